This design comes from an exercise in tuning for small area, a short achievable clock period and few clock cycles per item on the open sky130 flow, not from production work. Only simulation tests tie the RTL to the original design; equivalence was not proved. Runs are listed by start time; runs that overlapped did not see each other's results, and the first one shown may already differ from the original design. Not every run is shown, and edits may drop behaviour that the tests do not exercise. Power and IR drop assume default switching activity.

File: flow/design.v
package rau_pkg;
    localparam logic [2:0] ACT_ADD = 3'd0;
    localparam logic [2:0] ACT_SUB = 3'd1;
    localparam logic [2:0] ACT_MUL = 3'd2;
    localparam logic [2:0] ACT_DIV = 3'd3;
    localparam logic [2:0] ACT_CMP = 3'd4;
    localparam logic [1:0] ST_OK   = 2'd0;
    localparam logic [1:0] ST_OVF  = 2'd1;
    localparam logic [1:0] ST_DIVZ = 2'd2;
    localparam logic [1:0] ST_ZDEN = 2'd3;
endpackage
module rational_arithmetic_unit_core #(
    parameter int WIDTH = 32
) (
    input  logic         i_clk,
    input  logic         i_rst_n,
    input  logic         i_s_axis_tvalid,
    output logic         o_s_axis_tready,
    input  logic [135:0] i_s_axis_tdata,
    output logic         o_m_axis_tvalid,
    input  logic         i_m_axis_tready,
    output logic [71:0]  o_m_axis_tdata
);
    localparam int SH = 2;
    logic s_idle, s_fint, s_lda, s_ga, s_ldb, s_gb, s_m1, s_comb, s_m2, s_gr;
    logic s_c1, s_c2, s_c3, s_cs;
    logic        r_tready;
    logic        r_mvalid;
    logic [32:0] r_u;
    logic [31:0] r_v;
    logic [31:0] r_x1, r_x2, r_y1, r_y2;
    logic [31:0] r_rn, r_rd;
    logic        r_mul, r_div, r_sub;
    logic        r_sa, r_sb, r_sn;
    logic        r_ovx, r_ovy, r_stk;
    logic [1:0]  r_status;
    logic        r_lt, r_gt, r_eq, r_ok;
    logic [2:0]  p_act;
    logic [31:0] p_an, p_ad, p_bn, p_bd;
    assign p_act = i_s_axis_tdata[2:0];
    assign p_an  = i_s_axis_tdata[34:3];
    assign p_ad  = i_s_axis_tdata[66:35];
    assign p_bn  = i_s_axis_tdata[98:67];
    assign p_bd  = i_s_axis_tdata[130:99];
    logic        m_gcd, m_mul;
    logic        c_x, c_y;
    logic [33:0] a_w;
    logic        a_sub;
    logic [33:0] a_du;
    logic        a_gu;
    logic [32:0] a_dv;
    logic [33:0] a_su1, a_su2;
    logic        r_gcd, r_wv, r_gu;    
    assign m_gcd = r_gcd;
    assign m_mul = s_m1 || s_m2;
    assign c_x   = r_x1[31];
    logic        c_mx0, c_mx1, c_my0, c_my1, c_rx, c_ry;
    assign c_mx0 = r_mul ? r_u[0] : r_v[0];
    assign c_mx1 = r_mul ? r_u[1] : r_v[1];
    assign c_my0 = r_mul ? r_v[0] : r_u[0];
    assign c_my1 = r_mul ? r_v[1] : r_u[1];
    assign c_rx  = r_mul ? (r_u[31:2] != 30'd0) : (r_v[31:2] != 30'd0);
    assign c_ry  = r_mul ? (r_v[31:2] != 30'd0) : (r_u[31:2] != 30'd0);
    assign c_y   = r_y1[31];
    always_comb begin
        a_w   = '0;
        a_sub = 1'b1;
        if (s_cs) begin
            case ({c_x, c_y})
                2'b10:   begin a_w = {2'b00, r_v};               a_sub = 1'b0; end
                2'b01:   begin a_w = {2'b00, r_x2};              a_sub = 1'b1; end
                2'b11:   begin a_w = {{2{r_y2[31]}}, r_y2};      a_sub = 1'b0; end
                default: begin a_w = '0;                         a_sub = 1'b0; end
            endcase
        end else if (s_c3) begin
            a_w = {2'b00, r_x2};
        end else if (r_wv) begin
            a_w = {2'b00, r_v};
        end
    end
    assign a_du  = {r_u[32], r_u} + (a_w ^ {34{a_sub}}) + {33'd0, a_sub};
    assign a_gu  = r_gu;
    assign a_dv  = {1'b0, r_v} - (a_gu ? {1'b0, r_u[31:0]} : 33'd0);
    logic [31:0] k_ax, k_bx, k_sx, k_ay, k_by, k_sy;
    logic [32:0] k_cx, k_cy;
    assign k_ax  = (m_mul && !c_mx0) ? 32'd0 : r_x2;
    assign k_bx  = (m_mul && c_mx1) ? {r_x2[30:0], 1'b0} : 32'd0;
    assign k_sx  = r_x1 ^ k_ax ^ k_bx;
    assign k_cx  = {(r_x1 & k_ax) | (r_x1 & k_bx) | (k_ax & k_bx), 1'b0};
    assign k_ay  = (m_mul && !c_my0) ? 32'd0 : r_y2;
    assign k_by  = (m_mul && c_my1) ? {r_y2[30:0], 1'b0} : 32'd0;
    assign k_sy  = r_y1 ^ k_ay ^ k_by;
    assign k_cy  = {(r_y1 & k_ay) | (r_y1 & k_by) | (k_ay & k_by), 1'b0};
    assign a_su1 = {2'b00, k_sx} + {1'b0, k_cx};
    assign a_su2 = {2'b00, k_sy} + {1'b0, k_cy};
    function automatic int unsigned shamt(input logic [SH:0] d);
        int unsigned k;
        k = SH;
        for (int i = SH - 1; i >= 1; i--) begin
            if (d[i]) k = i;
        end
        shamt = k;
    endfunction
    logic        g_eu, g_ev, g_zu, g_eq, g_fin, g_e2, g_k1;
    logic        g_ustep, g_vstep;
    logic [32:0] g_ush;
    logic [31:0] g_vsh;
    int unsigned g_ku, g_kv;
    logic [31:0] g_r1, g_r2;
    assign g_eu    = ~r_u[0];
    assign g_ev    = ~r_v[0];
    assign g_e2    = g_eu && g_ev;
    assign g_zu    = (r_u[31:0] == 32'd0);
    assign g_eq    = (r_u[31:0] == r_v);
    assign g_fin   = g_zu || g_eq;
    assign g_ustep = g_eu || (!g_ev && !a_du[33]);
    assign g_vstep = g_ev || (!g_eu && a_du[33]);
    assign g_k1    = s_cs || g_e2;
    assign g_ku    = m_mul ? 2 : g_k1 ? 1 : shamt(a_du[SH:0]);
    assign g_kv    = m_mul ? 2 : g_k1 ? 1 : shamt(a_dv[SH:0]);
    assign g_ush   = {s_cs && a_du[33], a_du[32:1]} >> (g_ku - 1);
    assign g_vsh   = a_dv[31:0] >> g_kv;
    assign g_r1    = g_zu ? r_x2 : a_su1[31:0];
    assign g_r2    = g_zu ? r_y2 : a_su2[31:0];
    function automatic logic mfits(input logic [31:0] m, input logic s);
        mfits = !m[31] || (s && (m[30:0] == 31'd0));
    endfunction
    function automatic logic [31:0] rev32(input logic [31:0] a);
        for (int i = 0; i < 32; i++) rev32[i] = a[31 - i];
    endfunction
    logic        i_start, i_cmp, i_fast;
    logic        i_za, i_zb, i_sa, i_sb;
    assign i_start = i_s_axis_tvalid && (!r_mvalid || i_m_axis_tready);
    assign i_cmp   = (p_act == rau_pkg::ACT_CMP);
    assign i_za    = (p_an == 32'd0);
    assign i_zb    = (p_bn == 32'd0);
    assign i_sa    = p_an[31] ^ p_ad[31];
    assign i_sb    = p_bn[31] ^ p_bd[31];
    assign i_fast  = p_act > rau_pkg::ACT_CMP || p_ad == 32'd0 || p_bd == 32'd0 ||
                     (i_cmp && (i_za || i_zb || (i_sa != i_sb)));
    logic        f_sx, f_sq, f_same, f_sn;
    logic [32:0] f_nmag;
    always_comb begin
        f_sx   = r_mul ? (r_sa ^ r_sb) : r_sa;
        f_sq   = r_sb ^ r_sub;
        f_same = (f_sq == r_sa);
        if (f_same) begin
            f_nmag = a_su1[32:0];
            f_sn   = r_sa;
        end else if (!a_du[33]) begin
            f_nmag = a_du[32:0];
            f_sn   = r_sa;
        end else begin
            f_nmag = a_dv;
            f_sn   = f_sq;
        end
    end
    logic m1_end, m2_end;
    logic a_bad, b_bad, b_divz, m1_bad, comb_bad, m2_bad, r_bad, cs_end;
    assign m1_end   = (r_u[31:0] == 32'd0) && (r_v == 32'd0);
    assign m2_end   = (r_v == 32'd0);
    assign a_bad    = !mfits(g_r1, r_sa) || g_r2[31];
    assign b_bad    = !mfits(g_r1, r_sb) || g_r2[31];
    assign b_divz   = r_div && g_zu;
    assign m1_bad   = r_ovx || r_ovy ||
                      (m1_end && (!mfits(r_x1, f_sx) ||
                                  !mfits(r_y1, !r_mul && (r_div ? r_sb : f_sq))));
    assign comb_bad = 1'b0;
    assign m2_bad   = r_ovx || (m2_end && r_x1[31]) ||
                      !(r_u[32:31] == 2'b00 || (r_sn && r_u[32:0] == 33'h080000000));
    assign r_bad    = g_r2[31] || (!r_sn && g_r1[31]);
    assign cs_end   = (r_x1 == 32'd0) && (r_y1 == 32'd0);
    logic t_ga, t_gb, t_m1, t_m2, t_gr;
    assign t_ga = s_ga && g_fin;
    assign t_gb = s_gb && g_fin;
    assign t_gr = s_gr && g_fin;
    assign t_m1 = s_m1 && m1_end && !m1_bad;
    assign t_m2 = s_m2 && m2_end && !m2_bad;
    logic fin;        
    assign fin = s_fint || (t_gb && (b_bad || b_divz)) || (s_m1 && m1_bad) ||
                 (s_comb && comb_bad) || (s_m2 && m2_bad) || t_gr || (s_cs && cs_end);
    logic n_idle, n_fint, n_lda, n_ga, n_ldb, n_gb, n_m1, n_comb, n_m2, n_gr;
    logic n_c1, n_c2, n_c3, n_cs;
    assign n_idle = (s_idle && !i_start) || fin;
    assign n_fint = (s_idle && i_start && i_fast) || (t_ga && a_bad);
    assign n_lda  = s_idle && i_start && !i_fast && !i_cmp;
    assign n_ga   = s_lda || (s_ga && !g_fin);
    assign n_ldb  = t_ga && !a_bad;
    assign n_gb   = s_ldb || (s_gb && !g_fin);
    assign n_m1   = (t_gb && !b_bad && !b_divz) || (s_m1 && !m1_bad && !m1_end);
    assign n_comb = t_m1 && !r_mul && !r_div;
    assign n_m2   = (s_comb && !comb_bad) || (s_m2 && !m2_bad && !m2_end);
    assign n_gr   = (t_m1 && (r_mul || r_div)) || t_m2 || (s_gr && !g_fin);
    assign n_c1   = s_idle && i_start && !i_fast && i_cmp;
    assign n_c2   = s_c1;
    assign n_c3   = s_c2;
    assign n_cs   = s_c3 || (s_cs && !cs_end);
    always_ff @(posedge i_clk) begin
        if (!i_rst_n) begin
            s_idle   <= 1'b1;
            s_fint   <= 1'b0;
            s_lda    <= 1'b0;
            s_ga     <= 1'b0;
            s_ldb    <= 1'b0;
            s_gb     <= 1'b0;
            s_m1     <= 1'b0;
            s_comb   <= 1'b0;
            s_m2     <= 1'b0;
            s_gr     <= 1'b0;
            s_c1     <= 1'b0;
            s_c2     <= 1'b0;
            s_c3     <= 1'b0;
            s_cs     <= 1'b0;
            r_gcd    <= 1'b0;
            r_wv     <= 1'b0;
            r_gu     <= 1'b0;
            r_tready <= 1'b0;
            r_mvalid <= 1'b0;
        end else begin
            if (fin) begin
                r_mvalid <= 1'b1;
            end else if (i_m_axis_tready) begin
                r_mvalid <= 1'b0;
            end
            r_tready <= (s_idle && i_start && (i_fast || i_cmp)) || t_ga;
            s_idle <= n_idle;
            s_fint <= n_fint;
            s_lda  <= n_lda;
            s_ga   <= n_ga;
            s_ldb  <= n_ldb;
            s_gb   <= n_gb;
            s_m1   <= n_m1;
            s_comb <= n_comb;
            s_m2   <= n_m2;
            s_gr   <= n_gr;
            s_c1   <= n_c1;
            s_c2   <= n_c2;
            s_c3   <= n_c3;
            s_cs   <= n_cs;
            r_gcd  <= n_ga || n_gb || n_gr;
            r_wv   <= ((n_ga || n_gb || n_gr) && (e_u ? d_u[0] : r_u[0])) || n_comb;
            r_gu   <= ((n_ga || n_gb || n_gr) && (e_v ? d_v[0] : r_v[0])) || n_comb;
        end
    end
    always_ff @(posedge i_clk) begin
        if (s_idle) begin
            r_mul <= (p_act == rau_pkg::ACT_MUL);
            r_div <= (p_act == rau_pkg::ACT_DIV);
            r_sub <= (p_act == rau_pkg::ACT_SUB);
            r_sa  <= i_sa;
        end
        if (t_ga) r_sb <= i_sb;
        if (t_m1) r_sn <= r_sa ^ r_sb;
        if (s_comb) r_sn <= f_sn;
        if (t_gb || s_comb) begin
            r_ovx <= 1'b0;
            r_ovy <= 1'b0;
        end else if (m_mul) begin
            r_ovx <= r_ovx || ((c_mx0 || c_mx1) && (a_su1[33:32] != 2'b00)) ||
                     (r_x2[31] && c_mx1) || ((r_x2[31:30] != 2'b00) && c_rx);
            r_ovy <= r_ovy || ((c_my0 || c_my1) && (a_su2[33:32] != 2'b00)) ||
                     (r_y2[31] && c_my1) || ((r_y2[31:30] != 2'b00) && c_ry);
        end
        if (s_c3) r_stk <= 1'b0;
        else if (s_cs) r_stk <= r_stk | a_du[0];
        if (s_idle && i_start) begin
            r_status <= (p_act <= rau_pkg::ACT_CMP && (p_ad == 32'd0 || p_bd == 32'd0)) ?
                        rau_pkg::ST_ZDEN : rau_pkg::ST_OK;
            r_ok     <= 1'b0;
            if (i_cmp && p_ad != 32'd0 && p_bd != 32'd0) begin
                r_eq <= i_za && i_zb;
                r_lt <= (i_za && !i_zb && !i_sb) || (!i_za && i_zb && i_sa) ||
                        (!i_za && !i_zb && i_sa && !i_sb);
                r_gt <= (i_za && !i_zb && i_sb) || (!i_za && i_zb && !i_sa) ||
                        (!i_za && !i_zb && !i_sa && i_sb);
            end else begin
                r_eq <= 1'b0;
                r_lt <= 1'b0;
                r_gt <= 1'b0;
            end
        end
        if ((t_ga && a_bad) || (t_gb && b_bad) || (s_m1 && m1_bad) || (s_comb && comb_bad) ||
            (s_m2 && m2_bad) || (t_gr && r_bad)) begin
            r_status <= rau_pkg::ST_OVF;
        end else if (t_gb && b_divz) begin
            r_status <= rau_pkg::ST_DIVZ;
        end
        if (t_gr && !r_bad) r_ok <= 1'b1;
        if (s_cs && cs_end) begin
            if (r_u == 33'd0 && !r_stk) begin
                r_eq <= 1'b1;
            end else if (r_u[32] ^ r_sa) begin
                r_lt <= 1'b1;
            end else begin
                r_gt <= 1'b1;
            end
        end
    end
    logic g_run, g_both, g_us, g_vs, g_cu, g_cv, m1_run, m2_run;
    assign g_run  = m_gcd && !g_fin;
    assign g_both = g_run && g_e2;                   
    assign g_us   = g_run && !g_e2 && g_ustep;       
    assign g_vs   = g_run && !g_e2 && g_vstep;       
    assign g_cu   = g_us && !g_eu;                   
    assign g_cv   = g_vs && !g_ev;                   
    assign m1_run = s_m1 && !m1_end;
    assign m2_run = s_m2 && !m2_end;
    logic [31:0] p_xa, p_xd;
    logic        p_sa, p_sd;
    assign p_xa = s_idle ? (p_an ^ {32{p_an[31]}}) : (p_bn ^ {32{p_bn[31]}});
    assign p_xd = s_idle ? (p_ad ^ {32{p_ad[31]}}) : (p_bd ^ {32{p_bd[31]}});
    assign p_sa = s_idle ? p_an[31] : p_bn[31];
    assign p_sd = s_idle ? p_ad[31] : p_bd[31];
    logic k_port, k_init, k_neg;
    assign k_port = s_idle || t_ga || s_c1;
    assign k_init = s_lda || s_ldb || (t_m1 && (r_mul || r_div)) || t_m2;
    assign k_neg  = (t_m1 && (r_sa ^ r_sb)) || (t_m2 && r_sn);
    logic        u_su1, u_sh, u_r1, u_x1, u_nm, u_0;
    logic        v_su2, v_sh, v_r2, v_y1, v_rn, v_x1, v_u;
    logic        x1_sh, x1_su1, x1_0, x1_rev;
    logic        x2_su1, x2_y1, x2_sh, x2_rn, x2_rd;
    logic        y1_sh, y1_su2, y1_0, y1_rev;
    logic        y2_su2, y2_sh, y2_rd, y2_du;
    assign u_su1  = s_lda || s_ldb || s_c1;
    assign u_sh   = g_us || g_both || m1_run || s_cs;
    assign u_r1   = t_gb;
    assign u_x1   = t_m1;
    assign u_nm   = s_comb;
    assign u_0    = s_c3;
    assign v_su2  = s_lda || s_ldb || s_c1;
    assign v_sh   = g_vs || g_both || m1_run || m2_run;
    assign v_r2   = t_gb;
    assign v_y1   = t_m1;
    assign v_rn   = s_comb;
    assign v_x1   = t_m2;
    assign v_u    = s_c2;
    assign x1_sh  = g_us || s_cs;
    assign x1_su1 = g_cv || ((m1_run || m2_run) && (c_mx0 || c_mx1));
    assign x1_0   = t_gb || s_comb;
    assign x1_rev = s_c2;
    assign x2_su1 = g_cu || s_c2;
    assign x2_y1  = t_m1 && !r_mul && !r_div;
    assign x2_sh  = g_vs || m1_run || m2_run;
    assign x2_rn  = t_gb;
    assign x2_rd  = s_comb;
    assign y1_sh  = g_us || s_cs;
    assign y1_su2 = g_cv || (m1_run && (c_my0 || c_my1));
    assign y1_0   = t_gb;
    assign y1_rev = s_c2;
    assign y2_su2 = g_cu;
    assign y2_sh  = g_vs || m1_run;
    assign y2_rd  = t_gb;
    assign y2_du  = s_c3;
    logic        e_u, e_v, e_x1, e_x2, e_y1, e_y2;
    logic [32:0] d_u;
    logic [31:0] d_v, d_x1, d_x2, d_y1, d_y2;
    always_comb begin
        e_u  = u_su1 || u_sh || u_r1 || u_x1 || u_nm || u_0;
        d_u  = ({33{u_su1}} & {1'b0, a_su1[31:0]})
             | ({33{u_sh}}  & g_ush)
             | ({33{u_r1}}  & {1'b0, g_r1})
             | ({33{u_x1}}  & {1'b0, r_x1})
             | ({33{u_nm}}  & f_nmag);
        e_v  = v_su2 || v_sh || v_r2 || v_y1 || v_rn || v_x1 || v_u;
        d_v  = ({32{v_su2}} & a_su2[31:0])
             | ({32{v_sh}}  & g_vsh)
             | ({32{v_r2}}  & g_r2)
             | ({32{v_y1}}  & r_y1)
             | ({32{v_rn}}  & r_rn)
             | ({32{v_x1}}  & r_x1)
             | ({32{v_u}}   & r_u[31:0]);
        e_x1 = k_port || k_init || x1_sh || x1_su1 || x1_0 || x1_rev;
        d_x1 = ({32{k_port}} & p_xa)
             | ({32{k_init}} & (k_neg ? 32'hffff_ffff : 32'd1))
             | ({32{x1_sh}}  & (r_x1 << g_ku))
             | ({32{x1_su1}} & a_su1[31:0])
             | ({32{x1_rev}} & rev32(a_su2[31:0]));
        e_x2 = k_port || k_init || x2_su1 || x2_y1 || x2_sh || x2_rn || x2_rd;
        d_x2 = ({32{k_port}} & {31'd0, p_sa})
             | ({32{x2_su1}} & a_su1[31:0])
             | ({32{x2_y1}}  & r_y1)
             | ({32{x2_sh}}  & (r_x2 << g_kv))
             | ({32{x2_rn}}  & r_rn)
             | ({32{x2_rd}}  & r_rd);
        e_y1 = k_port || k_init || y1_sh || y1_su2 || y1_0 || y1_rev;
        d_y1 = ({32{k_port}} & p_xd)
             | ({32{y1_sh}}  & (r_y1 << g_ku))
             | ({32{y1_su2}} & a_su2[31:0])
             | ({32{y1_rev}} & rev32(r_v));
        e_y2 = k_port || k_init || y2_su2 || y2_sh || y2_rd || y2_du;
        d_y2 = ({32{k_port}} & {31'd0, p_sd})
             | ({32{k_init}} & 32'd1)
             | ({32{y2_su2}} & a_su2[31:0])
             | ({32{y2_sh}}  & (r_y2 << g_kv))
             | ({32{y2_rd}}  & r_rd)
             | ({32{y2_du}}  & a_du[31:0]);
    end
    always_ff @(posedge i_clk) begin
        if (e_u)  r_u  <= d_u;
        if (e_v)  r_v  <= d_v;
        if (e_x1) r_x1 <= d_x1;
        if (e_x2) r_x2 <= d_x2;
        if (e_y1) r_y1 <= d_y1;
        if (e_y2) r_y2 <= d_y2;
        if (t_ga || t_gr) begin
            r_rn <= g_r1;
            r_rd <= g_r2;
        end else if (t_gb) begin
            r_rn <= g_r2;
        end
    end
    assign o_s_axis_tready = r_tready;
    assign o_m_axis_tvalid = r_mvalid;
    assign o_m_axis_tdata  = {4'd0, r_eq, r_gt, r_lt, r_status,
                              r_ok ? r_rd[30:0] : 31'd1, r_ok ? r_rn : 32'd0};
endmodule
File: flow/run.sh
#!/bin/bash
# synth_recipe.tcl (not shown) runs the flow's synth.tcl, then flattens the netlist and writes it again
# the make line also repeats each setting of config.mk as NAME=value (left out here)
make -C /OpenROAD-flow-scripts/flow DESIGN_CONFIG=/design/flow/config.mk WORK_HOME=/design/flow/orfs CLKGATE_MAP_FILE= SYNTH_SCRIPT=/design/flow/synth_recipe.tcl finish
File: flow/config.mk
export PLATFORM = sky130hd
export DESIGN_NAME = rational_arithmetic_unit_core
export DESIGN_NICKNAME = rational_arithmetic_unit_core
export VERILOG_FILES = /design/flow/design.v
export SDC_FILE = /design/flow/constraint.sdc
export NUM_CORES = 4
export LEC_CHECK = 0
export CAP_MARGIN = 20
export CORE_MARGIN = 2
export CORE_UTILIZATION = 40
export SETUP_SLACK_MARGIN = 5
export SLEW_MARGIN = 20
File: flow/constraint.sdc
create_clock -name core_clock -period 10.0 [get_ports {i_clk}]
set_input_delay 2.0000 -clock core_clock [delete_from_list [all_inputs] [get_ports {i_clk}]]
set_output_delay 2.0000 -clock core_clock [all_outputs]
set_load 0.01 [all_outputs]
==> metrics.cfg, run 1 <==
[sta]
finClkSkew_ns = 0.04515
min_period_ns = 5.808
hold_viol_final = 0
clock.fmax_ghz = 0.1722
setup_tns_ns = 0
slew_viol_final = 0
fin_crit_sh = 0.5808
rsz0062_at_grt = true
tightest_slew_ns = 1.319
setup_violations = 0
setup_ws_ns = 4.192
maxSlewHeadroom = 0.1164

[route]
routed_via_density = 7.164
via_count = 36740
postRouteWirelength_mm = 188.7
ant_nets = 0
wl_per_cell_um = 36.80
drc = 0
first_pass_iters = 8
drtIter0Drc = 6770

[layout]
fin_util = 0.5042
fillers = 7602
area_delta_synth_final_pct = 25.03
fin_nets = 4371
drive_gt1_frac = 0.1512

[power_and_ir_drop]
switching_share = 0.4685
switchingPower_mw = 3.132
p_comb_frac = 0.497
power_density_nw_per_um2 = 168.1
power.leakage_nw = 15.27
sequentialPowerShare = 0.278
ir_drop_mv = 0.1189
p_clk_frac = 0.225
p_int_mw = 3.553

[min_path]
hold_class = flip-flop to flip-flop

[clocking]
cts_tree = built
cts.sink_count = 291
root_buffer = clkbuf_16
clk_pin_slew_ns = 0.06
cts_buffers = 40
clk_latency_ns = 0.62
htreeDepth = 2
cts_max_path_buffers = 3

[synth]
syn_area_per_cell_um2 = 8.346
yosys_warnings = 1
synth_edf_count = 263
async_flop_share = 0
synth_ff_type = edfxtp_1
synthesis.area_um2 = 31810
synthesis.instances = 3811
ys_seq_elements = 291
synth.distinct_cells = 91
seq_area_frac_synth = 0.2659

[grt]
grt_pass1_vias = 33250
grt_pass1_wl_mm = 254.4
grt_usage = 0.4363
grt_max_degree = 72
grt-ovfl-total = 0
antenna_found_initial = 15

[place]
place_ws_ns = 2.545
portBuffers = 204
hpwlAfterDp_mm = 131.7
gp_congestion = 1.087

[die]
initial_core_util = 0.4033
ios = 214
die_area_um2 = 81790
die_y_um = 286.0
die_w_um = 286.0
core_um2 = 78870
rows = 103

[run_status]
status = complete, no violations

[critical_path]
start_kind = flip-flop
crit_fanout = 4
worstPathRequired_ns = 10.50
cp-end-kind = flip-flop
path_class = flip-flop to flip-flop
critPathArrivalTime_ns = 6.31

[flow_run]
drv_cap = 0

[path summary, 6_finish.rpt]
kind | startpoint | end | slack (ns) | depth (start not counted)
setup / recovery | r_mul | s_ldb | 4.19 | 23
hold / removal | r_lt | r_lt | 0.48 | 1
setup reg to reg | r_mul | s_ldb | 4.19 | 23
hold reg to reg | r_lt | r_lt | 0.48 | 1
[cells in the final DEF, fill, tap and decap left out, types with 68 or more instances in the layout]
cell type and count:
a21o_1 68, a21oi_1 208, a222oi_1 80, and2_1 156
buf_4 198, clkdlybuf4s50_1 200, edfxtp_1 263, ha_1 103
inv_1 126, mux2i_1 197, nand2_1 465, nor2_1 202
o21ai_0 246, o221ai_1 78, xnor2_1 122, xor2_1 112
[cells by family after synthesis]
logic type,count (synthesis),share of synthesized area
AOI/OAI and AO/OA,1230,0.2664
and+or+nand+nor,1164,0.1726
buffers and inverters,431,0.05468
DFF,291,0.2659
xor gates and xnor gates,267,0.07352
muxes,227,0.07254
adders and majority gates,200,0.09425
other,1,0.0001179
[metal layers]
layer | wire length [um] | vias up | track usage | part of all wire
li1 | - | 14770 | - | -
met1 | 66440 | 17570 | 0.5335 | 0.35
met2 | 72200 | 3406 | 0.5917 | 0.38
met3 | 31130 | 970 | 0.2043 | 0.16
met4 | 18560 | 18 | 0.3215 | 0.098
met5 | 370 | - | 0.01512 | 0.0020
[worst max-delay path, stage by stage (launching register included)]
cell and delay, ns:
edfxtp_1 0.53, buf_6 0.18, mux2i_2 0.15, nor2_4 0.27
nand2_2 0.09, fa_1 0.52, inv_2 0.05, ha_4 0.15
fa_2 0.41, a211oi_4 0.27, o21ai_2 0.13, and3_4 0.22
buf_6 0.12, o32ai_4 0.35, xor2_4 0.20, buf_12 0.16
a21oi_4 0.09, a2111oi_4 0.32, nand4_1 0.44, nor4_2 0.39
buf_4 0.23, buf_4 0.14, a21oi_2 0.05, nor4_1 0.22
[cells in the mapped netlist (15+ instances only)]
master,number,area share
a222oi_1,80,0.025
o21ai_0,280,0.044
and3_1,17,0.0033
a22o_1,40,0.011
clkbuf_1,227,0.027
o21ai_1,43,0.0068
o31ai_1,16,0.0038
ha_1,134,0.053
a221o_1,17,0.0053
o21a_1,22,0.0052
buf_2,15,0.0024
nor4_1,66,0.013
a22oi_1,29,0.0068
edfxtp_1,263,0.25
nand3_1,46,0.0072
nand4_1,43,0.0085
nor3_1,52,0.0082
xnor2_1,142,0.039
inv_1,133,0.016
xor2_1,125,0.034
o211ai_1,37,0.0087
a211oi_1,17,0.0040
o21bai_1,24,0.0057
a31oi_1,32,0.0063
fa_1,66,0.042
a221oi_1,77,0.021
or3_1,19,0.0037
nor2_1,214,0.025
o221ai_1,84,0.023
nand2b_1,21,0.0041
mux2i_1,202,0.064
a21oi_1,236,0.037
buf_1,36,0.0042
and2_1,158,0.031
a21boi_0,33,0.0078
dfxtp_1,28,0.018
nand2_1,481,0.057
mux2_2,19,0.0067
a21o_1,69,0.016
[registers in the layout, summed over array words and instances (netlist names), 2 cells and up]
signal	cells
r_x2	32
r_rd	32
r_u	33
r_x1	32
r_v	32
r_status	2
r_rn	32
r_y1	32
r_y2	32
[per-stage QoR]
| stage | cells | area, um^2 | hold WS [ns] | power (mW) |
|---|---|---|---|---|
| after floorplan | 3814 | 32030 | 0.4320 | 3.170 |
| after global placement | 4881 | 35030 | 0.4580 | 4.373 |
| after detailed placement | 4881 | 35030 | 0.4683 | 4.385 |
| after CTS | 5029 | 38030 | 0.4803 | 6.123 |
| after global routing | 5115 | 39740 | 0.4895 | 6.752 |
| final | 5128 | 39770 | 0.4788 | 6.685 |
[final cells by class]
type	count	area, um^2	share of cell area
clock buffer	53	1122	0.02822
sequential	291	8481	0.2132
antenna	17	42.54	0.001070
multi-input combinational	3096	23590	0.5931
inverter	134	518.0	0.01303
timing repair buffer	468	4533	0.1140
tap	1050	1314	0.03303
clock inverter	19	172.7	0.004342
[power groups by stage]
stage / combinational, mW / clock, mW / sequential, mW
4_1_cts: 2.82 / 1.49 / 1.81
3_3_place_gp: 2.54 / 0 / 1.84
5_1_grt: 3.39 / 1.53 / 1.83
2_1_floorplan: 1.54 / 0 / 1.63
6_report: 3.32 / 1.50 / 1.86
3_5_place_dp: 2.55 / 0 / 1.84
[what timing repair did]
item,CTS,global route
hold buffers,0,0
pin swaps,43,88
setup buffers,73,73
gates cloned,3,6
endpoints found under the setup margin,447,387
resized for setup,182,203
Testbench counts, summed over its fixed seeds: cycles 56,768, items 1,200.
==> run 2, diff against run 1 <==
--- a/flow/design.v
+++ b/flow/design.v
@@ -21,7 +21,7 @@
     input  logic         i_m_axis_tready,
     output logic [71:0]  o_m_axis_tdata
 );
-    localparam int SH = 2;
+    localparam int SH = 3;
     logic s_idle, s_fint, s_lda, s_ga, s_ldb, s_gb, s_m1, s_comb, s_m2, s_gr;
     logic s_c1, s_c2, s_c3, s_cs;
     logic        r_tready;
@@ -57,38 +57,28 @@
     logic        c_mx0, c_mx1, c_my0, c_my1, c_rx, c_ry;
     assign c_mx0 = r_mul ? r_u[0] : r_v[0];
     assign c_mx1 = r_mul ? r_u[1] : r_v[1];
-    assign c_my0 = r_mul ? r_v[0] : r_u[0];
-    assign c_my1 = r_mul ? r_v[1] : r_u[1];
+    assign c_my0 = (r_mul || s_m2) ? r_v[0] : r_u[0];
+    assign c_my1 = (r_mul || s_m2) ? r_v[1] : r_u[1];
     assign c_rx  = r_mul ? (r_u[31:2] != 30'd0) : (r_v[31:2] != 30'd0);
-    assign c_ry  = r_mul ? (r_v[31:2] != 30'd0) : (r_u[31:2] != 30'd0);
+    assign c_ry  = (r_mul || s_m2) ? (r_v[31:2] != 30'd0) : (r_u[31:2] != 30'd0);
     assign c_y   = r_y1[31];
-    always_comb begin
-        a_w   = '0;
-        a_sub = 1'b1;
-        if (s_cs) begin
-            case ({c_x, c_y})
-                2'b10:   begin a_w = {2'b00, r_v};               a_sub = 1'b0; end
-                2'b01:   begin a_w = {2'b00, r_x2};              a_sub = 1'b1; end
-                2'b11:   begin a_w = {{2{r_y2[31]}}, r_y2};      a_sub = 1'b0; end
-                default: begin a_w = '0;                         a_sub = 1'b0; end
-            endcase
-        end else if (s_c3) begin
-            a_w = {2'b00, r_x2};
-        end else if (r_wv) begin
-            a_w = {2'b00, r_v};
-        end
-    end
+    logic        r_wx2, r_wy2, r_wsub;
+    assign a_w   = ({34{r_wv}}  & {2'b00, r_v})
+                 | ({34{r_wx2}} & {2'b00, r_x2})
+                 | ({34{r_wy2}} & {{2{r_y2[31]}}, r_y2});
+    assign a_sub = r_wsub;
     assign a_du  = {r_u[32], r_u} + (a_w ^ {34{a_sub}}) + {33'd0, a_sub};
     assign a_gu  = r_gu;
     assign a_dv  = {1'b0, r_v} - (a_gu ? {1'b0, r_u[31:0]} : 33'd0);
     logic [31:0] k_ax, k_bx, k_sx, k_ay, k_by, k_sy;
     logic [32:0] k_cx, k_cy;
-    assign k_ax  = (m_mul && !c_mx0) ? 32'd0 : r_x2;
-    assign k_bx  = (m_mul && c_mx1) ? {r_x2[30:0], 1'b0} : 32'd0;
+    logic        r_kx0, r_kx1, r_ky0, r_ky1;
+    assign k_ax  = r_kx0 ? r_x2 : 32'd0;
+    assign k_bx  = r_kx1 ? {r_x2[30:0], 1'b0} : 32'd0;
     assign k_sx  = r_x1 ^ k_ax ^ k_bx;
     assign k_cx  = {(r_x1 & k_ax) | (r_x1 & k_bx) | (k_ax & k_bx), 1'b0};
-    assign k_ay  = (m_mul && !c_my0) ? 32'd0 : r_y2;
-    assign k_by  = (m_mul && c_my1) ? {r_y2[30:0], 1'b0} : 32'd0;
+    assign k_ay  = r_ky0 ? r_y2 : 32'd0;
+    assign k_by  = r_ky1 ? {r_y2[30:0], 1'b0} : 32'd0;
     assign k_sy  = r_y1 ^ k_ay ^ k_by;
     assign k_cy  = {(r_y1 & k_ay) | (r_y1 & k_by) | (k_ay & k_by), 1'b0};
     assign a_su1 = {2'b00, k_sx} + {1'b0, k_cx};
@@ -157,16 +147,19 @@
     end
     logic m1_end, m2_end;
     logic a_bad, b_bad, b_divz, m1_bad, comb_bad, m2_bad, r_bad, cs_end;
+    logic r_m1f;             
+    logic l_abad;            
+    assign l_abad   = !mfits(r_rn, r_sa) || r_rd[31];
     assign m1_end   = (r_u[31:0] == 32'd0) && (r_v == 32'd0);
     assign m2_end   = (r_v == 32'd0);
     assign a_bad    = !mfits(g_r1, r_sa) || g_r2[31];
     assign b_bad    = !mfits(g_r1, r_sb) || g_r2[31];
     assign b_divz   = r_div && g_zu;
-    assign m1_bad   = r_ovx || r_ovy ||
+    assign m1_bad   = (r_m1f && (!mfits(r_u[31:0], r_sb) || r_v[31])) || r_ovx || r_ovy ||
                       (m1_end && (!mfits(r_x1, f_sx) ||
-                                  !mfits(r_y1, !r_mul && (r_div ? r_sb : f_sq))));
+                                  !mfits(r_y1, !r_mul && r_sb)));
     assign comb_bad = 1'b0;
-    assign m2_bad   = r_ovx || (m2_end && r_x1[31]) ||
+    assign m2_bad   = r_ovy || (m2_end && r_y1[31]) ||
                       !(r_u[32:31] == 2'b00 || (r_sn && r_u[32:0] == 33'h080000000));
     assign r_bad    = g_r2[31] || (!r_sn && g_r1[31]);
     assign cs_end   = (r_x1 == 32'd0) && (r_y1 == 32'd0);
@@ -177,17 +170,24 @@
     assign t_m1 = s_m1 && m1_end && !m1_bad;
     assign t_m2 = s_m2 && m2_end && !m2_bad;
     logic fin;        
-    assign fin = s_fint || (t_gb && (b_bad || b_divz)) || (s_m1 && m1_bad) ||
+    assign fin = s_fint || (s_ldb && l_abad) || (t_gb && b_divz) || (s_m1 && m1_bad) ||
                  (s_comb && comb_bad) || (s_m2 && m2_bad) || t_gr || (s_cs && cs_end);
     logic n_idle, n_fint, n_lda, n_ga, n_ldb, n_gb, n_m1, n_comb, n_m2, n_gr;
-    logic n_c1, n_c2, n_c3, n_cs;
+    logic n_c1, n_c2, n_c3, n_cs, n_cx, n_cy;
+    assign n_cx   = e_x1 ? d_x1[31] : r_x1[31];
+    logic n_u0, n_u1, n_v0, n_v1;
+    assign n_u0   = e_u ? d_u[0] : r_u[0];
+    assign n_u1   = e_u ? d_u[1] : r_u[1];
+    assign n_v0   = e_v ? d_v[0] : r_v[0];
+    assign n_v1   = e_v ? d_v[1] : r_v[1];
+    assign n_cy   = e_y1 ? d_y1[31] : r_y1[31];
     assign n_idle = (s_idle && !i_start) || fin;
-    assign n_fint = (s_idle && i_start && i_fast) || (t_ga && a_bad);
+    assign n_fint = s_idle && i_start && i_fast;
     assign n_lda  = s_idle && i_start && !i_fast && !i_cmp;
     assign n_ga   = s_lda || (s_ga && !g_fin);
-    assign n_ldb  = t_ga && !a_bad;
-    assign n_gb   = s_ldb || (s_gb && !g_fin);
-    assign n_m1   = (t_gb && !b_bad && !b_divz) || (s_m1 && !m1_bad && !m1_end);
+    assign n_ldb  = t_ga;
+    assign n_gb   = (s_ldb && !l_abad) || (s_gb && !g_fin);
+    assign n_m1   = (t_gb && !b_divz) || (s_m1 && !m1_bad && !m1_end);
     assign n_comb = t_m1 && !r_mul && !r_div;
     assign n_m2   = (s_comb && !comb_bad) || (s_m2 && !m2_bad && !m2_end);
     assign n_gr   = (t_m1 && (r_mul || r_div)) || t_m2 || (s_gr && !g_fin);
@@ -213,6 +213,9 @@
             s_cs     <= 1'b0;
             r_gcd    <= 1'b0;
             r_wv     <= 1'b0;
+            r_wx2    <= 1'b0;
+            r_wy2    <= 1'b0;
+            r_wsub   <= 1'b1;
             r_gu     <= 1'b0;
             r_tready <= 1'b0;
             r_mvalid <= 1'b0;
@@ -238,7 +241,11 @@
             s_c3   <= n_c3;
             s_cs   <= n_cs;
             r_gcd  <= n_ga || n_gb || n_gr;
-            r_wv   <= ((n_ga || n_gb || n_gr) && (e_u ? d_u[0] : r_u[0])) || n_comb;
+            r_wv   <= ((n_ga || n_gb || n_gr) && (e_u ? d_u[0] : r_u[0])) || n_comb ||
+                      (n_cs && n_cx && !n_cy);
+            r_wx2  <= n_c3 || (n_cs && !n_cx && n_cy);
+            r_wy2  <= n_cs && n_cx && n_cy;
+            r_wsub <= !n_cs || (!n_cx && n_cy);
             r_gu   <= ((n_ga || n_gb || n_gr) && (e_v ? d_v[0] : r_v[0])) || n_comb;
         end
     end
@@ -250,6 +257,11 @@
             r_sa  <= i_sa;
         end
         if (t_ga) r_sb <= i_sb;
+        r_m1f <= t_gb;
+        r_kx0 <= !n_m1 || (r_mul ? n_u0 : n_v0);
+        r_kx1 <= n_m1 && (r_mul ? n_u1 : n_v1);
+        r_ky0 <= !(n_m1 || n_m2) || ((r_mul || n_m2) ? n_v0 : n_u0);
+        r_ky1 <= (n_m1 || n_m2) && ((r_mul || n_m2) ? n_v1 : n_u1);
         if (t_m1) r_sn <= r_sa ^ r_sb;
         if (s_comb) r_sn <= f_sn;
         if (t_gb || s_comb) begin
@@ -279,13 +291,13 @@
                 r_gt <= 1'b0;
             end
         end
-        if ((t_ga && a_bad) || (t_gb && b_bad) || (s_m1 && m1_bad) || (s_comb && comb_bad) ||
-            (s_m2 && m2_bad) || (t_gr && r_bad)) begin
+        if ((s_ldb && l_abad) || (s_m1 && m1_bad) || (s_comb && comb_bad) ||
+            (s_m2 && m2_bad)) begin
             r_status <= rau_pkg::ST_OVF;
         end else if (t_gb && b_divz) begin
             r_status <= rau_pkg::ST_DIVZ;
         end
-        if (t_gr && !r_bad) r_ok <= 1'b1;
+        if (t_gr) r_ok <= 1'b1;
         if (s_cs && cs_end) begin
             if (r_u == 33'd0 && !r_stk) begin
                 r_eq <= 1'b1;
@@ -330,26 +342,26 @@
     assign v_su2  = s_lda || s_ldb || s_c1;
     assign v_sh   = g_vs || g_both || m1_run || m2_run;
     assign v_r2   = t_gb;
-    assign v_y1   = t_m1;
+    assign v_y1   = t_m1 || t_m2;
     assign v_rn   = s_comb;
-    assign v_x1   = t_m2;
+    assign v_x1   = 1'b0;
     assign v_u    = s_c2;
     assign x1_sh  = g_us || s_cs;
-    assign x1_su1 = g_cv || ((m1_run || m2_run) && (c_mx0 || c_mx1));
-    assign x1_0   = t_gb || s_comb;
+    assign x1_su1 = g_cv || (m1_run && (c_mx0 || c_mx1));
+    assign x1_0   = t_gb;
     assign x1_rev = s_c2;
     assign x2_su1 = g_cu || s_c2;
     assign x2_y1  = t_m1 && !r_mul && !r_div;
-    assign x2_sh  = g_vs || m1_run || m2_run;
+    assign x2_sh  = g_vs || m1_run;
     assign x2_rn  = t_gb;
-    assign x2_rd  = s_comb;
+    assign x2_rd  = 1'b0;
     assign y1_sh  = g_us || s_cs;
-    assign y1_su2 = g_cv || (m1_run && (c_my0 || c_my1));
-    assign y1_0   = t_gb;
+    assign y1_su2 = g_cv || ((m1_run || m2_run) && (c_my0 || c_my1));
+    assign y1_0   = t_gb || s_comb;
     assign y1_rev = s_c2;
     assign y2_su2 = g_cu;
-    assign y2_sh  = g_vs || m1_run;
-    assign y2_rd  = t_gb;
+    assign y2_sh  = g_vs || m1_run || m2_run;
+    assign y2_rd  = t_gb || s_comb;
     assign y2_du  = s_c3;
     logic        e_u, e_v, e_x1, e_x2, e_y1, e_y2;
     logic [32:0] d_u;
@@ -411,6 +423,9 @@
     end
     assign o_s_axis_tready = r_tready;
     assign o_m_axis_tvalid = r_mvalid;
-    assign o_m_axis_tdata  = {4'd0, r_eq, r_gt, r_lt, r_status,
-                              r_ok ? r_rd[30:0] : 31'd1, r_ok ? r_rn : 32'd0};
+    logic o_bad, o_ok;
+    assign o_bad = r_rd[31] || (!r_sn && r_rn[31]);
+    assign o_ok  = r_ok && !o_bad;
+    assign o_m_axis_tdata  = {4'd0, r_eq, r_gt, r_lt, r_status | {1'b0, r_ok && o_bad},
+                              o_ok ? r_rd[30:0] : 31'd1, o_ok ? r_rn : 32'd0};
 endmodule
--- a/flow/config.mk
+++ b/flow/config.mk
@@ -7,6 +7,6 @@
 export LEC_CHECK = 0
 export CAP_MARGIN = 20
 export CORE_MARGIN = 2
-export CORE_UTILIZATION = 40
+export CORE_UTILIZATION = 30
 export SETUP_SLACK_MARGIN = 5
 export SLEW_MARGIN = 20
==> metrics.cfg, run 2 <==
[place]
hpwlAfterDp_mm = 131.2  ; -0.33%
place_area_um2 = 35490  ; +1.3%
portBuffers = 204  ; unchanged
gp_congestion = 1.073  ; -1.3%

[die]
ios = 214  ; unchanged
die_y_um = 330.3  ; +16%
die_area_um2 = 109100  ; +33%
core_um2 = 105400  ; +34%
die_w_um = 330.3  ; +16%
initial_core_util = 0.3031  ; -0.1002
rows = 119  ; +16%

[synth]
yosys_warnings = 1  ; unchanged
synth_top_area_share = 0.2472  ; -0.001108
synthTopCellsByArea = edfxtp_1, ha_1, nand2_1
synth_top_area_cell = edfxtp_1
synthesis.instances = 3838  ; +0.71%
async_flop_share = 0  ; unchanged
seq_area_frac_synth = 0.2697  ; +0.003825
synth.distinct_cells = 92  ; +1.1%
synth_ff_type = edfxtp_1
synth_common_cells = nand2_1, o21ai_0, a21oi_1, edfxtp_1, nor2_1
syn_area_per_cell_um2 = 8.325  ; -0.26%
synth_edf_count = 263  ; unchanged
synthesis.area_um2 = 31950  ; +0.45%
synthMostInstantiatedCell = nand2_1
ys_seq_elements = 299  ; +2.7%

[run_status]
status = complete, no violations

[layout]
final_area_um2 = 37810  ; -4.9%
fillers = 11040  ; +45%
fin_util = 0.3587  ; -0.1455
drive_gt1_frac = 0.08846  ; -0.06274
largest_register = r_u
fin_nets = 4315  ; -1.3%
area_delta_synth_final_pct = 18.35
final_cell_mix = nand2_1, o21ai_0, edfxtp_1
largest_reg_flops = 33  ; unchanged
mostFrequentLayoutCell = nand2_1

[sta]
setup_tns_ns = 0  ; unchanged
hold_viol_final = 0  ; unchanged
finClkSkew_ns = 0.03227  ; -0.01288 ns
rsz0062_at_grt = true
setup_violations = 0  ; unchanged
maxSlewHeadroom = 0.1667  ; +0.05023
tightest_slew_ns = 1.237  ; -0.08193 ns
min_period_ns = 5.148  ; -0.6605 ns
clock.fmax_ghz = 0.1943  ; +13%
slew_viol_final = 0  ; unchanged
fin_crit_sh = 0.5148  ; -0.06605

[min_path]
hold_class = flip-flop to flip-flop
hold_depth = 1  ; unchanged

[power_and_ir_drop]
p_clk_frac = 0.224  ; about the same
switching_share = 0.4692  ; +0.0007353
sequentialPowerShare = 0.307  ; +0.029
ir_drop_mv = 0.1140  ; -4.1%
power.leakage_nw = 14.75  ; -3.4%
p_int_mw = 3.223  ; -9.3%
switchingPower_mw = 2.849  ; -9.0%
p_comb_frac = 0.468  ; -0.029
power_density_nw_per_um2 = 160.6  ; -4.5%

[critical_path]
path_class = flip-flop to flip-flop
worstPathRequired_ns = 10.33  ; -0.17 ns
start_kind = flip-flop
ff2ff_path_depth = 14  ; -39%
crit_fanout = 7  ; +3
cp-end-kind = flip-flop
critPathArrivalTime_ns = 5.48  ; -0.83 ns

[route]
drtIter0Drc = 6014  ; -11%
postRouteWirelength_mm = 179.7  ; -4.8%
routed_via_density = 6.608  ; -7.8%
via_count = 35680  ; -2.9%
drc = 0  ; unchanged
wl_per_cell_um = 33.29  ; -9.5%
first_pass_iters = 20  ; +12
ant_nets = 0  ; unchanged

[clocking]
cts.sink_count = 299  ; +2.7%
clk_pin_slew_ns = 0.07  ; about the same
clk_latency_ns = 0.60  ; -0.02 ns
postCtsHoldBufs = 0  ; unchanged
cts_max_path_buffers = 3  ; unchanged
root_buffer = clkbuf_16
cts_buffers = 36  ; -10%
htreeDepth = 2  ; unchanged
cts_tree = built

[grt]
grt_max_degree = 118  ; +64%
grt_usage = 0.3178  ; -0.1185
grt_pass1_wl_mm = 248.2  ; -2.4%
grt_pass1_vias = 33130  ; -0.35%
antenna_found_initial = 13  ; -2
grt-ovfl-total = 0  ; unchanged

[flow_run]
drv_cap = 0  ; unchanged

## run 2: changes by cell type after synthesis, moves of 27 or more
cell,delta
o221ai_1,-55
nand3_1,+31
mux2i_1,-89
a22oi_1,+35
a21oi_1,+35
o211ai_1,+45
a21boi_0,-27
a221oi_1,-33
nand2_1,-32
inv_1,-63
o22ai_1,+72
and2_1,+48
## run 2: final timing paths
| kind | from | end | slack (ns) |
|---|---|---|---|
| hold reg to reg | r_ok | r_ok | 0.48 |
| setup / recovery | r_x2[10] | r_u[29] | 4.85 |
| setup reg to reg | r_x2[10] | r_u[29] | 4.85 |
| hold / removal | r_ok | r_ok | 0.48 |
## run 2: kinds of logic (layout without fill, tap and decap cells)
group | count (synthesis) | in the layout | synth area share
xor gates and xnor gates | 306 | 306 | 0.08388
muxes | 127 | 127 | 0.04069
other | 1 | 10 | 0.0001174
DFF | 299 | 299 | 0.2697
AOI/OAI and AO/OA | 1308 | 1308 | 0.2778
buffers and inverters | 340 | 500 | 0.04198
adders and majority gates | 201 | 201 | 0.09422
and+or+nand+nor | 1256 | 1257 | 0.1916
## run 2: final cells by class
type                            instances  area (um^2)  area share
Multi-Input combinational cell       3203        22640      0.5986
Sequential cell                       299         8631      0.2282
Timing Repair Buffer                  360         3366     0.08901
Tap cell                             1391         1740     0.04603
Clock buffer                           51         1020     0.02697
Inverter                               74        294.0    0.007776
Clock inverter                         15        111.4    0.002945
Antenna cell                            6        15.01   0.0003971
## run 2: power groups by stage
| stage | Combinational, mW | Sequential, mW | Clock (mW) |
|---|---|---|---|
| global route | 2.96 | 1.85 | 1.38 |
| floorplan | 1.56 | 1.69 | 0 |
| detailed placement | 2.52 | 1.86 | 0 |
| finish | 2.84 | 1.87 | 1.36 |
| CTS | 2.59 | 1.83 | 1.35 |
| global placement | 2.50 | 1.86 | 0 |
## run 2: metrics by stage
| stage | setup WS [ns] | cells | total power, mW | hold WS, ns |
|---|---|---|---|---|
| floorplan | 5.024 | 3841 | 3.249 | 0.4320 |
| global placement | 3.559 | 5257 | 4.356 | 0.4503 |
| detailed placement | 3.570 | 5258 | 4.381 | 0.4593 |
| CTS | 5.013 | 5342 | 5.769 | 0.4815 |
| global route | 4.879 | 5393 | 6.188 | 0.5026 |
| finish | 4.852 | 5399 | 6.072 | 0.4777 |
## run 2: layer usage
layer | global-route usage | routed length (um)
met4 | 0.2250 | 16840
met1 | 0.3806 | 62700
met2 | 0.4525 | 71490
met5 | 0 | 49
met3 | 0.1401 | 28630
## run 2: worst max-delay path, cell delays in order (launching register included)
cell      delay [ns]
edfxtp_1        0.64
a222oi_1        0.71
xnor2_1         0.16
ha_1            0.38
a21o_1          0.20
a21o_1          0.17
a21oi_1         0.20
inv_1           0.13
o31a_2          0.48
a21oi_1         0.25
xor2_2          0.32
nor3_1          0.21
a211oi_2        0.54
o311ai_1        0.23
a31o_2          0.26
## run 2: repair_timing
| action | in CTS | in global routing |
|---|---|---|
| pin swaps | 17 | 37 |
| gates resized for setup | 75 | 61 |
| cloned | 0 | 2 |
| setup buffers | 18 | 47 |
| endpoints found under the setup margin | 353 | 248 |
Testbench counts for the RTL of run 2, summed over its fixed seeds: cycles 51,684, items 1,200.
==> run 3, diff against run 2 <==
--- a/flow/config.mk
+++ b/flow/config.mk
@@ -7,6 +7,6 @@
 export LEC_CHECK = 0
 export CAP_MARGIN = 20
 export CORE_MARGIN = 2
-export CORE_UTILIZATION = 30
+export CORE_UTILIZATION = 40
 export SETUP_SLACK_MARGIN = 5
 export SLEW_MARGIN = 20
==> metrics.cfg, run 3 <==
[grt]
grt_max_degree = 110  ; -6.8%
antenna_found_initial = 11  ; -2
grt_usage = 0.4066  ; +0.08881
grt-ovfl-total = 0  ; unchanged
grt_pass1_vias = 33050  ; -0.25%
grt_pass1_wl_mm = 241.6  ; -2.7%

[sta]
fin_crit_sh = 0.5134  ; -0.001352
maxSlewHeadroom = 0.07359  ; -0.09309
setup_ws_ns = 4.866  ; +0.01352 ns
finClkSkew_ns = 0.02802  ; -0.004257 ns
rsz0062_at_grt = true
holdWs_ns = 0.4784  ; +0.0007040 ns
hold_viol_final = 0  ; unchanged
setup_violations = 0  ; unchanged
tightest_slew_ns = 1.380  ; +0.1428 ns
min_period_ns = 5.134  ; -0.01352 ns
setup_tns_ns = 0  ; unchanged
clock.fmax_ghz = 0.1948  ; +0.26%
slew_viol_final = 0  ; unchanged

[synth]
synthMostInstantiatedCell = nand2_1
seq_area_frac_synth = 0.2697  ; unchanged
synth_edf_count = 263  ; unchanged
synthesis.area_um2 = 31950  ; unchanged
yosys_warnings = 1  ; unchanged
synthesis.instances = 3838  ; unchanged
synth_top_area_cell = edfxtp_1
ys_seq_elements = 299  ; unchanged
synth_common_cells = nand2_1, o21ai_0, a21oi_1, edfxtp_1, nor2_1
synthTopCellsByArea = edfxtp_1, ha_1, nand2_1
synth.distinct_cells = 92  ; unchanged
synth_top_area_share = 0.2472  ; unchanged
async_flop_share = 0  ; unchanged
syn_area_per_cell_um2 = 8.325  ; unchanged
synth_ff_type = edfxtp_1

[layout]
fillers = 7837  ; -29%
seqCellArea_um2 = 8645  ; +0.16%
layout.cells.non_filler = 5045  ; -6.6%
fin_util = 0.4734  ; +0.1147
multiInputGateArea_um2 = 22620  ; about the same
area_delta_synth_final_pct = 17.05
final_area_um2 = 37400  ; -1.1%
largest_reg_flops = 33  ; unchanged
mostFrequentLayoutCell = nand2_1
drive_gt1_frac = 0.08893  ; +0.0004721
largest_register = r_u
fin_nets = 4303  ; -0.28%
final_cell_mix = nand2_1, o21ai_0, edfxtp_1

[power_and_ir_drop]
power.leakage_nw = 14.74  ; about the same
ir_drop_mv = 0.1041  ; -8.6%
fin_total_pwr_mw = 6.191  ; +2.0%
power_density_nw_per_um2 = 165.6  ; +3.1%

[die]
die_y_um = 286.6  ; -13%
initial_core_util = 0.4044  ; +0.1014
die_w_um = 286.6  ; -13%
ios = 214  ; unchanged
core_um2 = 79000  ; -25%
rows = 103  ; -13%
die_area_um2 = 82150  ; -25%

[clocking]
cts.sink_count = 299  ; unchanged
clk_pin_slew_ns = 0.06  ; about the same
cts_max_path_buffers = 3  ; unchanged
root_buffer = clkbuf_16
clk_latency_ns = 0.59  ; about the same
cts_buffers = 38  ; +5.6%
htreeDepth = 2  ; unchanged
cts_tree = built
postCtsHoldBufs = 0  ; unchanged

[min_path]
holdCritStartpoint = r_gt
hold_end = r_gt
hold_class = flip-flop to flip-flop
hold_depth = 2  ; +1

[run_status]
status = complete, no violations

[flow_run]
drv_cap = 0  ; unchanged

[critical_path]
path_class = flip-flop to flip-flop
reg2reg_from = r_u[0]
r2r-end = r_kx1
rrSetupSlack_ns = 4.87  ; about the same
critPathArrivalTime_ns = 5.59  ; +0.11 ns
start_kind = flip-flop
worstPathRequired_ns = 10.46  ; +0.13 ns
ff2ff_path_depth = 15  ; +1
crit_fanout = 54  ; +47
cp-end-kind = flip-flop

[place]
portBuffers = 204  ; unchanged
hpwlAfterDp_mm = 127.2  ; -3.1%
place_area_um2 = 35010  ; -1.3%
place_inst = 4913  ; -6.6%
place_ws_ns = 3.524  ; -0.04598 ns
gp_congestion = 1.067  ; -0.48%

[route]
postRouteWirelength_mm = 173.0  ; -3.7%
via_count = 35760  ; +0.24%
routed_via_density = 7.089  ; +7.3%
ant_nets = 0  ; unchanged
first_pass_iters = 10  ; -50%
drtIter0Drc = 6625  ; +10%
drc = 0  ; unchanged
wl_per_cell_um = 34.30  ; +3.0%

## run 3: cell counts after synthesis
No cell type changed its count.
## run 3: logic make-up after synthesis
| family | Yosys count | share of synthesized area |
|---|---|---|
| AO/OA/AOI/OAI | 1308 | 0.2778 |
| flip-flops | 299 | 0.2697 |
| XOR/XNOR | 306 | 0.08388 |
| adder cells (fa/ha/maj) | 201 | 0.09422 |
| AND/OR/NAND/NOR | 1256 | 0.1916 |
| multiplexers | 127 | 0.04069 |
| other | 1 | 0.0001174 |
| buffers and inverters | 340 | 0.04198 |
## run 3: worst max-delay path by stage
stage,from,endpoint,cells past startpoint
finish,r_u[0],r_kx1,15
global placement,r_wy2,r_u[26],15
detailed placement,r_wy2,r_u[26],15
floorplan,r_wsub,r_y2[0],16
CTS,r_x2[6],r_kx1,15
global route,r_x2[2],r_u[20],14
## run 3: layout make-up
class / count / area share
diodes: 3 / 0.0002007
well taps: 1050 / 0.03513
multi-input cells: 3202 / 0.6050
clock buffers: 50 / 0.02978
inverters: 74 / 0.007762
repair buffers: 347 / 0.08538
flip-flops and latches: 299 / 0.2311
clock inverters: 20 / 0.005654
## run 3: worst max-delay path: stages (launching register included)
cell and delay, ns:
edfxtp_1 0.69, inv_1 0.34, ha_1 0.46, nor4_1 0.29
nand4_1 0.45, o21ai_4 0.52, nand2_2 0.27, buf_4 0.38
inv_2 0.12, buf_6 0.50, nand2_1 0.10, nand2_1 0.09
a21oi_1 0.05, o21ai_1 0.27, o31ai_1 0.15, a21oi_2 0.26
## run 3: where the power goes
part	switching, mW	total, mW	internal (mW)
Clock	0.644	1.54	0.891
Sequential	0.335	1.87	1.53
Combinational	1.87	2.79	0.920
## run 3: routing by layer
metal / share of wire / vias to the layer above / wire (um) / GRT usage
met3: 0.16 / 781 / 28210 / 0.1703
met2: 0.40 / 3097 / 68850 / 0.5806
met4: 0.082 / 16 / 14240 / 0.2558
met1: 0.36 / 17040 / 61620 / 0.5037
met5: 0.00076 / - / 132 / 0
li1: - / 14830 / - / -
## run 3: repair_timing
item / 4_1_cts / 5_1_grt
endpoints found under the setup margin: 444 / 246
pin swaps: 9 / 22
gates resized for setup: 75 / 57
setup buffers: 12 / 47
==> run 4, diff against run 3 <==
--- a/flow/config.mk
+++ b/flow/config.mk
@@ -7,6 +7,6 @@
 export LEC_CHECK = 0
 export CAP_MARGIN = 20
 export CORE_MARGIN = 2
-export CORE_UTILIZATION = 40
+export CORE_UTILIZATION = 25
 export SETUP_SLACK_MARGIN = 5
 export SLEW_MARGIN = 20
==> metrics.cfg, run 4 <==
[sta]
slew_viol_final = 0  ; unchanged
setup_tns_ns = 0  ; unchanged
tightest_slew_ns = 1.257  ; -0.1232 ns
min_period_ns = 5.094  ; -0.04072 ns
hold_viol_final = 0  ; unchanged
fin_crit_sh = 0.5094  ; -0.004072
rsz0062_at_grt = true
finClkSkew_ns = 0.03049  ; +0.002475 ns
setup_violations = 0  ; unchanged
maxSlewHeadroom = 0.1595  ; +0.08590
clock.fmax_ghz = 0.1963  ; +0.80%

[die]
initial_core_util = 0.2512  ; -0.1532
die_w_um = 361.5  ; +26%
die_y_um = 361.5  ; +26%
rows = 131  ; +27%
core_um2 = 127200  ; +61%
die_area_um2 = 130700  ; +59%
ios = 214  ; unchanged

[critical_path]
crit_fanout = 25  ; -54%
cp-end-kind = flip-flop
endpoint = r_kx0
start_kind = flip-flop
path_class = flip-flop to flip-flop
crit_start = r_u[21]
rrSetupSlack_ns = 4.91  ; +0.04 ns
crit_top_cell = o21ai_1
cp_slowest_cell = or4_4
ff2ff_path_depth = 11  ; -4
critPathMaxStageDelay_ns = 0.90  ; +0.21 ns
critPathArrivalTime_ns = 5.45  ; -0.14 ns
path_cells = nor4_1, nand4_1, or4_4, o21ai_2, a21boi_4, nor4b_4, a21o_2, o21ai_1, a21o_1, o21ai_1, nand2_1
r2r-end = r_kx0
reg2reg_from = r_u[21]
worstPathRequired_ns = 10.35  ; -0.11 ns

[route]
via_count = 36490  ; +2.0%
ant_nets = 0  ; unchanged
routed_via_density = 6.402  ; -9.7%
wl_per_cell_um = 33.45  ; -2.5%
postRouteWirelength_mm = 190.7  ; +10%
first_pass_iters = 13  ; +3
drc = 0  ; unchanged
drtIter0Drc = 6681  ; +0.85%

[clocking]
clk_pin_slew_ns = 0.07  ; about the same
htreeDepth = 2  ; unchanged
postCtsHoldBufs = 0  ; unchanged
cts_buffers = 36  ; -5.3%
cts_tree = built
root_buffer = clkbuf_16
cts.sink_count = 299  ; unchanged
cts_max_path_buffers = 3  ; unchanged
clk_latency_ns = 0.58  ; about the same

[synth]
synth.distinct_cells = 92  ; unchanged
yosys_warnings = 1  ; unchanged
async_flop_share = 0  ; unchanged
synth_top_area_share = 0.2472  ; unchanged
synthMostInstantiatedCell = nand2_1
synth_ff_type = edfxtp_1
synthTopCellsByArea = edfxtp_1, ha_1, nand2_1
synth_common_cells = nand2_1, o21ai_0, a21oi_1, edfxtp_1, nor2_1
synth_edf_count = 263  ; unchanged
synthesis.area_um2 = 31950  ; unchanged
synthesis.instances = 3838  ; unchanged
ys_seq_elements = 299  ; unchanged
syn_area_per_cell_um2 = 8.325  ; unchanged
synth_top_area_cell = edfxtp_1
seq_area_frac_synth = 0.2697  ; unchanged

[layout]
mostFrequentLayoutCell = nand2_1
largest_register = r_u
fin_nets = 4343  ; +0.93%
largest_reg_flops = 33  ; unchanged
area_delta_synth_final_pct = 20.90
drive_gt1_frac = 0.09883  ; +0.009905
final_area_um2 = 38630  ; +3.3%
final_cell_mix = nand2_1, o21ai_0, edfxtp_1
fillers = 13460  ; +72%

[place]
portBuffers = 204  ; unchanged
place_area_um2 = 35770  ; +2.2%
hpwlAfterDp_mm = 138.3  ; +8.7%
gp_congestion = 1.047  ; -1.9%

[power_and_ir_drop]
power.leakage_nw = 15.03  ; +1.9%
ir_drop_mv = 0.1070  ; +2.8%
power_density_nw_per_um2 = 157.2  ; -5.0%

[grt]
grt_usage = 0.2772  ; -0.1295
grt_max_degree = 103  ; -6.4%
antenna_found_initial = 20  ; +9
grt-ovfl-total = 0  ; unchanged
grt_pass1_vias = 33130  ; +0.24%
grt_pass1_wl_mm = 260.0  ; +7.6%

[run_status]
status = complete, no violations

[min_path]
hold_class = flip-flop to flip-flop

[flow_run]
drv_cap = 0  ; unchanged

-- run 4: cell count changes in the layout (fill, tap and decap cells not counted), sizes merged --
cell,delta
buf,+33
diode,+8
clkbuf,+6
clkinv,-6
bufinv,-3
inv,+2
bufbuf,+1
clkinvlp,-1
nand2,+1
nand3,+1
o31a,+1
-- run 4: final cells by class --
| type | count | area [um^2] | share of cell area |
|---|---|---|---|
| well taps | 1662 | 2079 | 0.05383 |
| multi-input cells | 3205 | 22770 | 0.5896 |
| flip-flops and latches | 299 | 8627 | 0.2233 |
| clock buffers | 51 | 1017 | 0.02633 |
| clock inverters | 12 | 118.9 | 0.003077 |
| diodes | 11 | 27.53 | 0.0007126 |
| repair buffers | 386 | 3689 | 0.09549 |
| inverters | 74 | 296.5 | 0.007676 |
-- run 4: kinds of logic (layout without fill, tap and decap cells) --
family | count (synthesis) | count (layout) | share of synthesized area
muxes | 127 | 127 | 0.04069
DFF | 299 | 299 | 0.2697
and+or+nand+nor | 1256 | 1258 | 0.1916
buffers and inverters | 340 | 523 | 0.04198
adders and majority gates | 201 | 201 | 0.09422
xor gates and xnor gates | 306 | 306 | 0.08388
AOI/OAI and AO/OA | 1308 | 1309 | 0.2778
other | 1 | 15 | 0.0001174
-- run 4: report_power, final --
| part | switching [mW] | internal, mW |
|---|---|---|
| registers | 0.342 | 1.53 |
| clock network | 0.616 | 0.740 |
| logic | 1.89 | 0.947 |
| total | 2.85 | 3.22 |
-- run 4: how the worst min path moves through the flow --
| stage | startpoint | end | slack, ns | cells after the start |
|---|---|---|---|---|
| final | r_lt | r_lt | 0.48 | 2 |
| after global routing | r_ok | r_ok | 0.51 | 1 |
| after detailed placement | r_ok | r_ok | 0.47 | 1 |
| after floorplan | r_eq | r_eq | 0.43 | 2 |
| after CTS | r_ok | r_ok | 0.49 | 1 |
| after global placement | r_ok | r_ok | 0.45 | 1 |
-- run 4: metrics by stage --
| stage | total power [mW] | utilization | std cells | setup slack [ns] | hold WS (ns) |
|---|---|---|---|---|---|
| after floorplan | 3.249 | - | 3841 | 5.024 | 0.4320 |
| after global placement | 4.341 | 0.2810 | 5521 | 3.817 | 0.4520 |
| after detailed placement | 4.355 | 0.2813 | 5522 | 3.803 | 0.4663 |
| after CTS | 5.746 | 0.2956 | 5629 | 5.002 | 0.4888 |
| after global routing | 6.187 | 0.3035 | 5690 | 4.907 | 0.5103 |
| final | 6.074 | 0.3037 | 5700 | 4.906 | 0.4791 |
-- run 4: worst max-delay path, delay by kind of cell, from the launching register on --
family             cells  cell delay, ns
and+or+nand+nor        5            2.31
AOI/OAI and AO/OA      6            1.93
DFF                    1            0.60
-- run 4: layer usage --
metal | up-vias | GRT usage | routed length, um
li1 | 14910 | - | -
met1 | 17690 | 0.3422 | 67390
met2 | 3142 | 0.3992 | 75890
met3 | 727 | 0.1091 | 29570
met4 | 16 | 0.1773 | 17710
met5 | - | 0 | 97
-- run 4: what timing repair did --
action | CTS | global route
pin swaps | 29 | 41
gates resized for setup | 74 | 83
gates cloned | 3 | 7
endpoints found under the setup margin | 376 | 324
setup buffers | 41 | 47
==> run 5, diff against run 4 <==
--- a/flow/config.mk
+++ b/flow/config.mk
@@ -7,6 +7,8 @@
 export LEC_CHECK = 0
 export CAP_MARGIN = 20
 export CORE_MARGIN = 2
-export CORE_UTILIZATION = 25
+export CORE_UTILIZATION = 30
+export GPL_TIMING_DRIVEN = 1
 export SETUP_SLACK_MARGIN = 5
 export SLEW_MARGIN = 20
+export TNS_END_PERCENT = 100
==> metrics.cfg, run 5 <==
[run_status]
status = complete, no violations

[synth]
seq_area_frac_synth = 0.2697  ; unchanged
syn_area_per_cell_um2 = 8.325  ; unchanged
ys_seq_elements = 299  ; unchanged
synth_top_area_cell = edfxtp_1
synth_edf_count = 263  ; unchanged
synthesis.area_um2 = 31950  ; unchanged
synthMostInstantiatedCell = nand2_1
synthTopCellsByArea = edfxtp_1, ha_1, nand2_1
synth_top_area_share = 0.2472  ; unchanged
async_flop_share = 0  ; unchanged
synth.distinct_cells = 92  ; unchanged
synthesis.instances = 3838  ; unchanged
synth_common_cells = nand2_1, o21ai_0, a21oi_1, edfxtp_1, nor2_1
synth_ff_type = edfxtp_1
yosys_warnings = 1  ; unchanged

[layout]
fin_util = 0.3587  ; +0.05500
fin_nets = 4315  ; -0.64%
mostFrequentLayoutCell = nand2_1
largest_register = r_u
final_cell_mix = nand2_1, o21ai_0, edfxtp_1
fillers = 11040  ; -18%
drive_gt1_frac = 0.08846  ; -0.01038
area_delta_synth_final_pct = 18.35
largest_reg_flops = 33  ; unchanged

[critical_path]
critPathMaxStageDelay_ns = 0.71  ; -0.19 ns
critPathArrivalTime_ns = 5.48  ; +0.03 ns
path_class = flip-flop to flip-flop
start_kind = flip-flop
crit_fanout = 7  ; -72%
critical-path-top-delay-family = compound AO/OA/AOI/OAI gates
critPathBufInv = 1  ; +1
worstPathRequired_ns = 10.33  ; -0.02 ns
cp-end-kind = flip-flop
cp_slowest_cell = a222oi_1
path_cells = a222oi_1, xnor2_1, ha_1, a21o_1, a21o_1, a21oi_1, inv_1, o31a_2, a21oi_1, xor2_2, nor3_1, a211oi_2, o311ai_1, a31o_2

[grt]
grt_pass1_wl_mm = 248.2  ; -4.5%
grt_pass1_vias = 33130  ; +0.0060%
grt_usage = 0.3178  ; +0.04064
grt-ovfl-total = 0  ; unchanged
grt_max_degree = 118  ; +15%
antenna_found_initial = 13  ; -35%

[clocking]
cts_buffers = 36  ; unchanged
root_buffer = clkbuf_16
clk_pin_slew_ns = 0.07  ; about the same
clk_latency_ns = 0.60  ; +0.02 ns
postCtsHoldBufs = 0  ; unchanged
cts_max_path_buffers = 3  ; unchanged
cts.sink_count = 299  ; unchanged
cts_tree = built
htreeDepth = 2  ; unchanged

[flow_run]
drv_cap = 0  ; unchanged

[power_and_ir_drop]
power_density_nw_per_um2 = 160.6  ; +2.1%
ir_drop_mv = 0.1140  ; +6.5%
p_comb_frac = 0.468  ; about the same
p_int_mw = 3.223  ; about the same
fin_total_pwr_mw = 6.072  ; about the same
p_clk_frac = 0.224  ; about the same
sequentialPowerShare = 0.307  ; -0.002
switchingPower_mw = 2.849  ; -0.13%
switching_share = 0.4692  ; -0.0004966
power.leakage_nw = 14.75  ; -1.8%

[route]
drc = 0  ; unchanged
ant_nets = 0  ; unchanged
wl_per_cell_um = 33.29  ; -0.49%
via_count = 35680  ; -2.2%
routed_via_density = 6.608  ; +3.2%
postRouteWirelength_mm = 179.7  ; -5.7%
first_pass_iters = 20  ; +7
drtIter0Drc = 6014  ; -10%

[sta]
hold_viol_final = 0  ; unchanged
rsz0062_at_grt = true
slew_viol_final = 0  ; unchanged
clock.fmax_ghz = 0.1943  ; -1.1%
finClkSkew_ns = 0.03227  ; +0.001782 ns
min_period_ns = 5.148  ; +0.05424 ns
setup_violations = 0  ; unchanged
setup_tns_ns = 0  ; unchanged
maxSlewHeadroom = 0.1667  ; +0.007196
tightest_slew_ns = 1.237  ; -0.01960 ns
holdWs_ns = 0.4777  ; -0.001385 ns
fin_crit_sh = 0.5148  ; +0.005424

[die]
initial_core_util = 0.3031  ; +0.05189
die_w_um = 330.3  ; -8.6%
die_y_um = 330.3  ; -8.6%
die_area_um2 = 109100  ; -16%
core_um2 = 105400  ; -17%
ios = 214  ; unchanged
rows = 119  ; -9.2%

[place]
hpwlAfterDp_mm = 131.2  ; -5.1%
portBuffers = 204  ; unchanged
gp_congestion = 1.073  ; +2.4%

[min_path]
hold_class = flip-flop to flip-flop

## run 5: through the flow
step | instance area [um^2] | std cells | setup WS (ns)
after global routing | 37800 | 5393 | 4.879
after global placement | 35460 | 5257 | 3.559
after floorplan | 31960 | 3841 | 5.024
after CTS | 37100 | 5342 | 5.013
final | 37810 | 5399 | 4.852
after detailed placement | 35490 | 5258 | 3.570
## run 5: layer usage
metal,global-route usage,up-vias,part of all wire
li1,-,14870,-
met1,0.3806,17020,0.35
met4,0.2250,8,0.094
met3,0.1401,763,0.16
met2,0.4525,3013,0.40
met5,0,-,0.00027
## run 5: cell families (layout without fill, tap and decap cells)
family	Yosys count	count (layout)	synth area share
compound gates	1308	1308	0.2778
flops	299	299	0.2697
buf+inv	340	500	0.04198
xor+xnor	306	306	0.08388
fa+ha+maj	201	201	0.09422
simple gates	1256	1257	0.1916
mux	127	127	0.04069
other cells	1	10	0.0001174
## run 5: timing repair
action,CTS,global route
pin swaps,17,37
gates resized for setup,75,61
cloned,0,2
setup buffers,18,47
endpoints found under the setup margin,353,248
## run 5: worst paths after layout
kind	startpoint	end	slack, ns	depth (start not counted)
setup reg to reg	r_x2[10]	r_u[29]	4.85	14
hold / removal	r_ok	r_ok	0.48	1
hold reg to reg	r_ok	r_ok	0.48	1
setup / recovery	r_x2[10]	r_u[29]	4.85	14
## run 5: worst reg2reg max path, cell delays in order, from the launching register on
cell and delay, ns:
edfxtp_1 0.64, a222oi_1 0.71, xnor2_1 0.16, ha_1 0.38
a21o_1 0.20, a21o_1 0.17, a21oi_1 0.20, inv_1 0.13
o31a_2 0.48, a21oi_1 0.26, xor2_2 0.32, nor3_1 0.21
a211oi_2 0.54, o311ai_1 0.23, a31o_2 0.26
## run 5: power by group through the flow
| stage | logic [mW] | registers, mW | clock network [mW] |
|---|---|---|---|
| floorplan | 1.56 | 1.69 | 0 |
| global placement | 2.50 | 1.86 | 0 |
| detailed placement | 2.52 | 1.86 | 0 |
| CTS | 2.59 | 1.83 | 1.35 |
| global route | 2.96 | 1.85 | 1.38 |
| finish | 2.84 | 1.87 | 1.36 |
## run 5: cell type report
cell class | instances | area, um^2 | area share
diodes | 6 | 15.01 | 0.0003971
flip-flops and latches | 299 | 8631 | 0.2282
repair buffers | 360 | 3366 | 0.08901
multi-input cells | 3203 | 22640 | 0.5986
inverters | 74 | 294.0 | 0.007776
clock inverters | 15 | 111.4 | 0.002945
clock buffers | 51 | 1020 | 0.02697
well taps | 1391 | 1740 | 0.04603

## what the ideal ports hide
No port has a modelled driver above. Below, the same layouts with a new extraction and two added sets of constraints. Step 1 (the two cells are an assumption about what drives the block):
set clk [get_ports {i_clk}]
set_driving_cell -lib_cell sky130_fd_sc_hd__clkbuf_16 $clk
set_driving_cell -lib_cell sky130_fd_sc_hd__buf_2 [delete_from_list [all_inputs] $clk]
Step 2, shift: input delay + t, output delay - t, t = (earliest + latest rising clock arrival at the registers) / 2. This alone moves slack from input paths to output paths. Slacks: no drivers / after step 1 / after step 2; pairs: no drivers / after step 1.
| run | t (ns) | setup WS [ns] | worst hold slack (ns) | worst register clock-pin slew, ns |
|---|---|---|---|---|
| run 1 | 0.666 | 4.192 / 4.192 / 4.192 | 0.479 / 0.479 / 0.479 | 0.07 / 0.07 |
| run 2 | 0.663 | 4.852 / 4.852 / 4.852 | 0.478 / 0.478 / 0.478 | 0.07 / 0.07 |
| run 3 | 0.652 | 4.866 / 4.866 / 4.866 | 0.478 / 0.478 / 0.478 | 0.07 / 0.07 |
| run 4 | 0.649 | 4.906 / 4.906 / 4.854 | 0.479 / 0.479 / 0.479 | 0.07 / 0.07 |
| run 5 | 0.663 | 4.852 / 4.852 / 4.852 | 0.478 / 0.478 / 0.478 | 0.07 / 0.07 |
After both steps every run listed still meets setup and hold. The setup slack of run 4, which loses most, moves by 0.000 ns with the drivers and by -0.052 ns with both steps.
